This is an optimization exercise on Yosys and OpenROAD, whose aim is small area, not a production implementation.
At most, simulation tests tie the RTL to the original design; equivalence was not proved.
Runs are listed by start time; runs that overlapped did not see each other's results, and the first one shown may already differ from the original design.
Not every run is shown, and edits may drop behaviour that the tests do not exercise.
Function not checked in runs 1, 3 and 6: the RTL went through the layout flow alone.
Power figures rest on the tool's default switching activity, not on a simulated workload.

<file path="flow/run.sh">
#!/bin/bash
# synth_recipe.tcl (not shown) runs the flow's synth.tcl, then flattens the netlist and writes it again
# the make line also repeats each setting of config.mk as NAME=value (left out here)
make -C /OpenROAD-flow-scripts/flow DESIGN_CONFIG=/design/flow/config.mk WORK_HOME=/design/flow/orfs CLKGATE_MAP_FILE= SYNTH_SCRIPT=/design/flow/synth_recipe.tcl finish
</file>
<file path="flow/config.mk">
export PLATFORM = sky130hd
export DESIGN_NAME = reg_file_sb
export DESIGN_NICKNAME = reg_file_sb
export VERILOG_FILES = /design/flow/design.v
export SDC_FILE = /design/flow/constraint.sdc
export NUM_CORES = 4
export LEC_CHECK = 0
export CAP_MARGIN = 20
export CORE_MARGIN = 2
export CORE_UTILIZATION = 40
export SLEW_MARGIN = 20
</file>
<file path="flow/constraint.sdc">
create_clock -name core_clock -period 6.0 [get_ports {clk}]
set_input_delay 1.2000 -clock core_clock [delete_from_list [all_inputs] [get_ports {clk}]]
set_output_delay 1.2000 -clock core_clock [all_outputs]
set_load 0.01 [all_outputs]
</file>
<file path="flow/design.v">
package rf_pkg;
  localparam int XLEN_DEF  = 32;
  localparam int NREGS_DEF = 32;
  localparam int AW_DEF    = $clog2(NREGS_DEF);
  typedef logic [AW_DEF-1:0]   reg_addr_t;
  typedef logic [XLEN_DEF-1:0] xword_t;
  localparam reg_addr_t REG_ZERO = '0;
endpackage
module rf_read_port
#(
  parameter int XLEN  = rf_pkg::XLEN_DEF,
  parameter int NREGS = rf_pkg::NREGS_DEF,
  parameter int AW    = $clog2(NREGS)
) (
  input  logic [NREGS*XLEN-1:0] rf_i,
  input  logic [NREGS-1:0]      busy_i,
  input  logic                  wr_en_i,
  input  logic [AW-1:0]         wr_addr_i,
  input  logic [XLEN-1:0]       wr_data_i,
  input  logic [AW-1:0]         rs_addr_i,
  output logic [XLEN-1:0]       rs_data_o,
  output logic                  rs_busy_o
);
  logic is_zero;
  logic byp;
  assign is_zero = (rs_addr_i == AW'(rf_pkg::REG_ZERO));
  assign byp     = wr_en_i && (wr_addr_i == rs_addr_i);
  always_comb begin
    rs_data_o = rf_i[int'(rs_addr_i)*XLEN +: XLEN];
    if (byp) begin
      rs_data_o = wr_data_i;
    end
    if (is_zero) begin
      rs_data_o = '0;
    end
  end
  always_comb begin
    rs_busy_o = busy_i[rs_addr_i] & ~byp & ~is_zero;
  end
endmodule
module reg_file_sb
#(
  parameter int  XLEN  = rf_pkg::XLEN_DEF,
  parameter int  NREGS = rf_pkg::NREGS_DEF,
  parameter int  NRD   = 2,
  localparam int AW    = $clog2(NREGS)
) (
  input  logic                clk,
  input  logic                rst_n,
  input  logic [NRD*AW-1:0]   rs_addr,
  input  logic [NRD-1:0]      rs_used,
  output logic [NRD*XLEN-1:0] rs_data,
  output logic [NRD-1:0]      rs_busy,
  output logic                stall,
  input  logic                wr_en,
  input  logic [AW-1:0]       wr_addr,
  input  logic [XLEN-1:0]     wr_data,
  input  logic                iss_en,
  input  logic [AW-1:0]       iss_rd,
  input  logic                flush
);
  logic [XLEN-1:0]       rf_q [1:NREGS-1];
  logic [XLEN-1:0]       rf_d [1:NREGS-1];
  logic [NREGS-1:1]      busy_q;
  logic [NREGS-1:1]      busy_d;
  logic [NREGS*XLEN-1:0] rf_flat;
  logic [NREGS-1:0]      busy_vec;
  logic                  wr_ok;
  logic                  iss_ok;
  logic                  byp_en;
  assign wr_ok  = wr_en  && (wr_addr != AW'(rf_pkg::REG_ZERO));
  assign iss_ok = iss_en && (iss_rd  != AW'(rf_pkg::REG_ZERO));
  assign byp_en = wr_en & rst_n;
  always_comb begin
    for (int r = 1; r < NREGS; r++) begin
      rf_d[r] = rf_q[r];
      if (wr_ok && (wr_addr == AW'(r))) begin
        rf_d[r] = wr_data;
      end
    end
  end
  always_ff @(posedge clk or negedge rst_n) begin
    if (!rst_n) begin
      for (int r = 1; r < NREGS; r++) begin
        rf_q[r] <= '0;
      end
    end else begin
      for (int r = 1; r < NREGS; r++) begin
        rf_q[r] <= rf_d[r];
      end
    end
  end
  always_comb begin
    busy_d = busy_q;
    for (int r = 1; r < NREGS; r++) begin
      if (wr_ok && (wr_addr == AW'(r))) begin
        busy_d[r] = 1'b0;
      end
      if (flush) begin
        busy_d[r] = 1'b0;
      end
      if (iss_ok && (iss_rd == AW'(r))) begin
        busy_d[r] = 1'b1;
      end
    end
  end
  always_ff @(posedge clk or negedge rst_n) begin
    if (!rst_n) begin
      busy_q <= '0;
    end else begin
      busy_q <= busy_d;
    end
  end
  assign rf_flat[XLEN-1:0] = '0;
  assign busy_vec          = {busy_q, 1'b0};
  for (genvar r = 1; r < NREGS; r++) begin : g_flat
    assign rf_flat[r*XLEN +: XLEN] = rf_q[r];
  end
  for (genvar i = 0; i < NRD; i++) begin : g_rd
    rf_read_port #(
      .XLEN  (XLEN),
      .NREGS (NREGS),
      .AW    (AW)
    ) u_rd (
      .rf_i      (rf_flat),
      .busy_i    (busy_vec),
      .wr_en_i   (byp_en),
      .wr_addr_i (wr_addr),
      .wr_data_i (wr_data),
      .rs_addr_i (rs_addr[i*AW +: AW]),
      .rs_data_o (rs_data[i*XLEN +: XLEN]),
      .rs_busy_o (rs_busy[i])
    );
  end
  assign stall = |(rs_used & rs_busy);
endmodule
</file>
==> results of run 1 <==
## area by class of cell
type,instances,area share [%]
Antenna cell,1,0.00392
Clock buffer,173,5.30
Clock inverter,27,0.535
Inverter,21,0.124
Multi-Input combinational cell,2654,45.0
Sequential cell,1023,40.1
Tap cell,1876,3.68
Timing Repair Buffer,353,5.23
## per-layer routing
metal  share of wire, %  vias up
met2                 44     1992
met4                4.5        8
met5              0.030        -
met1                 42    21200
met3                9.6      476
li1                   -    15900
## synthesized netlist by cell type (all sizes together), types with 5 or more instances
master	count
mux2	1113
dfrtp	1023
mux4	383
buf	250
nand2	195
clkbuf	190
mux2i	129
nor2	109
o21ai	87
a21oi	68
o22ai	64
nor3	62
a221oi	49
nand3	47
nor2b	42
o221ai	30
o211ai	29
a22oi	26
o22a	25
a211oi	20
inv	20
a31oi	19
nand2b	18
o32ai	18
nand3b	15
and3	14
a221o	13
nor4	8
a2111oi	7
xor2	7
a22o	6
nor3b	6
o211a	6
nand4	5
## sequential cells by signal (all words and copies together) (netlist names)
signal and flops:
busy_q 31, rf_q 992
## report_power, final
part | internal (W) | total [W] | switching (W)
sequential | 0.00822 | 0.00917 | 0.000952
clock | 0.00414 | 0.00707 | 0.00293
combinational | 0.00259 | 0.00446 | 0.00188
## worst max-delay path, stage by stage
cell and delay, ps:
clkdlybuf4s50_1 640, nand2_1 190, or4_2 840, buf_4 340, and3_1 220, nor2_1 530
clkdlybuf4s50_1 690
## per-stage QoR
stage | worst slack (ps) | power, W
after CTS | 199 | 0.0208
final | 135 | 0.0207
after global placement | 209 | 0.0136
after global routing | 92.2 | 0.0216
after detailed placement | 209 | 0.0137
after floorplan | 1990 | 0.0122
## how the worst min path moves through the flow
stage | endpoint | startpoint | cells past startpoint
2_1_floorplan | busy_q[8] | busy_q[8] | 2
3_3_place_gp | rf_q[18][23] | rf_q[18][23] | 1
3_5_place_dp | rf_q[3][30] | rf_q[3][30] | 1
4_1_cts | rf_q[3][30] | rf_q[3][30] | 1
5_1_grt | rf_q[13][14] | rf_q[13][14] | 1
6_report | rf_q[26][31] | rf_q[26][31] | 1
## cell families after synthesis
| kind of cell | count (synthesis) | synth area share, % |
|---|---|---|
| muxes | 1625 | 39.9 |
| DFF | 1023 | 45.4 |
| and+or+nand+nor | 538 | 4.55 |
| AOI/OAI and AO/OA | 481 | 5.93 |
| buffers and inverters | 461 | 4.07 |
| xor gates and xnor gates | 10 | 0.155 |
==> impl_summary.log, run 1 <==
[metrics] total power density per cell area: 324 nW/um^2
[metrics] area taken by multi-input logic gates: about 29000 um^2
[metrics] final sum of negative setup slack: 0 ps
[metrics] worst setup slack for register-to-register paths: approximately 5200 ps
[metrics] Placed Area: ~60000 um^2
[metrics] clock-pin transition on the worst setup and hold timing paths: approximately 60 ps
[metrics] top area cells in the synthesized netlist: dfrtp_1 45%, mux2_2 22%, mux4_2 15%, mux2i_1 2.3%, buf_2 1.3%
[metrics] critical path launch point type: primary input
[metrics] Remaining DRCs: 0
[metrics] residual antenna-violating net count after detailed routing: 0
[metrics] Rel. slew slack: between 20% and 30%
[metrics] placed instance count: between 5000 and 6000
[metrics] sink count of the clock tree: about 1000
[metrics] combined area of all synthesized cells: between 50000 and 60000 um^2
[metrics] Area Overhead vs Synth: 13.2%
[metrics] routability congestion estimate: about 0.85
[metrics] count of final max-slew check failures: 0
[metrics] final critical-path required period: roughly 6000 ps
[metrics] source of the worst register-to-register timing path: busy_q[7]
[metrics] Net count, final: roughly 4200
[metrics] routed wire length: 203000 um
[metrics] Setup Buffers After CTS: 0
[metrics] share of the synthesized area in the top cell type: roughly 45%
[metrics] gr usage total: around 28%
[metrics] Final Hold Viols: 0
[metrics] maximum vdd ir drop: about 240 uV
[metrics] number of detailed-route iterations in the first pass: 5
[metrics] endpoint of the most critical setup path: rs_data[0]
[metrics] share of the yosys chip area belonging to registers: a little under half
[metrics] fin crit share: about 100%
[metrics] Congestion Overflow GR: 0
[metrics] Fmax achieved: between 0.15 and 0.2 GHz
[metrics] Die ar.: between 100000 and 150000 um^2
[metrics] post-cts repair resize count: 0
[metrics] worst reg2reg path endpoint: busy_q[7]
[metrics] Hold Crit Class: reg2reg
[metrics] Register-to-Register Path Depth: 2
[metrics] routing usage on met2: approximately 42%
[metrics] met3 routing resource usage after global routing: about 6.7%
[metrics] standard-cell rows: roughly 140
[metrics] first-pass GRT wire length: approximately 300000 um
[metrics] pin count of the biggest net entering global routing: roughly 120
[metrics] fill count: around 13000
[metrics] vias per cell: between 6 and 7
[metrics] actual transition at the worst max-transition pin: between 1000 and 1500 ps
[metrics] # port buffers: about 130
[metrics] worst setup path category: in2out
[metrics] hold_ws: roughly 520 ps
[metrics] initial antenna violation count: 5
[metrics] RSZ-0062 raised after global routing: false
[metrics] core area: ~140000 um^2
[metrics] HPWL after DPL: 122000 um
[metrics] beginning of the critical path: wr_en
[metrics] Design Area, Final: roughly 64000 um^2
[metrics] synthesized netlist cell count: 4138
[metrics] total of endpoints with negative setup slack in the final report: 0
[metrics] number of library cell types mapped by synthesis: 63
[metrics] fraction of layout cells with a size suffix above 1: ~46%
[metrics] top library cells by usage in the layout, fill and taps aside: 1113 x mux2_2, 1023 x dfrtp_1, 374 x mux4_2
[metrics] CTS tree: built
[metrics] height of the die: roughly 380 um
[metrics] count of state elements after synthesis: just over 1000
[metrics] largest fanout on the critical path: 26
[metrics] number of vias after detailed routing: roughly 40000
[metrics] # hold bufs at CTS: 0
[metrics] Critical Path End Type: output port
[metrics] ys flop type: dfrtp_1
[metrics] TritonCTS buffer count: about 110
[metrics] required time at the endpoint of the critical path: 4800 ps
[metrics] area used by sequential logic in the layout: about 26000 um^2
[metrics] commonest non-fill, non-tap cell in the layout: mux2_2
[metrics] mean cell area of the mapped netlist: ~14 um^2
[metrics] number of H-tree levels: 3
[metrics] P_leak: ~27 nW
[metrics] largest buffer count on any clock path: 3
[metrics] Die X-Extent: 379 um
[metrics] share of synthesized flip-flops with an asynchronous set or reset: 100%
[metrics] M1 GR Usage: about two fifths
[metrics] global route hottest layer: met2
[metrics] Clock Tree Root: clkbuf_16
[metrics] Iteration-0 DRC Markers: between 4000 and 5000
[metrics] run status: timing/DRC/antenna clean
[metrics] count of non-filler cells in the finished layout: between 6000 and 7000
[metrics] via count of the first global-routing pass: about 40000
[metrics] mean routed wirelength per cell: 33.1 um
[metrics] worst skew pair latency: ~700 ps
[metrics] data arrival time of the critical path: ~4700 ps
[metrics] Syn. warnings: 4
[metrics] cell type with the largest total area after synthesis: dfrtp_1
[metrics] effective utilization at floorplan: between 40% and 50%
[metrics] number of enable flip-flop cells after synthesis: 0
[metrics] I/O pin count: around 130
[metrics] share of the core filled with cells in the final layout: a little under half
[metrics] number of max-capacitance violations reported: 0
[metrics] Setup Skew: 0 ps
==> run 2, diff against run 1 <==
--- a/flow/design.v
+++ b/flow/design.v
@@ -13,6 +13,7 @@
   parameter int AW    = $clog2(NREGS)
 ) (
   input  logic [NREGS*XLEN-1:0] rf_i,
+  input  logic [NREGS-1:0]      valid_i,
   input  logic [NREGS-1:0]      busy_i,
   input  logic                  wr_en_i,
   input  logic [AW-1:0]         wr_addr_i,
@@ -21,17 +22,20 @@
   output logic [XLEN-1:0]       rs_data_o,
   output logic                  rs_busy_o
 );
-  logic is_zero;
-  logic byp;
+  logic             is_zero;
+  logic             byp;
+  logic [NREGS-1:0] sel;
   assign is_zero = (rs_addr_i == AW'(rf_pkg::REG_ZERO));
-  assign byp     = wr_en_i && (wr_addr_i == rs_addr_i);
+  assign byp     = wr_en_i && (wr_addr_i == rs_addr_i) && !is_zero;
   always_comb begin
-    rs_data_o = rf_i[int'(rs_addr_i)*XLEN +: XLEN];
-    if (byp) begin
-      rs_data_o = wr_data_i;
+    for (int r = 0; r < NREGS; r++) begin
+      sel[r] = (rs_addr_i == AW'(r)) && valid_i[r] && !byp;
     end
-    if (is_zero) begin
-      rs_data_o = '0;
+  end
+  always_comb begin
+    rs_data_o = byp ? wr_data_i : '0;
+    for (int r = 1; r < NREGS; r++) begin
+      rs_data_o = rs_data_o | (rf_i[r*XLEN +: XLEN] & {XLEN{sel[r]}});
     end
   end
   always_comb begin
@@ -60,48 +64,35 @@
   input  logic                flush
 );
   logic [XLEN-1:0]       rf_q [1:NREGS-1];
-  logic [XLEN-1:0]       rf_d [1:NREGS-1];
+  logic [NREGS-1:1]      we;
+  logic [NREGS-1:1]      valid_q;
   logic [NREGS-1:1]      busy_q;
   logic [NREGS-1:1]      busy_d;
   logic [NREGS*XLEN-1:0] rf_flat;
   logic [NREGS-1:0]      busy_vec;
-  logic                  wr_ok;
-  logic                  iss_ok;
+  logic [NREGS-1:0]      valid_vec;
   logic                  byp_en;
-  assign wr_ok  = wr_en  && (wr_addr != AW'(rf_pkg::REG_ZERO));
-  assign iss_ok = iss_en && (iss_rd  != AW'(rf_pkg::REG_ZERO));
   assign byp_en = wr_en & rst_n;
   always_comb begin
     for (int r = 1; r < NREGS; r++) begin
-      rf_d[r] = rf_q[r];
-      if (wr_ok && (wr_addr == AW'(r))) begin
-        rf_d[r] = wr_data;
-      end
+      we[r] = wr_en && (wr_addr == AW'(r));
+    end
+  end
+  always_ff @(posedge clk) begin
+    for (int r = 1; r < NREGS; r++) begin
+      rf_q[r] <= (wr_data & {XLEN{we[r]}}) | (rf_q[r] & {XLEN{~we[r]}});
     end
   end
   always_ff @(posedge clk or negedge rst_n) begin
     if (!rst_n) begin
-      for (int r = 1; r < NREGS; r++) begin
-        rf_q[r] <= '0;
-      end
+      valid_q <= '0;
     end else begin
-      for (int r = 1; r < NREGS; r++) begin
-        rf_q[r] <= rf_d[r];
-      end
+      valid_q <= valid_q | we;
     end
   end
   always_comb begin
-    busy_d = busy_q;
     for (int r = 1; r < NREGS; r++) begin
-      if (wr_ok && (wr_addr == AW'(r))) begin
-        busy_d[r] = 1'b0;
-      end
-      if (flush) begin
-        busy_d[r] = 1'b0;
-      end
-      if (iss_ok && (iss_rd == AW'(r))) begin
-        busy_d[r] = 1'b1;
-      end
+      busy_d[r] = (busy_q[r] & ~we[r] & ~flush) | (iss_en && (iss_rd == AW'(r)));
     end
   end
   always_ff @(posedge clk or negedge rst_n) begin
@@ -113,6 +104,7 @@
   end
   assign rf_flat[XLEN-1:0] = '0;
   assign busy_vec          = {busy_q, 1'b0};
+  assign valid_vec         = {valid_q, 1'b0};
   for (genvar r = 1; r < NREGS; r++) begin : g_flat
     assign rf_flat[r*XLEN +: XLEN] = rf_q[r];
   end
@@ -123,6 +115,7 @@
       .AW    (AW)
     ) u_rd (
       .rf_i      (rf_flat),
+      .valid_i   (valid_vec),
       .busy_i    (busy_vec),
       .wr_en_i   (byp_en),
       .wr_addr_i (wr_addr),
==> impl_summary.log, run 2 <==
[metrics] run status: failed layout checks
[metrics] layout check fault list: setup timing
[metrics] share of the yosys chip area belonging to registers: between 60% and 70%
[metrics] ys flop type: edfxtp_1
[metrics] number of library cell types mapped by synthesis: slightly below 80
[metrics] share of synthesized flip-flops with an asynchronous set or reset: between 5 and 6%
[metrics] leading post-synthesis cells by instance count: 992 x edfxtp_1, 367 x a22oi_1, 232 x clkbuf_1, 206 x nand2_1, 147 x a221oi_1
[metrics] Die ar.: between 100000 and 150000 um^2
[metrics] vias per cell: 8.04
[metrics] pin count of the biggest net entering global routing: between 60 and 70
[metrics] I/O pin count: approximately 130
[metrics] top area cells in the synthesized netlist: edfxtp_1 63%, a22oi_1 5.8%, dfrtp_1 3.3%, a221oi_1 2.7%, a32oi_1 2.2%
[metrics] Net count, final: a little over 4000
[metrics] number of max-capacitance violations reported: 0
[metrics] combined area of all synthesized cells: 47300 um^2
[metrics] slowest CP cell: nand3b_1
[metrics] largest buffer count on any clock path: 3
[metrics] top library cells by usage in the layout, fill and taps aside: 992 x edfxtp_1, 489 x buf_4, 366 x a22oi_1
[metrics] effective utilization at floorplan: between 40% and 50%
[metrics] mean cell area of the mapped netlist: 13.5 um^2
[metrics] Syn. warnings: 3
[metrics] Most Frequent Cell on Critical Path: clkdlybuf4s50_1
[metrics] first-pass GRT wire length: ~400000 um
[metrics] mean routed wirelength per cell: 55.1 um
[metrics] RSZ-0062 raised after global routing: true
[metrics] cell type with the largest total area after synthesis: edfxtp_1
[metrics] clock-pin transition on the worst setup and hold timing paths: 70 ps
[metrics] Die X-Extent: between 300 and 400 um
[metrics] count of final max-slew check failures: 0
[metrics] fraction of layout cells with a size suffix above 1: between 20% and 30%
[metrics] Fmax achieved: between 0.15 and 0.2 GHz
[metrics] # hold bufs at CTS: 0
[metrics] worst skew pair latency: 740 ps
[metrics] worst setup path category: in2out
[metrics] standard-cell rows: 126
[metrics] Cell Chain, Critical Path: clkdlybuf4s50_1 > buf_12 > nand3b_1 > a21oi_2 > buf_4 > a32o_1 > a221oi_1 > nand4_1 > clkdlybuf4s50_1
[metrics] via count of the first global-routing pass: about 42000
[metrics] number of vias after detailed routing: approximately 46000
[metrics] critical path launch point type: primary input
[metrics] data arrival time of the critical path: 4910 ps
[metrics] sink count of the clock tree: between 1000 and 1500
[metrics] share of the synthesized area in the top cell type: a little over three fifths
[metrics] maximum vdd ir drop: about 320 uV
[metrics] Worst Setup Slack, final: -106 ps
[metrics] TritonCTS buffer count: between 100 and 150
[metrics] Hold Crit Class: reg2reg
[metrics] residual antenna-violating net count after detailed routing: 0
[metrics] largest fanout on the critical path: 23
[metrics] DP Worst Slack: -343 ps
[metrics] number of H-tree levels: 3
[metrics] total power density per cell area: 301 nW/um^2
[metrics] # port buffers: 125
[metrics] HPWL after DPL: roughly 210000 um
[metrics] initial antenna violation count: 28
[metrics] Clock Tree Root: clkbuf_16
[metrics] P_leak: a little over 20 nW
[metrics] number of detailed-route iterations in the first pass: 8
[metrics] final critical-path required period: around 6100 ps
[metrics] core area: about 120000 um^2
[metrics] routed wire length: approximately 320000 um
[metrics] CP top delay family: buffers and inverters
[metrics] Rel. slew slack: a little under an eighth
[metrics] Remaining DRCs: 0
[metrics] height of the die: ~350 um
[metrics] fill count: about 10000
[metrics] routability congestion estimate: 1.10
[metrics] commonest non-fill, non-tap cell in the layout: edfxtp_1
[metrics] CTS tree: built
[metrics] most frequently used cell type in the post-synthesis netlist: edfxtp_1
[metrics] WP buf/inv: 4
[metrics] required time at the endpoint of the critical path: 4800 ps
[metrics] synthesized netlist cell count: between 3000 and 4000
[metrics] number of enable flip-flop cells after synthesis: a little under 1000
[metrics] count of state elements after synthesis: 1054
[metrics] gr usage total: between 50% and 60%
[metrics] total of endpoints with negative setup slack in the final report: 16
[metrics] Final Hold Viols: 0
[metrics] share of the core filled with cells in the final layout: between 50% and 60%
[metrics] maximum cell stage delay along the critical path: around 820 ps
[metrics] actual transition at the worst max-transition pin: around 1300 ps
[metrics] Area Overhead vs Synth: 28.3%
[metrics] Critical Path End Type: output port
[metrics] Iteration-0 DRC Markers: approximately 11000
[metrics] Congestion Overflow GR: 0
[metrics] Setup Skew: 0 ps
[metrics] fin crit share: 102%
==> run 2: timing repair <==
action / 4_1_cts / 5_1_grt
resized for setup: 39 / 45
cloned: 1 / 0
hold endpoints to repair: 0 / 0
pin swaps: 7 / 6
endpoints found under the setup margin: 38 / 54
setup buffers: 8 / 16
==> run 2: cell type report <==
type	instances	area (um^2)	share of cell area (%)
Timing Repair Buffer	754	7680	12.7
Antenna cell	34	85.1	0.140
Tap cell	1536	1920	3.17
Clock inverter	89	1080	1.78
Inverter	34	128	0.210
Sequential cell	1054	31300	51.7
Clock buffer	124	2930	4.83
Multi-Input combinational cell	2114	15500	25.5
==> run 2: worst register-to-register path: cells and delay by family (launching register included) <==
kind,cells,cell delay [ps]
buffers and inverters,1,440
AND/OR/NAND/NOR,1,170
flip-flops,1,910
==> run 2: final timing paths <==
| check | from | endpoint | slack [ps] | cells past startpoint |
|---|---|---|---|---|
| min in group asynchronous | rst_n | valid_q[24] | 690 | 2 |
| min | valid_q[29] | valid_q[29] | 490 | 1 |
| max in group asynchronous | rst_n | valid_q[1] | 4580 | 2 |
| max reg2reg | valid_q[4] | valid_q[4] | 4410 | 2 |
| max | rs_addr[5] | rs_data[63] | -110 | 9 |
| min reg2reg | valid_q[29] | valid_q[29] | 490 | 1 |
==> run 2: layer usage <==
metal / GRT usage [%] / vias to the layer above / share of wire (%)
li1: - / 16000 / -
met1: 62.0 / 22600 / 34
met2: 68.5 / 5653 / 39
met3: 24.5 / 1803 / 17
met4: 41.5 / 16 / 11
met5: 0.480 / - / 0.053
==> run 2: report_power, final <==
| part | switching [W] | internal, W | leakage (nW) |
|---|---|---|---|
| Clock | 0.00321 | 0.00448 | 1.92 |
| Sequential | 0.000277 | 0.00818 | 9.71 |
| Combinational | 0.00142 | 0.000708 | 8.58 |
==> run 2: cell families after synthesis <==
family	count (synthesis)	synth area share, %
xor+xnor	10	0.185
buf+inv	340	2.95
flops	1054	66.3
mux	15	0.635
simple gates	795	8.74
compound gates	1293	21.2
==> run 2: stage by stage <==
stage / hold slack, ps / cell area (um^2) / TNS, ps / std cells / total power, W
after detailed placement: 469 / 56000 / -2880 / 5467 / 0.0105
after CTS: 485 / 60200 / -120 / 5689 / 0.0180
final: 491 / 60700 / -742 / 5739 / 0.0183
after global routing: 505 / 60600 / -165 / 5705 / 0.0184
after global placement: 467 / 56000 / -4470 / 5465 / 0.0105
after floorplan: 445 / 47300 / 0 / 3507 / 0.00913
==> run 3, diff against run 2 <==
--- a/flow/design.v
+++ b/flow/design.v
@@ -13,7 +13,7 @@
   parameter int AW    = $clog2(NREGS)
 ) (
   input  logic [NREGS*XLEN-1:0] rf_i,
-  input  logic [NREGS-1:0]      valid_i,
+  input  logic [NREGS-1:0]      avail_i,
   input  logic [NREGS-1:0]      busy_i,
   input  logic                  wr_en_i,
   input  logic [AW-1:0]         wr_addr_i,
@@ -28,19 +28,79 @@
   assign is_zero = (rs_addr_i == AW'(rf_pkg::REG_ZERO));
   assign byp     = wr_en_i && (wr_addr_i == rs_addr_i) && !is_zero;
   always_comb begin
-    for (int r = 0; r < NREGS; r++) begin
-      sel[r] = (rs_addr_i == AW'(r)) && valid_i[r] && !byp;
-    end
-  end
-  always_comb begin
-    rs_data_o = byp ? wr_data_i : '0;
-    for (int r = 1; r < NREGS; r++) begin
-      rs_data_o = rs_data_o | (rf_i[r*XLEN +: XLEN] & {XLEN{sel[r]}});
-    end
+    sel[0] = byp;
+    for (int r = 1; r < NREGS; r++) begin
+      sel[r] = (rs_addr_i == AW'(r)) && avail_i[r];
+    end
+  end
+  for (genvar b = 0; b < XLEN; b++) begin : g_bit
+    logic [NREGS-1:0] col;
+    assign col[0] = wr_data_i[b];
+    for (genvar r = 1; r < NREGS; r++) begin : g_col
+      assign col[r] = rf_i[r*XLEN + b];
+    end
+    rf_sel32 u_sel (.s_i(sel), .d_i(col), .y_o(rs_data_o[b]));
   end
   always_comb begin
     rs_busy_o = busy_i[rs_addr_i] & ~byp & ~is_zero;
   end
+endmodule
+module rf_sel32 (
+  input  logic [31:0] s_i,
+  input  logic [31:0] d_i,
+  output logic        y_o
+);
+  logic [9:0] g_n;
+  logic [2:0] p;
+  logic       q;
+  for (genvar g = 0; g < 10; g++) begin : g_aoi
+    rf_aoi222 u_aoi (
+      .a0(s_i[3*g]),   .b0(d_i[3*g]),
+      .a1(s_i[3*g+1]), .b1(d_i[3*g+1]),
+      .a2(s_i[3*g+2]), .b2(d_i[3*g+2]),
+      .y (g_n[g])
+    );
+  end
+  rf_nand4 u_n0 (.a(g_n[0]), .b(g_n[1]), .c(g_n[2]), .d(g_n[3]), .y(p[0]));
+  rf_nand4 u_n1 (.a(g_n[4]), .b(g_n[5]), .c(g_n[6]), .d(g_n[7]), .y(p[1]));
+  rf_nand2 u_n2 (.a(g_n[8]), .b(g_n[9]),                         .y(p[2]));
+  rf_or3   u_o  (.a(p[0]),   .b(p[1]),   .c(p[2]),               .y(q));
+  rf_ao221 u_ao (
+    .a0(s_i[30]), .b0(d_i[30]),
+    .a1(s_i[31]), .b1(d_i[31]),
+    .c (q),
+    .y (y_o)
+  );
+endmodule
+module rf_aoi222 (
+  input  logic a0, b0, a1, b1, a2, b2,
+  output logic y
+);
+  assign y = ~((a0 & b0) | (a1 & b1) | (a2 & b2));
+endmodule
+module rf_ao221 (
+  input  logic a0, b0, a1, b1, c,
+  output logic y
+);
+  assign y = (a0 & b0) | (a1 & b1) | c;
+endmodule
+module rf_or3 (
+  input  logic a, b, c,
+  output logic y
+);
+  assign y = a | b | c;
+endmodule
+module rf_nand2 (
+  input  logic a, b,
+  output logic y
+);
+  assign y = ~(a & b);
+endmodule
+module rf_nand4 (
+  input  logic a, b, c, d,
+  output logic y
+);
+  assign y = ~(a & b & c & d);
 endmodule
 module reg_file_sb
 #(
@@ -64,13 +124,14 @@
   input  logic                flush
 );
   logic [XLEN-1:0]       rf_q [1:NREGS-1];
+  logic [XLEN-1:0]       rf_d [1:NREGS-1];
   logic [NREGS-1:1]      we;
   logic [NREGS-1:1]      valid_q;
   logic [NREGS-1:1]      busy_q;
   logic [NREGS-1:1]      busy_d;
   logic [NREGS*XLEN-1:0] rf_flat;
   logic [NREGS-1:0]      busy_vec;
-  logic [NREGS-1:0]      valid_vec;
+  logic [NREGS-1:0]      avail_vec;
   logic                  byp_en;
   assign byp_en = wr_en & rst_n;
   always_comb begin
@@ -78,9 +139,18 @@
       we[r] = wr_en && (wr_addr == AW'(r));
     end
   end
+  for (genvar r = 1; r < NREGS; r++) begin : g_word
+    rf_hold #(.XLEN(XLEN)) u_hold (
+      .we_i  (we[r]),
+      .nwe_i (~we[r]),
+      .wd_i  (wr_data),
+      .q_i   (rf_q[r]),
+      .d_o   (rf_d[r])
+    );
+  end
   always_ff @(posedge clk) begin
     for (int r = 1; r < NREGS; r++) begin
-      rf_q[r] <= (wr_data & {XLEN{we[r]}}) | (rf_q[r] & {XLEN{~we[r]}});
+      rf_q[r] <= rf_d[r];
     end
   end
   always_ff @(posedge clk or negedge rst_n) begin
@@ -104,7 +174,7 @@
   end
   assign rf_flat[XLEN-1:0] = '0;
   assign busy_vec          = {busy_q, 1'b0};
-  assign valid_vec         = {valid_q, 1'b0};
+  assign avail_vec         = {valid_q & ~we, 1'b0};
   for (genvar r = 1; r < NREGS; r++) begin : g_flat
     assign rf_flat[r*XLEN +: XLEN] = rf_q[r];
   end
@@ -115,7 +185,7 @@
       .AW    (AW)
     ) u_rd (
       .rf_i      (rf_flat),
-      .valid_i   (valid_vec),
+      .avail_i   (avail_vec),
       .busy_i    (busy_vec),
       .wr_en_i   (byp_en),
       .wr_addr_i (wr_addr),
@@ -127,3 +197,15 @@
   end
   assign stall = |(rs_used & rs_busy);
 endmodule
+module rf_hold
+#(
+  parameter int XLEN = rf_pkg::XLEN_DEF
+) (
+  input  logic            we_i,
+  input  logic            nwe_i,
+  input  logic [XLEN-1:0] wd_i,
+  input  logic [XLEN-1:0] q_i,
+  output logic [XLEN-1:0] d_o
+);
+  assign d_o = (wd_i & {XLEN{we_i}}) | (q_i & {XLEN{nwe_i}});
+endmodule
==> flow/flow/run.sh (new file) <==
#!/bin/bash
# The standard ORFS layout (standard.sh, its own synthesis unchanged)
# with two settings changed:
#  - the port buffers are the smallest buffer cell, not a delay buffer;
#  - clock tree: clkbuf_8 buffers, larger sink clusters, no dummy loads.
# Each tool's log stays under orfs/logs/; make's output goes to standard.log.
set -euo pipefail
bash standard.sh \
  BUFFER_PORTS_ARGS="-buffer_cell sky130_fd_sc_hd__buf_1" \
  CTS_ARGS="-sink_clustering_enable -repair_clock_nets -dont_use_dummy_load -buf_list sky130_fd_sc_hd__clkbuf_8 -sink_clustering_size 14 -sink_clustering_max_diameter 50" \
  finish > standard.log 2>&1
==> flow/standard.sh (new file) <==
#!/bin/bash
# synth_recipe.tcl (not shown) runs the flow's synth.tcl, then flattens the netlist and writes it again
# the make line also repeats each setting of config.mk as NAME=value (left out here)
make -C /OpenROAD-flow-scripts/flow DESIGN_CONFIG=/design/flow/config.mk WORK_HOME=/design/flow/orfs CLKGATE_MAP_FILE= SYNTH_SCRIPT=/design/flow/synth_recipe.tcl "${@:-finish}"
==> flow/config.mk (replaced) <==
export PLATFORM = sky130hd
export DESIGN_NAME = reg_file_sb
export DESIGN_NICKNAME = reg_file_sb
export VERILOG_FILES = /design/flow/design.v
export SDC_FILE = /design/flow/constraint.sdc
export NUM_CORES = 4
export LEC_CHECK = 0
export CAP_MARGIN = 5
export CORE_MARGIN = 2
export CORE_UTILIZATION = 50
export SLEW_MARGIN = 5
export SYNTH_HIERARCHICAL = 1
removed: flow/run.sh
==> impl_summary.log, run 3 <==
[metrics] count of state elements after synthesis: between 1000 and 1500
[metrics] worst setup path category: in2out
[metrics] P_leak: roughly 19 nW
[metrics] Register-to-Register Path Depth: 2
[metrics] mean routed wirelength per cell: 40.3 um
[metrics] residual antenna-violating net count after detailed routing: 0
[metrics] number of library cell types mapped by synthesis: 45
[metrics] beginning of the critical path: wr_addr[2]
[metrics] worst reg2reg path endpoint: busy_q[7]
[metrics] number of vias after detailed routing: between 40000 and 50000
[metrics] initial antenna violation count: 10
[metrics] critical path launch point type: primary input
[metrics] number of max-capacitance violations reported: 0
[metrics] overall power: about 0.016 W
[metrics] Remaining DRCs: 0
[metrics] commonest non-fill, non-tap cell in the layout: dfxtp_1
[metrics] Congestion Overflow GR: 0
[metrics] Area Overhead vs Synth: 9.17%
[metrics] number of H-tree levels: 4
[metrics] top library cells by usage in the layout, fill and taps aside: 992 x dfxtp_1, 931 x a22o_1, 640 x a222oi_1
[metrics] length of routed wiring on met1: between 70000 and 80000 um
[metrics] placed instance count: roughly 4900
[metrics] Syn. warnings: 11
[metrics] worst setup slack for register-to-register paths: around 5200 ps
[metrics] total power density per cell area: around 340 nW/um^2
[metrics] cell type with the largest total area after synthesis: dfxtp_1
[metrics] actual transition at the worst max-transition pin: between 1000 and 1500 ps
[metrics] I/O pin count: 126
[metrics] Worst Setup Slack, final: -32.3 ps
[metrics] data arrival time of the critical path: 4830 ps
[metrics] clock-pin transition on the worst setup and hold timing paths: roughly 70 ps
[metrics] fill count: 7363
[metrics] source of the worst register-to-register timing path: busy_q[7]
[metrics] required time at the endpoint of the critical path: 4800 ps
[metrics] largest fanout on the critical path: 32
[metrics] first-pass GRT wire length: around 290000 um
[metrics] top sig layer: met5
[metrics] share of synthesized flip-flops with an asynchronous set or reset: just under 6%
[metrics] top area cells in the synthesized netlist: dfxtp_1 46%, a22o_1 19%, a222oi_1 15%, buf_6 4.9%, dfrtp_1 3.6%
[metrics] CTS tree: built
[metrics] layout check fault list: setup timing
[metrics] routed wire length: between 200000 and 250000 um
[metrics] effective utilization at floorplan: 50.3%
[metrics] Final Hold Viols: 0
[metrics] Die ar.: between 80000 and 90000 um^2
[metrics] combined area of all synthesized cells: 43400 um^2
[metrics] total of endpoints with negative setup slack in the final report: 1
[metrics] number of detailed-route iterations in the first pass: 12
[metrics] endpoint of the most critical setup path: rs_data[43]
[metrics] mean cell area of the mapped netlist: between 10 and 15 um^2
[metrics] leading post-synthesis cells by instance count: 992 x dfxtp_1, 931 x a22o_1, 640 x a222oi_1, 190 x buf_6, 132 x nand4_1
[metrics] share of the synthesized area in the top cell type: about 46%
[metrics] count of final max-slew check failures: 0
[metrics] TritonCTS buffer count: around 130
[metrics] count of non-filler cells in the finished layout: between 5000 and 6000
[metrics] vias per cell: approximately 8.4
[metrics] Net count, final: slightly below 4000
[metrics] fin crit share: 101%
[metrics] share of the yosys chip area belonging to registers: around 49%
[metrics] sink count of the clock tree: about 1100
[metrics] gr usage total: 43.2%
[metrics] largest registers: rf_q (992), busy_q (31), valid_q (31)
[metrics] synthesized netlist cell count: approximately 3600
[metrics] Die X-Extent: between 200 and 300 um
[metrics] routability congestion estimate: 0.979
[metrics] Clock Tree Root: clkbuf_8
[metrics] # hold bufs at CTS: 0
[metrics] Detail Route met2 WL: between 80000 and 90000 um
[metrics] core area: approximately 86000 um^2
[metrics] Fmax achieved: 0.166 GHz
[metrics] worst skew pair latency: around 800 ps
[metrics] ys flop type: dfxtp_1
[metrics] run status: failed layout checks
[metrics] RSZ-0062 raised after global routing: false
[metrics] number of enable flip-flop cells after synthesis: 0
[metrics] pin count of the biggest net entering global routing: 62
[metrics] Setup Skew: 0 ps
[metrics] wire length on met3: 29500 um
[metrics] largest buffer count on any clock path: 3
[metrics] HPWL after DPL: about 120000 um
[metrics] # port buffers: approximately 130
[metrics] via count of the first global-routing pass: just over 40000
[metrics] final critical-path required period: about 6000 ps
[metrics] Reg with most FFs: rf_q
[metrics] Critical Path End Type: output port
[metrics] Rel. slew slack: between 10% and 20%
[metrics] maximum vdd ir drop: between 200 and 250 uV
[metrics] height of the die: 299 um
[metrics] most frequently used cell type in the post-synthesis netlist: dfxtp_1
[metrics] number of flip-flops in the largest register: between 900 and 1000
[metrics] Iteration-0 DRC Markers: between 9000 and 10000
[metrics] standard-cell rows: between 100 and 150
[metrics] Hold Crit Class: in2async
[metrics] fraction of layout cells with a size suffix above 1: between 10% and 20%
==> run 3: cell count changes in the layout (fill, tap and decap cells not counted), moves of 102 or more <==
cell	before	now
clkbuf_16	116	2
buf_4	489	203
a21oi_1	108	0
dfxtp_1	0	992
a22oi_1	366	0
clkbuf_8	0	131
a32oi_1	121	0
nand2_1	204	76
a222oi_1	27	640
nand3_1	140	2
a221oi_1	140	0
edfxtp_1	992	0
clkdlybuf4s50_1	102	0
a22o_1	82	931
==> run 3: how the worst min path moves through the flow <==
stage                           start     endpoint  slack (ps)  cells after the start
after floorplan           valid_q[10]  valid_q[10]         430                      1
after global placement    valid_q[16]  valid_q[16]         440                      1
after detailed placement   valid_q[9]   valid_q[9]         440                      1
after CTS                       rst_n    busy_q[4]         140                      1
after global routing            rst_n    busy_q[4]         160                      1
final                           rst_n    busy_q[4]         180                      1
==> run 3: metrics by stage <==
stage                     utilization [%]  hold WS (ps)  setup WS [ps]  TNS, ps  instance area, um^2
after floorplan                         -           425            620        0                43400
after global placement               52.6           440           6.37        0                45500
after detailed placement             52.6           444           26.6        0                45500
after CTS                            54.7           144           22.2        0                47300
after global routing                 54.9           162           2.30        0                47400
final                                54.9           184          -32.3    -32.3                47400
==> run 3: critical path: stages <==
cell	delay, ps
buf_2	160
or4b_4	620
nor2_4	120
inv_2	40
and2_4	150
and3_1	130
buf_4	300
a222oi_1	620
nand4_1	460
or3_1	540
a221o_1	330
buf_1	150
==> run 3: modules after synthesis (local to each module, per instance), a selection <==
| module | cells | area [um^2] | times used | flops+latches |
|---|---|---|---|---|
| rf_aoi222 | 1 | 10.0 | 640 | 0 |
| reg_file_sb | 1280 | 22700 | 1 | 1054 |
| rf_ao221 | 1 | 10.0 | 64 | 0 |
| rf_nand2 | 1 | 3.75 | 64 | 0 |
| rf_nand4 | 1 | 6.26 | 128 | 0 |
| rf_or3 | 1 | 6.26 | 64 | 0 |
==> run 3: where the power goes <==
part | internal (W) | switching [W] | leakage [nW]
clock network | 0.00194 | 0.00255 | 0.942
logic | 0.00120 | 0.00115 | 9.32
registers | 0.00837 | 0.00112 | 9.04
total | 0.0115 | 0.00482 | 19.3
==> run 3: layout make-up <==
cell class | instances | area (um^2) | area share (%)
diodes | 5 | 12.5 | 0.0264
clock buffers | 131 | 1800 | 3.80
inverters | 62 | 233 | 0.491
multi-input cells | 2265 | 19800 | 41.8
flip-flops and latches | 1054 | 21400 | 45.2
well taps | 1155 | 1450 | 3.05
repair buffers | 361 | 2700 | 5.70
==> run 3: per-layer routing <==
metal	up-vias	track usage [%]
met2	4283	62.1
li1	16500	-
met1	20700	54.4
met5	-	0
met3	878	11.8
met4	4	35.3
==> run 3: cell families (layout without fill, tap and decap cells) <==
logic type,count (synthesis),in the layout,synth area share [%]
flip-flops,1054,1054,49.3
other,1,7,0.00864
AND/OR/NAND/NOR,495,495,6.66
XOR/XNOR,10,10,0.202
AO/OA/AOI/OAI,1740,1740,37.3
multiplexers,18,18,0.876
buffers and inverters,266,554,5.67
==> run 3: repair_timing <==
item | in CTS | in global routing
gates resized for setup | 0 | 16
setup buffers | 0 | 4
setup endpoints to repair | 0 | 8
==> run 4, diff against run 3 <==
--- a/flow/design.v
+++ b/flow/design.v
@@ -50,9 +50,8 @@
   input  logic [31:0] d_i,
   output logic        y_o
 );
-  logic [9:0] g_n;
-  logic [2:0] p;
-  logic       q;
+  logic [11:0] g_n;
+  logic [2:0]  p;
   for (genvar g = 0; g < 10; g++) begin : g_aoi
     rf_aoi222 u_aoi (
       .a0(s_i[3*g]),   .b0(d_i[3*g]),
@@ -61,28 +60,18 @@
       .y (g_n[g])
     );
   end
-  rf_nand4 u_n0 (.a(g_n[0]), .b(g_n[1]), .c(g_n[2]), .d(g_n[3]), .y(p[0]));
-  rf_nand4 u_n1 (.a(g_n[4]), .b(g_n[5]), .c(g_n[6]), .d(g_n[7]), .y(p[1]));
-  rf_nand2 u_n2 (.a(g_n[8]), .b(g_n[9]),                         .y(p[2]));
-  rf_or3   u_o  (.a(p[0]),   .b(p[1]),   .c(p[2]),               .y(q));
-  rf_ao221 u_ao (
-    .a0(s_i[30]), .b0(d_i[30]),
-    .a1(s_i[31]), .b1(d_i[31]),
-    .c (q),
-    .y (y_o)
-  );
+  rf_nand2 u_t0 (.a(s_i[30]), .b(d_i[30]), .y(g_n[10]));
+  rf_nand2 u_t1 (.a(s_i[31]), .b(d_i[31]), .y(g_n[11]));
+  rf_nand4 u_n0 (.a(g_n[0]), .b(g_n[1]), .c(g_n[2]),  .d(g_n[3]),  .y(p[0]));
+  rf_nand4 u_n1 (.a(g_n[4]), .b(g_n[5]), .c(g_n[6]),  .d(g_n[7]),  .y(p[1]));
+  rf_nand4 u_n2 (.a(g_n[8]), .b(g_n[9]), .c(g_n[10]), .d(g_n[11]), .y(p[2]));
+  rf_or3   u_o  (.a(p[0]),   .b(p[1]),   .c(p[2]),                 .y(y_o));
 endmodule
 module rf_aoi222 (
   input  logic a0, b0, a1, b1, a2, b2,
   output logic y
 );
   assign y = ~((a0 & b0) | (a1 & b1) | (a2 & b2));
-endmodule
-module rf_ao221 (
-  input  logic a0, b0, a1, b1, c,
-  output logic y
-);
-  assign y = (a0 & b0) | (a1 & b1) | c;
 endmodule
 module rf_or3 (
   input  logic a, b, c,
==> flow/flow/run.sh (replaced) <==
#!/bin/bash
# The standard ORFS layout (standard.sh, its own synthesis unchanged)
# with two settings changed:
#  - the port buffers are the smallest buffer cell, not a delay buffer;
#  - clock tree: clkbuf_16 buffers, larger sink clusters, no dummy loads.
# Each tool's log stays under orfs/logs/; make's output goes to standard.log.
set -euo pipefail
bash standard.sh \
  BUFFER_PORTS_ARGS="-buffer_cell sky130_fd_sc_hd__buf_1" \
  CTS_ARGS="-sink_clustering_enable -repair_clock_nets -dont_use_dummy_load -buf_list sky130_fd_sc_hd__clkbuf_16 -sink_clustering_size 28 -sink_clustering_max_diameter 100" \
  finish > standard.log 2>&1
--- a/flow/config.mk
+++ b/flow/config.mk
@@ -8,5 +8,6 @@
 export CAP_MARGIN = 5
 export CORE_MARGIN = 2
 export CORE_UTILIZATION = 50
+export SETUP_SLACK_MARGIN = 0.1
 export SLEW_MARGIN = 5
 export SYNTH_HIERARCHICAL = 1
==> impl_summary.log, run 4 <==
[metrics] run status: timing/DRC/antenna clean
[metrics] fraction of layout cells with a size suffix above 1: roughly 10%
[metrics] maximum vdd ir drop: around 270 uV
[metrics] gr usage total: a little under half
[metrics] Fmax achieved: approximately 0.17 GHz
[metrics] data arrival time of the critical path: around 4600 ps
[metrics] count of state elements after synthesis: 1054
[metrics] required time at the endpoint of the critical path: about 4800 ps
[metrics] core area: 86300 um^2
[metrics] Worst Setup Slack, final: about 210 ps
[metrics] post-cts repair resize count: 0
[metrics] number of library cell types mapped by synthesis: between 40 and 50
[metrics] clock-pin transition on the worst setup and hold timing paths: about 90 ps
[metrics] share of the yosys chip area belonging to registers: 49.3%
[metrics] # port buffers: 125
[metrics] Remaining DRCs: 0
[metrics] top library cells by usage in the layout, fill and taps aside: 992 x dfxtp_1, 931 x a22o_1, 640 x a222oi_1
[metrics] Hold Crit Class: reg2reg
[metrics] Rel. slew slack: between 20% and 30%
[metrics] share of the synthesized area in the top cell type: between 40% and 50%
[metrics] synthesized netlist cell count: 3648
[metrics] combined area of all synthesized cells: ~43000 um^2
[metrics] largest buffer count on any clock path: 3
[metrics] fill count: 7453
[metrics] largest registers: rf_q (992), busy_q (31), valid_q (31)
[metrics] Setup Buffers After CTS: 0
[metrics] largest fanout on the critical path: 27
[metrics] total power density per cell area: 333 nW/um^2
[metrics] Congestion Overflow GR: 0
[metrics] routed wire length: 214000 um
[metrics] number of detailed-route iterations in the first pass: 15
[metrics] sink count of the clock tree: 1054
[metrics] most frequently used cell type in the post-synthesis netlist: dfxtp_1
[metrics] HPWL after DPL: roughly 120000 um
[metrics] area used by sequential logic in the layout: 21400 um^2
[metrics] initial antenna violation count: 13
[metrics] mean routed wirelength per cell: 43.1 um
[metrics] Die X-Extent: around 300 um
[metrics] mean cell area of the mapped netlist: around 12 um^2
[metrics] standard-cell rows: about 110
[metrics] RSZ-0062 raised after global routing: false
[metrics] worst setup path category: in2out
[metrics] Setup Skew: 0 ps
[metrics] final sum of negative setup slack: 0 ps
[metrics] number of enable flip-flop cells after synthesis: 0
[metrics] worst skew pair latency: 630 ps
[metrics] residual antenna-violating net count after detailed routing: 0
[metrics] actual transition at the worst max-transition pin: around 1100 ps
[metrics] pin count of the biggest net entering global routing: 63
[metrics] share of synthesized flip-flops with an asynchronous set or reset: just under 6%
[metrics] TritonCTS buffer count: between 40 and 50
[metrics] routability congestion estimate: between 1 and 1.5
[metrics] Die ar.: between 80000 and 90000 um^2
[metrics] Final Hold Viols: 0
[metrics] Iteration-0 DRC Markers: 10400
[metrics] ys flop type: dfxtp_1
[metrics] number of flip-flops in the largest register: 992
[metrics] via count of the first global-routing pass: 40900
[metrics] Area Overhead vs Synth: 6.46%
[metrics] first-pass GRT wire length: just under 300000 um
[metrics] final critical-path required period: 5790 ps
[metrics] total of endpoints with negative setup slack in the final report: 0
[metrics] height of the die: about 300 um
[metrics] number of max-capacitance violations reported: 0
[metrics] P_leak: between 15 and 20 nW
[metrics] count of final max-slew check failures: 0
[metrics] fin crit share: between 90% and 100%
[metrics] area taken by multi-input logic gates: 19800 um^2
[metrics] I/O pin count: about 130
[metrics] DP Worst Slack: 489 ps
[metrics] number of H-tree levels: 2
[metrics] Net count, final: 3865
[metrics] Syn. warnings: 11
[metrics] cell type with the largest total area after synthesis: dfxtp_1
[metrics] critical path launch point type: primary input
[metrics] CTS tree: built
[metrics] commonest non-fill, non-tap cell in the layout: dfxtp_1
[metrics] number of vias after detailed routing: 42600
[metrics] leading post-synthesis cells by instance count: 992 x dfxtp_1, 931 x a22o_1, 640 x a222oi_1, 196 x nand4_1, 190 x buf_6
[metrics] top area cells in the synthesized netlist: dfxtp_1 46%, a22o_1 19%, a222oi_1 15%, buf_6 4.9%, dfrtp_1 3.6%
[metrics] Reg with most FFs: rf_q
[metrics] Critical Path End Type: output port
[metrics] Clock Tree Root: clkbuf_16
[metrics] effective utilization at floorplan: between 50 and 60%
[metrics] vias per cell: 8.59
[metrics] # hold bufs at CTS: 0
run 4: cell count changes after synthesis, sizes merged:
cell and delta:
a221o -64, nand4 +64, nand2 +64
run 4: worst paths after layout:
path	from	endpoint	slack, ps	cells after the start
max in group asynchronous	rst_n	valid_q[27]	4570	2
max	rs_addr[2]	rs_data[22]	210	8
min in group asynchronous	rst_n	valid_q[6]	790	2
min reg2reg	valid_q[4]	valid_q[4]	470	1
max reg2reg	busy_q[13]	busy_q[13]	5160	2
min	valid_q[4]	valid_q[4]	470	1
run 4: power breakdown:
group / leakage (nW) / switching [W] / internal (W)
logic: 8.82 / 0.00113 / 0.00114
clock network: 0.542 / 0.00229 / 0.00133
registers: 9.04 / 0.00113 / 0.00836
total: 18.4 / 0.00454 / 0.0108
run 4: cell type report:
type	count	share of cell area, %
antenna	4	0.0217
inverter	62	0.504
timing repair buffer	315	4.84
tap	1155	3.13
multi-input combinational	2329	42.8
clock buffer	44	2.38
sequential	1054	46.3
run 4: through the flow:
stage / area (um^2) / util [%] / total power (W) / std cells / hold WS [ps]
2_1_floorplan: 43400 / - / 0.0107 / 3649 / 425
3_3_place_gp: 45100 / 52.2 / 0.0116 / 4915 / 441
3_5_place_dp: 45100 / 52.2 / 0.0117 / 4915 / 444
4_1_cts: 46200 / 53.5 / 0.0152 / 4959 / 471
5_1_grt: 46200 / 53.5 / 0.0158 / 4959 / 481
6_report: 46200 / 53.5 / 0.0154 / 4963 / 471
run 4: per-module statistics from Yosys, one instance, submodules excluded, excerpt:
module,cell area [um^2],copies in the design
rf_nand2,3.75,128
rf_nand4,6.26,192
reg_file_sb,22700,1
rf_or3,6.26,64
rf_aoi222,10.0,640
run 4: per-layer routing:
metal  part of all wire (%)  track usage, %  up-vias
met3                     16            16.0     1124
li1                       -               -    16400
met5                  0.037               0        -
met4                    8.8            33.6       12
met1                     34            55.5    20800
met2                     41            65.2     4369
run 4: logic make-up (layout without fill, tap and decap cells):
family	Yosys count	count (layout)	synth area share, %
buffers and inverters	266	421	5.67
AND/OR/NAND/NOR	623	623	8.14
multiplexers	18	18	0.876
AO/OA/AOI/OAI	1676	1676	35.8
other	1	6	0.00864
flip-flops	1054	1054	49.3
XOR/XNOR	10	10	0.202
run 4: worst max-delay path, cell delays in order:
cell and delay [ps]:
buf_1 580, and3b_1 370, and3_1 330, buf_12 240, a222oi_1 540, nand4_1 580
or3_1 550, buf_1 150
==> run 5, diff against run 4 <==
--- a/flow/config.mk
+++ b/flow/config.mk
@@ -8,6 +8,5 @@
 export CAP_MARGIN = 5
 export CORE_MARGIN = 2
 export CORE_UTILIZATION = 50
-export SETUP_SLACK_MARGIN = 0.1
 export SLEW_MARGIN = 5
 export SYNTH_HIERARCHICAL = 1
==> impl_summary.log, run 5 <==
[metrics] data arrival time of the critical path: roughly 4600 ps
[metrics] actual transition at the worst max-transition pin: approximately 1100 ps
[metrics] worst skew pair latency: around 630 ps
[metrics] initial antenna violation count: 13
[metrics] mean routed wirelength per cell: between 40 and 50 um
[metrics] Fmax achieved: between 0.15 and 0.2 GHz
[metrics] Remaining DRCs: 0
[metrics] core area: 86300 um^2
[metrics] sink count of the clock tree: 1054
[metrics] TritonCTS buffer count: between 40 and 50
[metrics] via count of the first global-routing pass: between 40000 and 50000
[metrics] WP buf/inv: 3
[metrics] critical path launch point type: primary input
[metrics] DP Worst Slack: approximately 490 ps
[metrics] largest registers: rf_q (992), busy_q (31), valid_q (31)
[metrics] run status: timing/DRC/antenna clean
[metrics] share of synthesized flip-flops with an asynchronous set or reset: 5.88%
[metrics] fraction of layout cells with a size suffix above 1: around a tenth
[metrics] placed instance count: 4915
[metrics] largest buffer count on any clock path: 3
[metrics] number of vias after detailed routing: 42600
[metrics] Setup Skew: 0 ps
[metrics] combined area of all synthesized cells: between 40000 and 50000 um^2
[metrics] largest fanout on the critical path: 27
[metrics] CP top delay family: simple AND/OR/NAND/NOR gates
[metrics] leading post-synthesis cells by instance count: 992 x dfxtp_1, 931 x a22o_1, 640 x a222oi_1, 196 x nand4_1, 190 x buf_6
[metrics] # hold bufs at CTS: 0
[metrics] cell type with the largest total area after synthesis: dfxtp_1
[metrics] count of non-filler cells in the finished layout: slightly below 5000
[metrics] count of final max-slew check failures: 0
[metrics] area used by sequential logic in the layout: roughly 21000 um^2
[metrics] Final Hold Viols: 0
[metrics] maximum cell stage delay along the critical path: 580 ps
[metrics] count of state elements after synthesis: 1054
[metrics] CTS tree: built
[metrics] slowest CP cell: buf_1
[metrics] Rel. slew slack: about a quarter
[metrics] total power density per cell area: 333 nW/um^2
[metrics] Hold Crit Class: reg2reg
[metrics] final critical-path required period: a little under 6000 ps
[metrics] standard-cell rows: between 100 and 150
[metrics] most frequently used cell type in the post-synthesis netlist: dfxtp_1
[metrics] Worst Setup Slack, final: ~210 ps
[metrics] share of the synthesized area in the top cell type: between 40% and 50%
[metrics] Clock Tree Root: clkbuf_16
[metrics] Critical Path End Type: output port
[metrics] number of library cell types mapped by synthesis: 44
[metrics] height of the die: 299 um
[metrics] synthesized netlist cell count: 3648
[metrics] final sum of negative setup slack: 0 ps
[metrics] Placed Area: ~45000 um^2
[metrics] top area cells in the synthesized netlist: dfxtp_1 46%, a22o_1 19%, a222oi_1 15%, buf_6 4.9%, dfrtp_1 3.6%
[metrics] total of endpoints with negative setup slack in the final report: 0
[metrics] routability congestion estimate: 1.01
[metrics] required time at the endpoint of the critical path: roughly 4800 ps
[metrics] post-cts repair resize count: 0
[metrics] routed wire length: approximately 210000 um
[metrics] mean cell area of the mapped netlist: ~12 um^2
[metrics] # port buffers: approximately 130
[metrics] Die X-Extent: ~300 um
[metrics] ys flop type: dfxtp_1
[metrics] Most Frequent Cell on Critical Path: buf_1
[metrics] residual antenna-violating net count after detailed routing: 0
[metrics] first-pass GRT wire length: between 200000 and 300000 um
[metrics] pin count of the biggest net entering global routing: 63
[metrics] Setup Buffers After CTS: 0
[metrics] gr usage total: 45.2%
[metrics] Die ar.: between 80000 and 90000 um^2
[metrics] share of the yosys chip area belonging to registers: just under 50%
[metrics] number of detailed-route iterations in the first pass: 15
[metrics] Net count, final: 3865
[metrics] fill count: around 7500
[metrics] Syn. warnings: 11
[metrics] HPWL after DPL: around 120000 um
[metrics] number of enable flip-flop cells after synthesis: 0
[metrics] number of H-tree levels: 2
[metrics] Reg with most FFs: rf_q
[metrics] fin crit share: a little over nine tenths
[metrics] number of max-capacitance violations reported: 0
[metrics] number of flip-flops in the largest register: between 900 and 1000
[metrics] worst setup path category: in2out
[metrics] RSZ-0062 raised after global routing: false
[metrics] commonest non-fill, non-tap cell in the layout: dfxtp_1
[metrics] I/O pin count: between 100 and 150
[metrics] Design Area, Final: around 46000 um^2
[metrics] Congestion Overflow GR: 0
[metrics] clock-pin transition on the worst setup and hold timing paths: around 90 ps
[metrics] effective utilization at floorplan: about half
[metrics] area taken by multi-input logic gates: 19800 um^2
[metrics] vias per cell: ~8.6
[metrics] maximum vdd ir drop: roughly 270 uV
[metrics] P_leak: between 15 and 20 nW
[metrics] Iteration-0 DRC Markers: between 10000 and 15000
[metrics] Area Overhead vs Synth: 6.46%
[metrics] overall power: 0.0154 W
[metrics] top library cells by usage in the layout, fill and taps aside: 992 x dfxtp_1, 931 x a22o_1, 640 x a222oi_1
[metrics] Cell Chain, Critical Path: buf_1 > and3b_1 > and3_1 > buf_12 > a222oi_1 > nand4_1 > or3_1 > buf_1
## run 5: cell counts after synthesis
No cell type changed its count.
## run 5: cell families (layout without fill, tap and decap cells)
logic type	count (synthesis)	count (layout)	synth area share (%)
AO/OA/AOI/OAI	1676	1676	35.8
flip-flops	1054	1054	49.3
AND/OR/NAND/NOR	623	623	8.14
buffers and inverters	266	421	5.67
multiplexers	18	18	0.876
XOR/XNOR	10	10	0.202
other	1	6	0.00864
## run 5: path summary, 6_finish.rpt
check	endpoint	depth (start not counted)	slack (ps)	from
setup / recovery	rs_data[22]	8	210	rs_addr[2]
hold / removal	valid_q[4]	1	470	valid_q[4]
setup reg to reg	busy_q[13]	2	5160	busy_q[13]
hold reg to reg	valid_q[4]	1	470	valid_q[4]
max in group asynchronous	valid_q[27]	2	4570	rst_n
min in group asynchronous	valid_q[6]	2	790	rst_n
## run 5: cell type report
type | count | area share, %
Inverter | 62 | 0.504
Multi-Input combinational cell | 2329 | 42.8
Antenna cell | 4 | 0.0217
Sequential cell | 1054 | 46.3
Tap cell | 1155 | 3.13
Clock buffer | 44 | 2.38
Timing Repair Buffer | 315 | 4.84
## run 5: metrics by stage
| stage | hold slack [ps] | utilization, % |
|---|---|---|
| floorplan | 425 | - |
| global placement | 441 | 52.2 |
| finish | 471 | 53.5 |
| CTS | 471 | 53.5 |
| detailed placement | 444 | 52.2 |
| global route | 481 | 53.5 |
## run 5: routing by layer
layer / vias to the layer above / track usage, % / share of wire (%)
li1: 16400 / - / -
met1: 20800 / 55.5 / 34
met2: 4369 / 65.2 / 41
met3: 1124 / 16.0 / 16
met4: 12 / 33.6 / 8.8
met5: - / 0 / 0.037
## run 5: modules after synthesis, one instance, submodules excluded, a selection
module | cells inside | flops+latches | cell area, um^2
rf_nand2 | 1 | 0 | 3.75
rf_or3 | 1 | 0 | 6.26
reg_file_sb | 1280 | 1054 | 22700
rf_nand4 | 1 | 0 | 6.26
rf_aoi222 | 1 | 0 | 10.0
## run 5: power breakdown
part           internal, W  switching [W]
clock              0.00133        0.00229
sequential         0.00836        0.00113
combinational      0.00114        0.00113
total               0.0108        0.00454
==> run 6, diff against run 5 <==
==> flow/design.v (replaced) <==
package rf_pkg;
  localparam int XLEN_DEF  = 32;
  localparam int NREGS_DEF = 32;
  localparam int AW_DEF    = $clog2(NREGS_DEF);
  typedef logic [AW_DEF-1:0]   reg_addr_t;
  typedef logic [XLEN_DEF-1:0] xword_t;
  localparam reg_addr_t REG_ZERO = '0;
endpackage
module rf_read_port
#(
  parameter int XLEN  = rf_pkg::XLEN_DEF,
  parameter int NREGS = rf_pkg::NREGS_DEF,
  parameter int AW    = $clog2(NREGS)
) (
  input  logic [(NREGS-1)*XLEN-1:0] vis_i,
  input  logic [NREGS-1:0]      busy_i,
  input  logic [AW-1:0]         rs_addr_i,
  output logic [XLEN-1:0]       rs_data_o,
  output logic                  rs_busy_o
);
  logic [NREGS-1:0] sel;
  always_comb begin
    sel[0] = 1'b0;
    for (int r = 1; r < NREGS; r++) begin
      sel[r] = (rs_addr_i == AW'(r));
    end
  end
  for (genvar b = 0; b < XLEN; b++) begin : g_bit
    rf_sel31 u_sel (
      .s_i (sel[NREGS-1:1]),
      .d_i (vis_i[b*(NREGS-1) +: NREGS-1]),
      .y_o (rs_data_o[b])
    );
  end
  assign rs_busy_o = |(sel & busy_i);
endmodule
module rf_sel31 (
  input  logic [30:0] s_i,
  input  logic [30:0] d_i,
  output logic        y_o
);
  logic [10:0] g_n;
  logic [2:0]  p;
  for (genvar g = 0; g < 10; g++) begin : g_aoi
    rf_aoi222 u_aoi (
      .a0(s_i[3*g]),   .b0(d_i[3*g]),
      .a1(s_i[3*g+1]), .b1(d_i[3*g+1]),
      .a2(s_i[3*g+2]), .b2(d_i[3*g+2]),
      .y (g_n[g])
    );
  end
  rf_nand2 u_t0 (.a(s_i[30]), .b(d_i[30]), .y(g_n[10]));
  rf_nand4 u_n0 (.a(g_n[0]), .b(g_n[1]), .c(g_n[2]), .d(g_n[3]), .y(p[0]));
  rf_nand4 u_n1 (.a(g_n[4]), .b(g_n[5]), .c(g_n[6]), .d(g_n[7]), .y(p[1]));
  rf_nand3 u_n2 (.a(g_n[8]), .b(g_n[9]), .c(g_n[10]),            .y(p[2]));
  rf_or3   u_o  (.a(p[0]),   .b(p[1]),   .c(p[2]),               .y(y_o));
endmodule
module rf_aoi222 (
  input  logic a0, b0, a1, b1, a2, b2,
  output logic y
);
  assign y = ~((a0 & b0) | (a1 & b1) | (a2 & b2));
endmodule
module rf_or3 (
  input  logic a, b, c,
  output logic y
);
  assign y = a | b | c;
endmodule
module rf_nand2 (
  input  logic a, b,
  output logic y
);
  assign y = ~(a & b);
endmodule
module rf_nand3 (
  input  logic a, b, c,
  output logic y
);
  assign y = ~(a & b & c);
endmodule
module rf_nand4 (
  input  logic a, b, c, d,
  output logic y
);
  assign y = ~(a & b & c & d);
endmodule
module reg_file_sb
#(
  parameter int  XLEN  = rf_pkg::XLEN_DEF,
  parameter int  NREGS = rf_pkg::NREGS_DEF,
  parameter int  NRD   = 2,
  localparam int AW    = $clog2(NREGS)
) (
  input  logic                clk,
  input  logic                rst_n,
  input  logic [NRD*AW-1:0]   rs_addr,
  input  logic [NRD-1:0]      rs_used,
  output logic [NRD*XLEN-1:0] rs_data,
  output logic [NRD-1:0]      rs_busy,
  output logic                stall,
  input  logic                wr_en,
  input  logic [AW-1:0]       wr_addr,
  input  logic [XLEN-1:0]     wr_data,
  input  logic                iss_en,
  input  logic [AW-1:0]       iss_rd,
  input  logic                flush
);
  logic [XLEN-1:0]       rf_q [1:NREGS-1];
  logic [XLEN-1:0]       rf_d [1:NREGS-1];
  logic [NREGS-1:1]      we;
  logic [NREGS-1:1]      keep;
  logic [NREGS-1:1]      valid_q;
  logic [NREGS-1:1]      busy_q;
  logic [NREGS-1:1]      busy_d;
  logic [(NREGS-1)*XLEN-1:0] vis_flat;
  logic [NREGS-1:0]      busy_vis;
  always_comb begin
    for (int r = 1; r < NREGS; r++) begin
      we[r] = wr_en && rst_n && (wr_addr == AW'(r));
    end
  end
  assign keep = valid_q & ~we;
  for (genvar r = 1; r < NREGS; r++) begin : g_word
    rf_hold #(.XLEN(XLEN)) u_hold (
      .we_i   (we[r]),
      .keep_i (keep[r]),
      .wd_i   (wr_data),
      .q_i    (rf_q[r]),
      .d_o    (rf_d[r])
    );
  end
  always_ff @(posedge clk) begin
    for (int r = 1; r < NREGS; r++) begin
      rf_q[r] <= rf_d[r];
    end
  end
  always_ff @(posedge clk or negedge rst_n) begin
    if (!rst_n) begin
      valid_q <= '0;
    end else begin
      valid_q <= valid_q | we;
    end
  end
  always_comb begin
    for (int r = 1; r < NREGS; r++) begin
      busy_d[r] = (busy_q[r] & ~we[r] & ~flush) | (iss_en && (iss_rd == AW'(r)));
    end
  end
  always_ff @(posedge clk or negedge rst_n) begin
    if (!rst_n) begin
      busy_q <= '0;
    end else begin
      busy_q <= busy_d;
    end
  end
  assign busy_vis = {busy_q & ~we, 1'b0};
  for (genvar r = 1; r < NREGS; r++) begin : g_flat
    for (genvar b = 0; b < XLEN; b++) begin : g_b
      assign vis_flat[b*(NREGS-1) + r-1] = rf_d[r][b];
    end
  end
  for (genvar i = 0; i < NRD; i++) begin : g_rd
    rf_read_port #(
      .XLEN  (XLEN),
      .NREGS (NREGS),
      .AW    (AW)
    ) u_rd (
      .vis_i     (vis_flat),
      .busy_i    (busy_vis),
      .rs_addr_i (rs_addr[i*AW +: AW]),
      .rs_data_o (rs_data[i*XLEN +: XLEN]),
      .rs_busy_o (rs_busy[i])
    );
  end
  assign stall = |(rs_used & rs_busy);
endmodule
module rf_hold
#(
  parameter int XLEN = rf_pkg::XLEN_DEF
) (
  input  logic            we_i,
  input  logic            keep_i,
  input  logic [XLEN-1:0] wd_i,
  input  logic [XLEN-1:0] q_i,
  output logic [XLEN-1:0] d_o
);
  assign d_o = (wd_i & {XLEN{we_i}}) | (q_i & {XLEN{keep_i}});
endmodule
==> impl_summary.log, run 6 <==
[metrics] final critical-path required period: 5920 ps
[metrics] TritonCTS buffer count: 44
[metrics] fraction of layout cells with a size suffix above 1: approximately an eighth
[metrics] pin count of the biggest net entering global routing: 37
[metrics] Iteration-0 DRC Markers: approximately 10000
[metrics] Clock Tree Root: clkbuf_16
[metrics] I/O pin count: between 100 and 150
[metrics] via count of the first global-routing pass: between 40000 and 50000
[metrics] RSZ-0062 raised after global routing: false
[metrics] run status: timing/DRC/antenna clean
[metrics] Setup Skew: 53.1 ps
[metrics] largest registers: rf_q (992), busy_q (31), valid_q (31)
[metrics] worst setup path category: in2out
[metrics] hold_ws: roughly 400 ps
[metrics] Critical Path End Type: output port
[metrics] count of non-filler cells in the finished layout: between 4000 and 5000
[metrics] required time at the endpoint of the critical path: 4800 ps
[metrics] HPWL after DPL: 127000 um
[metrics] # hold bufs at CTS: 0
[metrics] mean routed wirelength per cell: approximately 44 um
[metrics] Die ar.: 88800 um^2
[metrics] first-pass GRT wire length: ~300000 um
[metrics] height of the die: slightly below 300 um
[metrics] number of flip-flops in the largest register: roughly 990
[metrics] routability congestion estimate: 0.978
[metrics] fin crit share: approximately 99%
[metrics] number of H-tree levels: 2
[metrics] final sum of negative setup slack: 0 ps
[metrics] count of final max-slew check failures: 0
[metrics] core area: between 80000 and 90000 um^2
[metrics] Fmax achieved: ~0.17 GHz
[metrics] combined area of all synthesized cells: between 40000 and 50000 um^2
[metrics] CTS tree: built
[metrics] worst setup slack for register-to-register paths: 3920 ps
[metrics] sink count of the clock tree: 1054
[metrics] number of detailed-route iterations in the first pass: 15
[metrics] top library cells by usage in the layout, fill and taps aside: 992 x dfxtp_1, 933 x a22o_1, 640 x a222oi_1
[metrics] post-cts repair resize count: 0
[metrics] total power density per cell area: 265 nW/um^2
[metrics] Net count, final: 3882
[metrics] initial antenna violation count: 12
[metrics] effective utilization at floorplan: between 50% and 60%
[metrics] standard-cell rows: 107
[metrics] residual antenna-violating net count after detailed routing: 0
[metrics] worst reg2reg path endpoint: rf_q[11][3]
[metrics] Syn. warnings: 11
[metrics] routed wire length: 217000 um
[metrics] Rel. slew slack: 12.1%
[metrics] total of endpoints with negative setup slack in the final report: 0
[metrics] Reg with most FFs: rf_q
[metrics] clock-pin transition on the worst setup and hold timing paths: about 120 ps
[metrics] data arrival time of the critical path: 4720 ps
[metrics] Register-to-Register Path Depth: 3
[metrics] Hold Crit Class: in2async
[metrics] actual transition at the worst max-transition pin: about 1300 ps
[metrics] Remaining DRCs: 0
[metrics] critical path launch point type: primary input
[metrics] P_leak: ~17 nW
[metrics] synthesized netlist cell count: between 3000 and 4000
[metrics] Area Overhead vs Synth: 7.87%
[metrics] vias per cell: roughly 8.6
[metrics] Congestion Overflow GR: 0
[metrics] Final Hold Viols: 0
[metrics] Die X-Extent: 298 um
[metrics] largest buffer count on any clock path: 3
[metrics] gr usage total: ~46%
[metrics] # port buffers: roughly 130
[metrics] maximum vdd ir drop: 240 uV
[metrics] Setup Buffers After CTS: 0
[metrics] source of the worst register-to-register timing path: valid_q[11]
[metrics] number of vias after detailed routing: about 43000
[metrics] largest fanout on the critical path: 32
[metrics] commonest non-fill, non-tap cell in the layout: dfxtp_1
[metrics] worst skew pair latency: approximately 700 ps
[metrics] placed instance count: ~4900
[metrics] number of max-capacitance violations reported: 0
[metrics] mean cell area of the mapped netlist: 11.8 um^2
run 6: worst max path at each step:
| stage | from | to | slack [ps] |
|---|---|---|---|
| detailed placement | wr_addr[3] | rs_data[34] | 160 |
| CTS | wr_addr[3] | rs_data[34] | 160 |
| finish | wr_addr[1] | rs_data[0] | 80 |
| global placement | wr_addr[3] | rs_data[34] | 340 |
| global route | wr_addr[1] | rs_data[0] | 10 |
| floorplan | rs_addr[3] | rs_data[0] | 250 |
run 6: metal layers:
layer  GRT usage, %  part of all wire (%)
met1           56.8                    35
met3           21.8                    17
met2           62.8                    39
met5           2.87                  0.19
met4           32.4                   8.2
run 6: final cells by class:
type                       count  area, um^2
antenna                        7        17.5
inverter                      49         184
sequential                  1054       21400
multi-input combinational   2332       19900
clock buffer                  44        1100
fill                        7414       38800
tap                         1144        1430
timing repair buffer         342        2570
run 6: where the power goes:
group	total, W	switching [W]	internal [W]
combinational	0.00163	0.00136	0.000272
sequential	0.00712	0.0000323	0.00709
clock	0.00362	0.00230	0.00133
total	0.0124	0.00369	0.00868
run 6: worst max-delay path, cell delays in order:
cell,delay (ps)
buf_1,180
buf_4,230
nand4bb_1,400
or2_2,420
and2_1,160
buf_4,360
a22o_2,360
a222oi_1,340
nand3_1,390
or3_1,470
buf_1,170
run 6: through the flow:
stage                     cell area (um^2)  util (%)  worst slack (ps)  power (W)
after floorplan                      43200         -               248    0.00803
after global placement               45500      53.3               340    0.00873
after global routing                 46600      54.6              12.5     0.0125
final                                46600      54.6              83.8     0.0124
after detailed placement             45500      53.3               162    0.00876
after CTS                            46600      54.6               156     0.0122
==> run 7, diff against run 6 <==
==> flow/design.v: back to that of run 4 <==
--- a/flow/config.mk
+++ b/flow/config.mk
@@ -5,8 +5,9 @@
 export SDC_FILE = /design/flow/constraint.sdc
 export NUM_CORES = 4
 export LEC_CHECK = 0
-export CAP_MARGIN = 5
+export CAP_MARGIN = 0
 export CORE_MARGIN = 2
 export CORE_UTILIZATION = 50
-export SLEW_MARGIN = 5
+export PLACE_DENSITY = 0.72
+export SLEW_MARGIN = 0
 export SYNTH_HIERARCHICAL = 1
==> impl_summary.log, run 7 <==
[metrics] run status: failed layout checks
[metrics] layout check fault list: capacitance limit, slew limit
[metrics] RSZ-0062 raised after global routing: false
[metrics] ys flop type: dfxtp_1
[metrics] Placed Area: roughly 45000 um^2
[metrics] overall power: 0.0151 W
[metrics] total power density per cell area: between 300 and 400 nW/um^2
[metrics] number of library cell types mapped by synthesis: between 40 and 50
[metrics] # hold bufs at CTS: 0
[metrics] effective utilization at floorplan: between 50% and 60%
[metrics] height of the die: roughly 300 um
[metrics] share of the yosys chip area belonging to registers: 49.3%
[metrics] largest fanout on the critical path: 21
[metrics] total of endpoints with negative setup slack in the final report: 0
[metrics] HPWL after DPL: 107000 um
[metrics] slowest CP cell: or4b_4
[metrics] fin crit share: around 96%
[metrics] synthesized netlist cell count: around 3600
[metrics] Syn. warnings: 11
[metrics] share of synthesized flip-flops with an asynchronous set or reset: around 6%
[metrics] share of the synthesized area in the top cell type: between 40% and 50%
[metrics] Clock Tree Root: clkbuf_16
[metrics] cell type with the largest total area after synthesis: dfxtp_1
[metrics] Iteration-0 DRC Markers: around 9300
[metrics] beginning of the critical path: wr_addr[2]
[metrics] number of max-capacitance violations reported: 1
[metrics] combined area of all synthesized cells: approximately 43000 um^2
[metrics] final sum of negative setup slack: 0 ps
[metrics] leading post-synthesis cells by instance count: 992 x dfxtp_1, 931 x a22o_1, 640 x a222oi_1, 196 x nand4_1, 190 x buf_6
[metrics] fraction of layout cells with a size suffix above 1: 10.1%
[metrics] Rel. slew slack: -4.56%
[metrics] core area: between 80000 and 90000 um^2
[metrics] source of the worst register-to-register timing path: busy_q[31]
[metrics] Die ar.: slightly below 90000 um^2
[metrics] number of flip-flops in the largest register: slightly below 1000
[metrics] Setup Skew: 0 ps
[metrics] post-cts repair resize count: 0
[metrics] standard-cell rows: about 110
[metrics] routability congestion estimate: slightly below 1
[metrics] Congestion Overflow GR: 0
[metrics] Final Hold Viols: 0
[metrics] clock-pin transition on the worst setup and hold timing paths: roughly 90 ps
[metrics] required time at the endpoint of the critical path: approximately 4800 ps
[metrics] routed wire length: roughly 180000 um
[metrics] pin count of the biggest net entering global routing: 63
[metrics] final critical-path required period: between 5000 and 6000 ps
[metrics] Most Frequent Cell on Critical Path: buf_1
[metrics] data arrival time of the critical path: around 4500 ps
[metrics] count of final max-slew check failures: 15
[metrics] Hold Crit Class: reg2reg
[metrics] residual antenna-violating net count after detailed routing: 0
[metrics] largest registers: rf_q (992), busy_q (31), valid_q (31)
[metrics] Worst Setup Slack, final: roughly 270 ps
[metrics] mean routed wirelength per cell: around 36 um
[metrics] Cell Chain, Critical Path: buf_1 > or4b_4 > nor2_4 > inv_2 > and2_4 > and3_1 > a222oi_1 > nand4_1 > or3_1 > buf_1
[metrics] number of vias after detailed routing: between 40000 and 50000
[metrics] Design Area, Final: 45900 um^2
[metrics] largest buffer count on any clock path: 3
[metrics] critical path launch point type: primary input
[metrics] Net count, final: 3847
[metrics] hold path startpoint: valid_q[16]
[metrics] mean cell area of the mapped netlist: between 10 and 15 um^2
[metrics] CTS tree: built
[metrics] I/O pin count: 126
[metrics] actual transition at the worst max-transition pin: 1570 ps
[metrics] maximum vdd ir drop: around 250 uV
[metrics] gr usage total: 37.2%
[metrics] number of H-tree levels: 2
[metrics] CP top delay family: simple AND/OR/NAND/NOR gates
[metrics] P_leak: around 18 nW
[metrics] Area Overhead vs Synth: 5.72%
[metrics] WP buf/inv: 3
[metrics] count of state elements after synthesis: roughly 1100
[metrics] Critical Path End Type: output port
[metrics] Die X-Extent: 299 um
[metrics] TritonCTS buffer count: 43
[metrics] worst setup path category: in2out
[metrics] via count of the first global-routing pass: around 38000
[metrics] Remaining DRCs: 0
[metrics] first-pass GRT wire length: between 200000 and 300000 um
[metrics] number of detailed-route iterations in the first pass: 15
[metrics] Reg with most FFs: rf_q
[metrics] top area cells in the synthesized netlist: dfxtp_1 46%, a22o_1 19%, a222oi_1 15%, buf_6 4.9%, dfrtp_1 3.6%
[metrics] Fmax achieved: between 0.15 and 0.2 GHz
[metrics] most frequently used cell type in the post-synthesis netlist: dfxtp_1
[metrics] worst skew pair latency: between 600 and 700 ps
[metrics] Setup Buffers After CTS: 0
[metrics] number of enable flip-flop cells after synthesis: 0
[metrics] maximum cell stage delay along the critical path: around 650 ps
[metrics] # port buffers: around 130
[metrics] commonest non-fill, non-tap cell in the layout: dfxtp_1
[metrics] initial antenna violation count: 7
[metrics] DP Worst Slack: 408 ps
[metrics] top library cells by usage in the layout, fill and taps aside: 992 x dfxtp_1, 931 x a22o_1, 640 x a222oi_1
[metrics] vias per cell: 8.23
[metrics] sink count of the clock tree: 1054
-- run 7: area by class of cell --
type | instances | area, um^2
Sequential cell | 1054 | 21400
Multi-Input combinational cell | 2329 | 19800
Tap cell | 1155 | 1450
Antenna cell | 1 | 2.50
Inverter | 62 | 233
Clock buffer | 43 | 1080
Fill cell | 7520 | 40500
Timing Repair Buffer | 298 | 1920
-- run 7: power by group --
part,internal (W),switching (W)
logic,0.00113,0.00101
clock network,0.00130,0.00220
registers,0.00836,0.00108
-- run 7: per-module statistics from Yosys (local to each module, per instance), a selection --
module,cell area (um^2),flip-flops and latches
rf_aoi222,10.0,0
reg_file_sb,22700,1054
rf_or3,6.26,0
rf_nand2,3.75,0
rf_nand4,6.26,0
-- run 7: cell families (layout without fill, tap and decap cells) --
group	after synthesis	after routing	synth area share [%]
AOI/OAI and AO/OA	1676	1676	35.8
xor gates and xnor gates	10	10	0.202
buffers and inverters	266	403	5.67
DFF	1054	1054	49.3
muxes	18	18	0.876
other	1	3	0.00864
and+or+nand+nor	623	623	8.14
-- run 7: through the flow --
step           hold WS, ps  util (%)  std cells
2_1_floorplan          425         -       3649
3_3_place_gp           442      51.9       4898
3_5_place_dp           444      51.9       4898
4_1_cts                466      53.1       4941
5_1_grt                487      53.1       4941
6_report               468      53.1       4942
-- run 7: final timing paths --
check	end	slack, ps	depth (start not counted)
max in group asynchronous	valid_q[13]	4560	2
min in group asynchronous	valid_q[10]	830	2
setup / recovery	rs_data[20]	270	10
setup reg to reg	busy_q[31]	5150	2
hold reg to reg	valid_q[16]	470	1
hold / removal	valid_q[16]	470	1
-- run 7: worst reg2reg max path, delay by kind of cell (launching register included) --
family                 cells  cell delay (ps)
flip-flops                 1              410
buffers and inverters      1               60
AO/OA/AOI/OAI              1              290
-- run 7: routing by layer --
| layer | GRT usage (%) | wire [um] |
|---|---|---|
| met5 | 0 | 13 |
| met4 | 23.8 | 13100 |
| met3 | 9.77 | 27200 |
| met2 | 53.7 | 72600 |
| met1 | 49.3 | 62900 |
==> run 8, diff against run 7 <==
--- a/flow/design.v
+++ b/flow/design.v
@@ -196,5 +196,13 @@
   input  logic [XLEN-1:0] q_i,
   output logic [XLEN-1:0] d_o
 );
-  assign d_o = (wd_i & {XLEN{we_i}}) | (q_i & {XLEN{nwe_i}});
-endmodule
+  for (genvar b = 0; b < XLEN; b++) begin : g_bit
+    rf_ao22 u_ao (.a0(we_i), .b0(wd_i[b]), .a1(nwe_i), .b1(q_i[b]), .y(d_o[b]));
+  end
+endmodule
+module rf_ao22 (
+  input  logic a0, b0, a1, b1,
+  output logic y
+);
+  assign y = (a0 & b0) | (a1 & b1);
+endmodule
--- a/flow/config.mk
+++ b/flow/config.mk
@@ -5,9 +5,9 @@
 export SDC_FILE = /design/flow/constraint.sdc
 export NUM_CORES = 4
 export LEC_CHECK = 0
-export CAP_MARGIN = 0
+export CAP_MARGIN = 10
 export CORE_MARGIN = 2
 export CORE_UTILIZATION = 50
 export PLACE_DENSITY = 0.72
-export SLEW_MARGIN = 0
+export SLEW_MARGIN = 10
 export SYNTH_HIERARCHICAL = 1
==> impl_summary.log, run 8 <==
[metrics] clock network fraction of design power: approximately 23%
[metrics] clock-pin transition on the worst setup and hold timing paths: 90 ps
[metrics] Critical Path End Type: output port
[metrics] top library cells by usage in the layout, fill and taps aside: 993 x a22o_1, 992 x dfxtp_1, 640 x a222oi_1
[metrics] combined area of all synthesized cells: slightly above 40000 um^2
[metrics] Final Hold Viols: 0
[metrics] count of final max-slew check failures: 0
[metrics] core area: ~80000 um^2
[metrics] Pint: roughly 0.011 W
[metrics] number of max-capacitance violations reported: 0
[metrics] largest fanout on the critical path: 18
[metrics] length of routed wiring on met1: 66400 um
[metrics] total of endpoints with negative setup slack in the final report: 1
[metrics] # port buffers: 125
[metrics] gr usage total: between 40% and 50%
[metrics] ys flop type: dfxtp_1
[metrics] maximum vdd ir drop: between 200 and 250 uV
[metrics] commonest non-fill, non-tap cell in the layout: a22o_1
[metrics] count of state elements after synthesis: ~1100
[metrics] worst skew pair latency: roughly 610 ps
[metrics] worst setup path category: in2out
[metrics] via count of the first global-routing pass: 38800
[metrics] largest registers: rf_q (992), busy_q (31), valid_q (31)
[metrics] share of synthesized flip-flops with an asynchronous set or reset: 5.88%
[metrics] number of H-tree levels: 2
[metrics] final critical-path required period: between 6000 and 7000 ps
[metrics] top area cells in the synthesized netlist: dfxtp_1 48%, a22o_1 21%, a222oi_1 16%, dfrtp_1 3.8%, nand4_1 3.0%
[metrics] required time at the endpoint of the critical path: between 4000 and 5000 ps
[metrics] Net count, final: 3840
[metrics] layout check fault list: setup timing
[metrics] height of the die: around 290 um
[metrics] slowest CP cell: a211oi_4
[metrics] mean cell area of the mapped netlist: 11.9 um^2
[metrics] number of vias after detailed routing: between 40000 and 50000
[metrics] CTS tree: built
[metrics] share of the synthesized area in the top cell type: between 40% and 50%
[metrics] Setup Buffers After CTS: 0
[metrics] routed wire length: 192000 um
[metrics] Hold Crit Class: reg2reg
[metrics] Worst Setup Slack, final: -15.7 ps
[metrics] share of the yosys chip area belonging to registers: 51.9%
[metrics] Die X-Extent: about 290 um
[metrics] combinational power share: ~14%
[metrics] Fmax achieved: 0.166 GHz
[metrics] P_leak: 18.1 nW
[metrics] critical path launch point type: primary input
[metrics] vias per cell: approximately 8.6
[metrics] number of library cell types mapped by synthesis: 43
[metrics] leading post-synthesis cells by instance count: 993 x a22o_1, 992 x dfxtp_1, 640 x a222oi_1, 196 x nand4_1, 140 x nand2_1
[metrics] largest buffer count on any clock path: 3
[metrics] actual transition at the worst max-transition pin: around 1300 ps
[metrics] Congestion Overflow GR: 0
[metrics] number of flip-flops in the largest register: roughly 990
[metrics] Syn. warnings: 11
[metrics] I/O pin count: 126
[metrics] Die ar.: 84800 um^2
[metrics] most frequently used cell type in the post-synthesis netlist: a22o_1
[metrics] share of the core filled with cells in the final layout: between 50% and 60%
[metrics] Setup Skew: 0 ps
[metrics] first-pass GRT wire length: between 200000 and 300000 um
[metrics] effective utilization at floorplan: about half
[metrics] fill count: about 7100
[metrics] mean routed wirelength per cell: around 39 um
[metrics] overall power: about 0.015 W
[metrics] synthesized netlist cell count: roughly 3500
[metrics] routability congestion estimate: ~0.9
[metrics] Iteration-0 DRC Markers: roughly 11000
[metrics] Cell Chain, Critical Path: buf_1 > buf_4 > xnor2_1 > nand2_1 > a211oi_4 > buf_4 > a222oi_1 > nand4_1 > or3_1 > buf_1
[metrics] sequential group share of total power: roughly 63%
[metrics] fin crit share: 100%
[metrics] switching fraction of total power: between 20% and 30%
[metrics] sink count of the clock tree: 1054
[metrics] number of enable flip-flop cells after synthesis: 0
[metrics] Clock Tree Root: clkbuf_16
[metrics] residual antenna-violating net count after detailed routing: 0
[metrics] Reg with most FFs: rf_q
[metrics] Remaining DRCs: 0
[metrics] wire length on met3: between 30000 and 40000 um
[metrics] data arrival time of the critical path: roughly 4800 ps
[metrics] standard-cell rows: around 110
[metrics] cell type with the largest total area after synthesis: dfxtp_1
[metrics] Rel. slew slack: between 10% and 20%
[metrics] HPWL after DPL: between 100000 and 150000 um
[metrics] Detail Route met2 WL: 73600 um
[metrics] run status: failed layout checks
[metrics] RSZ-0062 raised after global routing: false
[metrics] post-cts repair resize count: 0
[metrics] number of detailed-route iterations in the first pass: 17
[metrics] pin count of the biggest net entering global routing: 63
[metrics] power spent charging and discharging nets: ~0.0043 W
[metrics] Area Overhead vs Synth: 10.6%
[metrics] top sig layer: met5
[metrics] TritonCTS buffer count: between 40 and 50
[metrics] total power density per cell area: ~330 nW/um^2
[metrics] # hold bufs at CTS: 0
[metrics] fraction of layout cells with a size suffix above 1: under 10%
[metrics] initial antenna violation count: 16
[metrics] maximum cell stage delay along the critical path: roughly 1100 ps
==> run 8: kinds of logic (layout without fill, tap and decap cells) <==
group,count (synthesis),after routing,share of synthesized area (%)
simple gates,623,623,8.57
mux,18,18,0.922
xor+xnor,10,10,0.212
buf+inv,80,396,0.892
compound gates,1676,1676,37.5
flops,1054,1054,51.9
other cells,1,12,0.00909
==> run 8: cell type report <==
cell class	instances	area, um^2	share of cell area (%)
flip-flops and latches	1054	21400	47.0
multi-input cells	2329	19700	43.3
repair buffers	291	1790	3.92
well taps	1070	1340	2.94
clock buffers	43	1080	2.36
inverters	62	233	0.510
diodes	10	25.0	0.0549
==> run 8: worst paths after layout <==
check                             from          end  slack, ps  cells past startpoint
max                         rs_addr[2]  rs_data[23]        -20                     10
max in group asynchronous        rst_n  valid_q[31]       4660                      2
min in group asynchronous        rst_n   busy_q[28]        790                      2
min                        valid_q[21]  valid_q[21]        470                      1
min reg2reg                valid_q[21]  valid_q[21]        470                      1
max reg2reg                 busy_q[28]   busy_q[28]       5130                      2
==> run 8: critical path, delay by kind of cell <==
family          cells  cell delay, ps
compound gates      2            1250
simple gates        3             710
xor+xnor            1             120
buf+inv             4            1510
==> run 8: routing by layer <==
metal	vias to the layer above	global-route usage, %
met2	4483	57.1
met3	994	18.9
met4	14	29.2
li1	16300	-
met1	19800	55.0
met5	-	0.284
==> run 8: stage by stage <==
step	instance area [um^2]	worst slack, ps	TNS, ps	hold slack, ps	std cells
final	45600	-15.7	-15.7	465	4859
after global routing	45600	44.3	0	473	4850
after CTS	45600	366	0	468	4849
after detailed placement	44500	378	0	445	4806
after global placement	44500	396	0	441	4806
after floorplan	41300	174	0	425	3463
==> run 8: per-module statistics from Yosys (local to each module, per instance), a selection <==
module / cell area, um^2 / cells inside / copies in the design / flip-flops and latches
rf_nand2: 3.75 / 1 / 128 / 0
rf_or3: 6.26 / 1 / 64 / 0
rf_aoi222: 10.0 / 1 / 640 / 0
rf_ao22: 8.76 / 1 / 992 / 0
reg_file_sb: 22700 / 1280 / 1 / 1054
rf_nand4: 6.26 / 1 / 192 / 0
==> run 8: power by group through the flow <==
stage	Sequential (W)	Clock [W]	Combinational (W)
after detailed placement	0.00950	0	0.00208
final	0.00943	0.00351	0.00216
after CTS	0.00936	0.00348	0.00208
after floorplan	0.00924	0	0.00142
after global placement	0.00947	0	0.00200
after global routing	0.00957	0.00370	0.00227
==> run 9, diff against run 8 <==
==> flow/config.mk (replaced) <==
export PLATFORM = sky130hd
export DESIGN_NAME = reg_file_sb
export DESIGN_NICKNAME = reg_file_sb
export VERILOG_FILES = /design/flow/design.v
export SDC_FILE = /design/flow/constraint.sdc
export NUM_CORES = 4
export LEC_CHECK = 0
export CAP_MARGIN = 5
export CORE_MARGIN = 2
export CORE_UTILIZATION = 50
export SLEW_MARGIN = 5
export SYNTH_HIERARCHICAL = 1
==> impl_summary.log, run 9 <==
[metrics] leading post-synthesis cells by instance count: 993 x a22o_1, 992 x dfxtp_1, 640 x a222oi_1, 196 x nand4_1, 140 x nand2_1
[metrics] fraction of layout cells with a size suffix above 1: 9.80%
[metrics] HPWL after DPL: 130000 um
[metrics] P_leak: 18.5 nW
[metrics] sequential group share of total power: 62.2%
[metrics] data arrival time of the critical path: around 5000 ps
[metrics] I/O pin count: between 100 and 150
[metrics] maximum vdd ir drop: about 250 uV
[metrics] top library cells by usage in the layout, fill and taps aside: 993 x a22o_1, 992 x dfxtp_1, 640 x a222oi_1
[metrics] initial antenna violation count: 19
[metrics] first-pass GRT wire length: between 300000 and 400000 um
[metrics] # port buffers: between 100 and 150
[metrics] Syn. warnings: 11
[metrics] largest registers: rf_q (992), busy_q (31), valid_q (31)
[metrics] core area: 81800 um^2
[metrics] via count of the first global-routing pass: about 42000
[metrics] commonest non-fill, non-tap cell in the layout: a22o_1
[metrics] Final Hold Viols: 0
[metrics] height of the die: 291 um
[metrics] share of the yosys chip area belonging to registers: between 50% and 60%
[metrics] largest buffer count on any clock path: 3
[metrics] share of the synthesized area in the top cell type: between 40% and 50%
[metrics] top area cells in the synthesized netlist: dfxtp_1 48%, a22o_1 21%, a222oi_1 16%, dfrtp_1 3.8%, nand4_1 3.0%
[metrics] number of enable flip-flop cells after synthesis: 0
[metrics] layout check fault list: capacitance limit, slew limit, setup timing
[metrics] routability congestion estimate: between 0.9 and 1
[metrics] count of final max-slew check failures: 12
[metrics] combinational power share: around 14%
[metrics] clock-pin transition on the worst setup and hold timing paths: around 100 ps
[metrics] worst setup path category: in2out
[metrics] number of flip-flops in the largest register: 992
[metrics] Rel. slew slack: -0.198%
[metrics] share of the core filled with cells in the final layout: between 50% and 60%
[metrics] # hold bufs at CTS: 0
[metrics] effective utilization at floorplan: 50.4%
[metrics] largest fanout on the critical path: 20
[metrics] fin crit share: 103%
[metrics] vias per cell: between 8 and 9
[metrics] Fmax achieved: roughly 0.16 GHz
[metrics] Setup Skew: 0 ps
[metrics] RSZ-0062 raised after global routing: false
[metrics] Congestion Overflow GR: 0
[metrics] Placed Area: about 45000 um^2
[metrics] number of H-tree levels: 2
[metrics] gr usage total: around 51%
[metrics] Area Overhead vs Synth: 11.9%
[metrics] Setup Buffers After CTS: 0
[metrics] mean routed wirelength per cell: around 46 um
[metrics] number of library cell types mapped by synthesis: between 40 and 50
[metrics] residual antenna-violating net count after detailed routing: 0
[metrics] run status: failed layout checks
[metrics] switching fraction of total power: 29.3%
[metrics] Remaining DRCs: 0
[metrics] Pint: about 0.011 W
[metrics] Die ar.: between 80000 and 90000 um^2
[metrics] post-cts repair resize count: 0
[metrics] number of max-capacitance violations reported: 1
[metrics] sink count of the clock tree: roughly 1100
[metrics] Critical Path End Type: output port
[metrics] Hold Crit Class: reg2reg
[metrics] total of endpoints with negative setup slack in the final report: 10
[metrics] required time at the endpoint of the critical path: 4800 ps
[metrics] routed wire length: ~230000 um
[metrics] clock network fraction of design power: about a quarter
[metrics] number of vias after detailed routing: 43900
[metrics] Iteration-0 DRC Markers: between 10000 and 15000
[metrics] standard-cell rows: between 100 and 150
[metrics] hold_ws: 472 ps
[metrics] pin count of the biggest net entering global routing: between 60 and 70
[metrics] Clock Tree Root: clkbuf_16
[metrics] most frequently used cell type in the post-synthesis netlist: a22o_1
[metrics] count of state elements after synthesis: about 1100
[metrics] Worst Setup Slack, final: -156 ps
[metrics] power spent charging and discharging nets: about 0.0045 W
[metrics] M1 GR Usage: 60.5%
[metrics] final critical-path required period: roughly 6000 ps
[metrics] mean cell area of the mapped netlist: between 10 and 15 um^2
[metrics] routing usage on met2: approximately 70%
[metrics] number of detailed-route iterations in the first pass: 15
[metrics] worst skew pair latency: 640 ps
[metrics] Design Area, Final: ~46000 um^2
[metrics] CTS tree: built
[metrics] actual transition at the worst max-transition pin: around 1500 ps
[metrics] Reg with most FFs: rf_q
[metrics] cell type with the largest total area after synthesis: dfxtp_1
[metrics] share of synthesized flip-flops with an asynchronous set or reset: around 5.9%
[metrics] fill count: approximately 7000
[metrics] global route hottest layer: met2
[metrics] critical path launch point type: primary input
[metrics] TritonCTS buffer count: 43
[metrics] Net count, final: 3909
[metrics] combined area of all synthesized cells: between 40000 and 50000 um^2
[metrics] total power density per cell area: roughly 330 nW/um^2
[metrics] met3 routing resource usage after global routing: a little under a quarter
[metrics] Die X-Extent: 291 um
[metrics] synthesized netlist cell count: ~3500
[metrics] ys flop type: dfxtp_1
-- run 9: stage by stage --
| stage | setup TNS [ps] | worst slack [ps] | instances | power [W] |
|---|---|---|---|---|
| final | -528 | -156 | 4934 | 0.0153 |
| after global placement | 0 | 305 | 4875 | 0.0115 |
| after detailed placement | 0 | 261 | 4875 | 0.0117 |
| after floorplan | 0 | 174 | 3463 | 0.0107 |
| after global routing | 0 | 47.8 | 4922 | 0.0157 |
| after CTS | 0 | 262 | 4918 | 0.0151 |
-- run 9: cell type report --
class                   instances  area, um^2  share of cell area [%]
flip-flops and latches       1054       21400                    46.4
multi-input cells            2329       19700                    42.7
repair buffers                360        2340                    5.08
well taps                    1070        1340                    2.90
clock buffers                  43        1080                    2.33
inverters                      62         233                   0.504
diodes                         16        40.0                  0.0867
-- run 9: modules after synthesis, one instance, submodules excluded, excerpt --
module	times used	cells inside
rf_or3	64	1
reg_file_sb	1	1280
rf_nand2	128	1
rf_aoi222	640	1
rf_ao22	992	1
rf_nand4	192	1
-- run 9: cell families after synthesis --
family	Yosys count	share of synthesized area, %
simple gates	623	8.57
flops	1054	51.9
compound gates	1676	37.5
xor+xnor	10	0.212
other cells	1	0.00909
mux	18	0.922
buf+inv	80	0.892
-- run 9: path summary, 6_finish.rpt --
path | depth (start not counted) | slack [ps] | endpoint | start
worst min-delay path | 1 | 470 | valid_q[24] | valid_q[24]
max in group asynchronous | 2 | 4700 | valid_q[23] | rst_n
worst max-delay path | 8 | -160 | rs_data[17] | rs_addr[0]
worst max register to register | 1 | 5150 | valid_q[27] | valid_q[27]
min in group asynchronous | 2 | 730 | busy_q[25] | rst_n
worst min register to register | 1 | 470 | valid_q[24] | valid_q[24]
-- run 9: power by group through the flow --
stage	sequential (W)	clock (W)	combinational, W
detailed placement	0.00955	0	0.00212
global placement	0.00947	0	0.00204
CTS	0.00941	0.00354	0.00212
finish	0.00949	0.00358	0.00220
global route	0.00961	0.00380	0.00231
floorplan	0.00924	0	0.00142
-- run 9: per-layer routing --
| layer | vias up | share of wire (%) |
|---|---|---|
| li1 | 16500 | - |
| met4 | 10 | 9.7 |
| met1 | 21100 | 33 |
| met5 | - | 0.029 |
| met2 | 4916 | 39 |
| met3 | 1404 | 18 |
-- run 9: critical path: stages --
cell and delay (ps):
buf_1 640, nor3b_1 640, and3_1 1020, buf_4 580
a222oi_1 200, nand4_1 270, or3_1 200, buf_1 180
==> run 10, diff against run 9 <==
--- a/flow/config.mk
+++ b/flow/config.mk
@@ -5,8 +5,10 @@
 export SDC_FILE = /design/flow/constraint.sdc
 export NUM_CORES = 4
 export LEC_CHECK = 0
-export CAP_MARGIN = 5
+export CAP_MARGIN = 10
 export CORE_MARGIN = 2
 export CORE_UTILIZATION = 50
-export SLEW_MARGIN = 5
+export PLACE_DENSITY = 0.72
+export SETUP_SLACK_MARGIN = 0.15
+export SLEW_MARGIN = 10
 export SYNTH_HIERARCHICAL = 1
==> impl_summary.log, run 10 <==
[metrics] RSZ-0062 raised after global routing: false
[metrics] final sum of negative setup slack: 0 ps
[metrics] core area: 81800 um^2
[metrics] number of vias after detailed routing: 41600
[metrics] critical path launch point type: primary input
[metrics] number of max-capacitance violations reported: 0
[metrics] Pint: roughly 0.011 W
[metrics] Die ar.: 84800 um^2
[metrics] P_leak: about 18 nW
[metrics] ys flop type: dfxtp_1
[metrics] beginning of the critical path: wr_addr[0]
[metrics] Register-to-Register Path Depth: 2
[metrics] clock network fraction of design power: 23.2%
[metrics] switching fraction of total power: between 20% and 30%
[metrics] number of detailed-route iterations in the first pass: 15
[metrics] share of synthesized flip-flops with an asynchronous set or reset: ~5.9%
[metrics] post-cts repair resize count: 0
[metrics] run status: timing/DRC/antenna clean
[metrics] power spent charging and discharging nets: approximately 0.0043 W
[metrics] top area cells in the synthesized netlist: dfxtp_1 48%, a22o_1 21%, a222oi_1 16%, dfrtp_1 3.8%, nand4_1 3.0%
[metrics] I/O pin count: approximately 130
[metrics] synthesized netlist cell count: 3462
[metrics] number of library cell types mapped by synthesis: 43
[metrics] TritonCTS buffer count: between 40 and 50
[metrics] initial antenna violation count: 16
[metrics] Reg with most FFs: rf_q
[metrics] number of enable flip-flop cells after synthesis: 0
[metrics] data arrival time of the critical path: 4660 ps
[metrics] # hold bufs at CTS: 0
[metrics] count of final max-slew check failures: 0
[metrics] top library cells by usage in the layout, fill and taps aside: 993 x a22o_1, 992 x dfxtp_1, 640 x a222oi_1
[metrics] total of endpoints with negative setup slack in the final report: 0
[metrics] mean routed wirelength per cell: 39.5 um
[metrics] fill count: between 7000 and 8000
[metrics] cell type with the largest total area after synthesis: dfxtp_1
[metrics] Syn. warnings: 11
[metrics] effective utilization at floorplan: 50.4%
[metrics] vias per cell: 8.55
[metrics] leading post-synthesis cells by instance count: 993 x a22o_1, 992 x dfxtp_1, 640 x a222oi_1, 196 x nand4_1, 140 x nand2_1
[metrics] standard-cell rows: approximately 110
[metrics] Net count, final: approximately 3800
[metrics] largest buffer count on any clock path: 3
[metrics] worst reg2reg path endpoint: busy_q[28]
[metrics] Hold Crit Class: reg2reg
[metrics] CTS tree: built
[metrics] worst skew pair latency: slightly above 600 ps
[metrics] # port buffers: 125
[metrics] endpoint of the most critical setup path: rs_data[62]
[metrics] combinational power share: around 14%
[metrics] share of the synthesized area in the top cell type: 48.2%
[metrics] number of H-tree levels: 2
[metrics] most frequently used cell type in the post-synthesis netlist: a22o_1
[metrics] routed wire length: 192000 um
[metrics] total power density per cell area: approximately 330 nW/um^2
[metrics] source of the worst register-to-register timing path: busy_q[28]
[metrics] largest registers: rf_q (992), busy_q (31), valid_q (31)
[metrics] maximum vdd ir drop: between 200 and 250 uV
[metrics] Final Hold Viols: 0
[metrics] gr usage total: 42.8%
[metrics] sequential group share of total power: roughly 63%
[metrics] combined area of all synthesized cells: between 40000 and 50000 um^2
[metrics] largest fanout on the critical path: 15
[metrics] overall power: 0.0151 W
[metrics] pin count of the biggest net entering global routing: 63
[metrics] Critical Path End Type: output port
[metrics] hold path startpoint: valid_q[21]
[metrics] Remaining DRCs: 0
[metrics] sink count of the clock tree: between 1000 and 1500
[metrics] residual antenna-violating net count after detailed routing: 0
[metrics] mean cell area of the mapped netlist: around 12 um^2
[metrics] routability congestion estimate: between 0.9 and 1
[metrics] Rel. slew slack: 10.2%
[metrics] Fmax achieved: 0.171 GHz
[metrics] Congestion Overflow GR: 0
[metrics] first-pass GRT wire length: between 200000 and 300000 um
[metrics] via count of the first global-routing pass: 38800
[metrics] fin crit share: 97.7%
[metrics] Clock Tree Root: clkbuf_16
[metrics] Iteration-0 DRC Markers: roughly 10000
[metrics] height of the die: slightly below 300 um
[metrics] Setup Skew: 0 ps
[metrics] HPWL after DPL: about 110000 um
[metrics] required time at the endpoint of the critical path: between 4000 and 5000 ps
[metrics] worst setup path category: in2out
[metrics] final critical-path required period: approximately 5900 ps
[metrics] share of the yosys chip area belonging to registers: approximately half
[metrics] number of flip-flops in the largest register: roughly 990
[metrics] count of state elements after synthesis: approximately 1100
[metrics] commonest non-fill, non-tap cell in the layout: a22o_1
[metrics] Die X-Extent: between 200 and 300 um
[metrics] Area Overhead vs Synth: 10.7%
[metrics] worst setup slack for register-to-register paths: between 5000 and 6000 ps
[metrics] actual transition at the worst max-transition pin: 1350 ps
[metrics] fraction of layout cells with a size suffix above 1: roughly 8.5%
[metrics] clock-pin transition on the worst setup and hold timing paths: roughly 90 ps
run 10: cell count changes in the layout (fill, tap and decap cells not counted), sizes merged:
cell | previous run | this run
buf | 351 | 280
clkbuf | 52 | 58
diode | 16 | 7
run 10: worst min-delay path by stage:
stage,cells after the start,to
after CTS,1,valid_q[12]
after global placement,1,valid_q[9]
after global routing,1,valid_q[25]
after detailed placement,1,valid_q[12]
after floorplan,1,valid_q[10]
final,1,valid_q[21]
run 10: kinds of logic after synthesis:
family | synth area share [%]
flip-flops | 51.9
AND/OR/NAND/NOR | 8.57
buffers and inverters | 0.892
other | 0.00909
XOR/XNOR | 0.212
multiplexers | 0.922
AO/OA/AOI/OAI | 37.5
run 10: cell type report:
class | instances | area, um^2 | share of cell area (%)
sequential | 1054 | 21400 | 46.9
multi-input combinational | 2329 | 19700 | 43.2
timing repair buffer | 295 | 1830 | 4.01
tap | 1070 | 1340 | 2.93
clock buffer | 43 | 1080 | 2.36
inverter | 62 | 233 | 0.510
antenna | 7 | 17.5 | 0.0384
run 10: power groups by stage:
stage                     logic, W  registers, W  clock network [W]
after floorplan            0.00142       0.00924                  0
after global placement     0.00200       0.00947                  0
after CTS                  0.00208       0.00936            0.00348
after global routing       0.00227       0.00957            0.00370
final                      0.00216       0.00943            0.00351
after detailed placement   0.00208       0.00950                  0
run 10: worst max-delay path, stage by stage:
cell	delay, ps
buf_1	230
nand2_1	380
nor2_4	220
inv_2	50
and2_4	140
and3_1	420
buf_4	380
a222oi_1	380
nand4_1	500
or3_1	570
buf_1	160
run 10: per-layer routing:
metal / track usage, % / vias up / share of wire, %
met4: 29.2 / 14 / 8.8
li1: - / 16300 / -
met1: 55.0 / 19800 / 35
met2: 57.1 / 4414 / 38
met3: 18.9 / 1029 / 18
met5: 0.284 / - / 0.11
run 10: modules after synthesis (local to each module, per instance), excerpt:
module,cell area [um^2],flip-flops and latches
reg_file_sb,22700,1054
rf_ao22,8.76,0
rf_nand4,6.26,0
rf_nand2,3.75,0
rf_or3,6.26,0
rf_aoi222,10.0,0
run 10: per-stage QoR:
stage               cell area, um^2  setup slack [ps]  hold WS, ps  util [%]  cells
finish                        45600               136          466      55.8   4860
global route                  45600               182          473      55.7   4854
detailed placement            44500               378          445      54.4   4806
CTS                           45600               366          468      55.7   4849
global placement              44500               396          441      54.4   4806
floorplan                     41300               174          425         -   3463
run 10: repair_timing:
item                       4_1_cts  5_1_grt
setup buffers                    0        4
setup endpoints to repair        0       11
hold endpoints to repair         0        0
==> run 11, diff against run 10 <==
--- a/flow/design.v
+++ b/flow/design.v
@@ -196,13 +196,5 @@
   input  logic [XLEN-1:0] q_i,
   output logic [XLEN-1:0] d_o
 );
-  for (genvar b = 0; b < XLEN; b++) begin : g_bit
-    rf_ao22 u_ao (.a0(we_i), .b0(wd_i[b]), .a1(nwe_i), .b1(q_i[b]), .y(d_o[b]));
-  end
-endmodule
-module rf_ao22 (
-  input  logic a0, b0, a1, b1,
-  output logic y
-);
-  assign y = (a0 & b0) | (a1 & b1);
-endmodule
+  assign d_o = (wd_i & {XLEN{we_i}}) | (q_i & {XLEN{nwe_i}});
+endmodule
--- a/flow/config.mk
+++ b/flow/config.mk
@@ -9,6 +9,6 @@
 export CORE_MARGIN = 2
 export CORE_UTILIZATION = 50
 export PLACE_DENSITY = 0.72
-export SETUP_SLACK_MARGIN = 0.15
+export SETUP_SLACK_MARGIN = 0.1
 export SLEW_MARGIN = 10
 export SYNTH_HIERARCHICAL = 1
==> impl_summary.log, run 11 <==
[metrics] standard-cell rows: ~110
[metrics] # hold bufs at CTS: 0
[metrics] most frequently used cell type in the post-synthesis netlist: dfxtp_1
[metrics] P_leak: between 15 and 20 nW
[metrics] Placed Area: roughly 45000 um^2
[metrics] worst setup slack for register-to-register paths: approximately 5200 ps
[metrics] fraction of layout cells with a size suffix above 1: 10.1%
[metrics] HPWL after DPL: 107000 um
[metrics] mean routed wirelength per cell: 35.6 um
[metrics] number of detailed-route iterations in the first pass: 12
[metrics] required time at the endpoint of the critical path: ~4800 ps
[metrics] Fmax achieved: roughly 0.17 GHz
[metrics] cell type with the largest total area after synthesis: dfxtp_1
[metrics] Net count, final: ~3800
[metrics] Setup Skew: 0 ps
[metrics] count of state elements after synthesis: between 1000 and 1500
[metrics] total power density per cell area: around 330 nW/um^2
[metrics] fill count: roughly 7500
[metrics] Clock Tree Root: clkbuf_16
[metrics] fin crit share: between 90% and 100%
[metrics] ys flop type: dfxtp_1
[metrics] TritonCTS buffer count: 43
[metrics] commonest non-fill, non-tap cell in the layout: dfxtp_1
[metrics] critical path launch point type: primary input
[metrics] actual transition at the worst max-transition pin: 1270 ps
[metrics] Area Overhead vs Synth: 5.73%
[metrics] number of vias after detailed routing: a little over 40000
[metrics] share of the synthesized area in the top cell type: a little under half
[metrics] Worst Hold End: valid_q[16]
[metrics] effective utilization at floorplan: approximately 50%
[metrics] residual antenna-violating net count after detailed routing: 0
[metrics] Remaining DRCs: 0
[metrics] Die X-Extent: approximately 300 um
[metrics] RSZ-0062 raised after global routing: false
[metrics] final critical-path required period: ~5900 ps
[metrics] Rel. slew slack: between 10% and 20%
[metrics] cell depth of the worst min-delay path: 1
[metrics] largest fanout on the critical path: 21
[metrics] share of the yosys chip area belonging to registers: between 40% and 50%
[metrics] Worst Setup Slack, final: approximately 78 ps
[metrics] I/O pin count: approximately 130
[metrics] via count of the first global-routing pass: between 30000 and 40000
[metrics] share of synthesized flip-flops with an asynchronous set or reset: ~5.9%
[metrics] final sum of negative setup slack: 0 ps
[metrics] Register-to-Register Path Depth: 2
[metrics] pin count of the biggest net entering global routing: 63
[metrics] combined area of all synthesized cells: roughly 43000 um^2
[metrics] run status: timing/DRC/antenna clean
[metrics] Die ar.: around 89000 um^2
[metrics] overall power: roughly 0.015 W
[metrics] number of H-tree levels: 2
[metrics] Final Hold Viols: 0
[metrics] height of the die: approximately 300 um
[metrics] total of endpoints with negative setup slack in the final report: 0
[metrics] mean cell area of the mapped netlist: roughly 12 um^2
[metrics] number of flip-flops in the largest register: between 900 and 1000
[metrics] maximum vdd ir drop: approximately 260 uV
[metrics] number of enable flip-flop cells after synthesis: 0
[metrics] vias per cell: ~8.2
[metrics] Syn. warnings: 11
[metrics] worst reg2reg path endpoint: busy_q[31]
[metrics] synthesized netlist cell count: around 3600
[metrics] number of library cell types mapped by synthesis: 44
[metrics] Design Area, Final: 45900 um^2
[metrics] largest buffer count on any clock path: 3
[metrics] # port buffers: about 130
[metrics] largest registers: rf_q (992), busy_q (31), valid_q (31)
[metrics] gr usage total: 37.2%
[metrics] DP Worst Slack: roughly 400 ps
[metrics] source of the worst register-to-register timing path: busy_q[31]
[metrics] Congestion Overflow GR: 0
[metrics] first-pass GRT wire length: between 200000 and 300000 um
[metrics] Critical Path End Type: output port
[metrics] routability congestion estimate: a little under 1
[metrics] post-cts repair resize count: 0
[metrics] initial antenna violation count: 7
[metrics] data arrival time of the critical path: 4720 ps
[metrics] Hold Crit Class: reg2reg
[metrics] leading post-synthesis cells by instance count: 992 x dfxtp_1, 931 x a22o_1, 640 x a222oi_1, 196 x nand4_1, 190 x buf_6
[metrics] worst skew pair latency: between 600 and 700 ps
[metrics] worst setup path category: in2out
[metrics] top library cells by usage in the layout, fill and taps aside: 992 x dfxtp_1, 931 x a22o_1, 640 x a222oi_1
[metrics] core area: roughly 86000 um^2
[metrics] Setup Buffers After CTS: 0
[metrics] top area cells in the synthesized netlist: dfxtp_1 46%, a22o_1 19%, a222oi_1 15%, buf_6 4.9%, dfrtp_1 3.6%
[metrics] count of final max-slew check failures: 0
[metrics] clock-pin transition on the worst setup and hold timing paths: 90 ps
[metrics] routed wire length: 176000 um
[metrics] share of the core filled with cells in the final layout: between 50 and 60%
[metrics] CTS tree: built
[metrics] number of max-capacitance violations reported: 0
[metrics] sink count of the clock tree: about 1100
[metrics] Reg with most FFs: rf_q
[metrics] Iteration-0 DRC Markers: around 9400
[metrics] hold path startpoint: valid_q[16]
==> run 11: cell types whose count changed in the layout (fill, tap and decap cells not counted), sizes merged <==
cell	before	now
clkbuf	58	52
diode	7	2
buf	280	289
clkinv	0	2
inv	62	60
==> run 11: per-module statistics from Yosys (local to each module, per instance), excerpt <==
module       flip-flops and latches  area, um^2  cells inside
reg_file_sb                    1054       22700          1280
rf_aoi222                         0        10.0             1
rf_or3                            0        6.26             1
rf_nand2                          0        3.75             1
rf_nand4                          0        6.26             1
==> run 11: cell type report <==
cell class	instances	area [um^2]	area share [%]
Sequential cell	1054	21400	46.6
Inverter	62	233	0.507
Multi-Input combinational cell	2329	19800	43.2
Tap cell	1155	1450	3.15
Clock buffer	43	1080	2.34
Antenna cell	2	5.00	0.0109
Timing Repair Buffer	298	1920	4.18
==> run 11: stage by stage <==
step	std cells	hold WS, ps
after floorplan	3649	425
after global placement	4898	442
after detailed placement	4898	444
after CTS	4941	466
after global routing	4941	487
final	4943	467
==> run 11: power breakdown <==
| part | switching (W) | internal [W] |
|---|---|---|
| Sequential | 0.00109 | 0.00836 |
| Combinational | 0.00101 | 0.00113 |
| Clock | 0.00220 | 0.00130 |
==> run 11: metal layers <==
metal	vias up	GRT usage (%)	share of wire, %
li1	16300	-	-
met1	19600	49.3	36
met2	3951	53.7	41
met3	795	9.77	16
met4	2	23.8	7.5
met5	-	0	0.0074
==> run 11: cell families after synthesis <==
logic type,count (synthesis),share of synthesized area (%)
compound gates,1676,35.8
flops,1054,49.3
simple gates,623,8.14
buf+inv,266,5.67
mux,18,0.876
xor+xnor,10,0.202
other cells,1,0.00864
==> run 11: worst max path at each step <==
stage | from | to | slack, ps | cells after the start
3_5_place_dp | wr_addr[2] | rs_data[21] | 410 | 11
6_report | wr_addr[2] | rs_data[23] | 80 | 10
4_1_cts | wr_addr[2] | rs_data[28] | 400 | 11
2_1_floorplan | rs_addr[1] | rs_data[0] | 710 | 7
5_1_grt | wr_en | rs_data[23] | 160 | 11
3_3_place_gp | rs_addr[2] | rs_data[17] | 440 | 8
==> run 11: worst max-delay path: stages <==
cell and delay, ps:
buf_1 200, or4b_4 660, nor2_4 120, inv_2 40, and2_4 140, and3_1 540
a222oi_1 470, nand4_1 560, or3_1 610, buf_1 160

static timing again, ports no longer ideal:
In the flow no input, the clock included, has a driving cell. The finished layouts below were timed again as built, in two steps.
Step 1: set_driving_cell puts a clkbuf_16 on clk and a buf_2 on each other input, an assumption about the parent block.
Step 2, shift: input delay + t, output delay - t, t = (earliest + latest rising clock arrival at the registers) / 2. This alone moves slack from input paths to output paths.
Three values: ideal, step 1, step 2; two values: the first two.
run | shift t [ns] | setup WS [ns] | worst hold slack (ns) | clock arrival spread, ns | pins driven straight from the clock port
run 1 | 0.811 | 0.135 / 0.076 / 0.076 | 0.523 / 0.523 / 0.523 | 0.035 / 0.035 | 1
run 2 | 0.818 | -0.106 / -0.135 / -0.135 | 0.491 / 0.491 / 0.491 | 0.035 / 0.035 | 1
run 3 | 0.878 | -0.032 / -0.053 / -0.053 | 0.184 / 0.183 / 0.456 | 0.089 / 0.090 | 1
run 4 | 0.717 | 0.214 / 0.180 / 0.180 | 0.471 / 0.471 / 0.471 | 0.066 / 0.066 | 1
run 5 | 0.717 | 0.214 / 0.180 / 0.180 | 0.471 / 0.471 / 0.471 | 0.066 / 0.066 | 1
run 6 | 0.720 | 0.084 / 0.058 / 0.058 | 0.398 / 0.376 / 0.467 | 0.055 / 0.055 | 1
run 7 | 0.687 | 0.270 / 0.236 / 0.236 | 0.468 / 0.468 / 0.468 | 0.059 / 0.058 | 1
run 8 | 0.705 | -0.016 / -0.041 / -0.041 | 0.465 / 0.465 / 0.465 | 0.061 / 0.061 | 1
run 9 | 0.731 | -0.156 / -0.198 / -0.198 | 0.472 / 0.472 / 0.472 | 0.034 / 0.034 | 1
run 10 | 0.708 | 0.136 / 0.115 / 0.115 | 0.466 / 0.466 / 0.466 | 0.065 / 0.066 | 1
run 11 | 0.692 | 0.078 / 0.040 / 0.040 | 0.467 / 0.467 / 0.467 | 0.059 / 0.059 | 1
The setup slack of run 1, which loses most, moves by -0.059 ns with the drivers and by -0.059 ns with both steps.
